What follows belongs to an exercise in optimizing a design on an open flow for small area, a short achievable clock period and few clock cycles per item; a production flow would make more cautious choices. Where RTL was checked, it was by simulation tests only, not by an equivalence proof against the original. Order is by start time. A run may have started before the one above it ended, and the first run may already hold edits. Some runs may be left out. An edit can pass the tests and still lose a function that they never use. For runs 2 and 3, only the layout was checked, not whether the RTL still works. Power and IR drop assume default switching activity.

--- config.mk ---
export PLATFORM = sky130hd
export DESIGN_NAME = alu_op_sequencer
export DESIGN_NICKNAME = alu_op_sequencer
export VERILOG_FILES = /design/flow/design.v
export SDC_FILE = /design/flow/constraint.sdc
export NUM_CORES = 4
export LEC_CHECK = 0
export CAP_MARGIN = 20
export CORE_MARGIN = 2
export CORE_UTILIZATION = 30
export SLEW_MARGIN = 20
--- constraint.sdc ---
create_clock -name core_clock -period 5.0 [get_ports {clk}]
set_input_delay 1.0000 -clock core_clock [delete_from_list [all_inputs] [get_ports {clk}]]
set_output_delay 1.0000 -clock core_clock [all_outputs]
set_load 0.01 [all_outputs]
--- design.v ---
module alu_op_sequencer #(
    parameter int N    = 32,
    parameter int REGS = 16
) (
    input  logic         clk,
    input  logic         rst,
    input  logic         instr_valid,
    output logic         instr_ready,
    input  logic [3:0]   instr_func,
    input  logic [3:0]   instr_rd,
    input  logic [3:0]   instr_rs,
    input  logic [3:0]   instr_rt,
    input  logic         instr_use_imm,
    input  logic [N-1:0] instr_imm,
    output logic [N-1:0] alu_a,
    output logic [N-1:0] alu_b,
    output logic [3:0]   alu_func,
    input  logic [N-1:0] alu_res,
    output logic         res_valid,
    output logic [N-1:0] res_data,
    output logic [3:0]   res_rd,
    input  logic [3:0]   dbg_addr,
    output logic [N-1:0] dbg_data
);
    logic [N-1:0]    regfile [REGS];
    logic [REGS-1:0] rvalid;         
    logic            accept;
    function automatic logic [N-1:0] rf_read(input logic [3:0] addr);
        rf_read = rvalid[addr] ? regfile[addr] : '0;
    endfunction
    assign instr_ready = ~rst;
    assign accept      = instr_valid & ~rst;
    always_comb begin
        alu_a    = rf_read(instr_rs);
        alu_b    = instr_use_imm ? instr_imm : rf_read(instr_rt);
        alu_func = instr_func;
    end
    always_comb begin
        dbg_data = rf_read(dbg_addr);
    end
    always_ff @(posedge clk or posedge rst) begin
        if (rst) begin
            res_valid <= 1'b0;
        end else begin
            res_valid <= accept;
        end
    end
    always_ff @(posedge clk) begin
        res_data <= alu_res;
        res_rd   <= instr_rd;
    end
    always_ff @(posedge clk or posedge rst) begin
        if (rst) begin
            rvalid <= '0;
        end else if (accept) begin
            rvalid[instr_rd] <= 1'b1;
        end
    end
    always_ff @(posedge clk) begin
        if (instr_valid) begin
            regfile[instr_rd] <= alu_res;
        end
    end
endmodule
--- run.sh ---
#!/bin/bash
# synth_recipe.tcl (not shown) runs the flow's synth.tcl, then flattens the netlist and writes it again
# the make line also repeats each setting of config.mk as NAME=value (left out here)
make -C /OpenROAD-flow-scripts/flow DESIGN_CONFIG=/design/flow/config.mk WORK_HOME=/design/flow/orfs CLKGATE_MAP_FILE= SYNTH_SCRIPT=/design/flow/synth_recipe.tcl finish
==> results of run 1 <==
synth_stat cells (6+ instances only):
cell type and n:
a21o_1 10, a22o_1 32, a22oi_1 64, buf_1 17, buf_2 22, buf_6 28, clkbuf_1 67, dfrtp_1 17
dfxtp_1 36, edfxtp_1 512, mux4_2 458, nand2_1 41, nor2_1 17, nor2b_1 70, nor3_1 6
cell type report:
| type | count | share of cell area (%) |
|---|---|---|
| Multi-Input combinational cell | 731 | 34.4 |
| Clock inverter | 38 | 1.03 |
| Tap cell | 1276 | 4.47 |
| Sequential cell | 565 | 46.2 |
| Clock buffer | 89 | 5.30 |
| Timing Repair Buffer | 285 | 8.46 |
| Antenna cell | 2 | 0.0140 |
| Inverter | 4 | 0.0420 |
through the flow:
| stage | std cells | cell area (µm²) |
|---|---|---|
| after floorplan | 1439 | 29500 |
| after global placement | 2861 | 33500 |
| after detailed placement | 2861 | 33500 |
| after CTS | 2988 | 35700 |
| after global routing | 2989 | 35700 |
| final | 2990 | 35700 |
worst paths after layout:
| kind | start | endpoint |
|---|---|---|
| max | instr_rt[1] | alu_b[30] |
| max reg2reg | rvalid[8]$_DFFE_PP0P_ | rvalid[8]$_DFFE_PP0P_ |
| min in group asynchronous | rst | rvalid[9]$_DFFE_PP0P_ |
| min reg2reg | rvalid[6]$_DFFE_PP0P_ | rvalid[6]$_DFFE_PP0P_ |
| min | rvalid[6]$_DFFE_PP0P_ | rvalid[6]$_DFFE_PP0P_ |
| max in group asynchronous | rst | rvalid[10]$_DFFE_PP0P_ |
power by group through the flow:
stage,registers (mW),logic [mW],clock network [mW]
after floorplan,5.46,1.02,0
after global placement,5.47,1.88,0
after detailed placement,5.49,1.89,0
after CTS,5.39,1.89,5.15
after global routing,5.40,1.97,5.33
final,5.39,1.86,5.03
sequential cells by signal (all words and copies together) (netlist names):
| signal | flops |
|---|---|
| res_data | 32 |
| res_valid | 1 |
| rvalid | 16 |
| regfile | 512 |
| res_rd | 4 |
cell families after synthesis:
logic type | Yosys count | share of synthesized area, %
simple gates | 141 | 2.48
compound gates | 117 | 3.16
fa+ha+maj | 4 | 0.170
mux | 466 | 35.3
flops | 565 | 56.1
buf+inv | 143 | 2.69
xor+xnor | 3 | 0.0892
critical path, stage by stage:
cell	delay, ns
clkdlybuf4s50_1	0.73
mux4_2	0.37
o2111ai_1	0.30
o41ai_4	0.14
buf_4	0.29
a22o_1	0.26
clkdlybuf4s50_1	0.48
layer usage:
metal	GRT usage, %	vias to the layer above
met2	32.2	749
li1	-	6843
met4	6.07	4
met3	3.42	150
met5	0	-
met1	23.5	9307
==> summary.md, run 1 <==
| Metric | Value |
|---|---|
| Worst path arrival time | about 3.6 ns |
| P_int | between 9 and 10 mW |
| Worst path required time | about 4 ns |
| Final Skew | 0 ns |
| Total Negative Setup Slacks | 0 ns |
| Synth Instances | around 1400 |
| Layout Nets | between 1500 and 2000 |
| Slew headroom | approximately two fifths |
| Pre-CTS setup slack | 0.379 ns |
| YS warnings | 1 |
| Chip width | ~320 µm |
| Via/cell ratio | ~5.7 |
| P_sw | ~3 mW |
| Leading cell type in the layout, fill and taps excluded | edfxtp_1 |
| Uppermost routed layer | met5 |
| Worst-case reg-to-reg path depth | 1 |
| Core area | 0.0970 mm² |
| Clock Pin Slew Worst Setup and Hold Paths | ~0.06 ns |
| Gr usage total | between 10% and 20% |
| Setup WS post-layout | approximately 0.42 ns |
| Hold Path Class | reg -> reg |
| Fmax | about 0.22 GHz |
| Most frequent cells in the layout | 512 x edfxtp_1, 458 x mux4_2, 206 x clkdlybuf4s50_1 |
| CP Class | in -> out |
| Gate power share | between 10% and 20% |
| CTS tree | built |
| DRT Wirelength | 93.1 mm |
| First-pass GRT wire length | ~130 mm |
| Initial antenna violation count | 3 |
| Seq pwr share | roughly 44% |
| Core Rows | 114 |
| Pin count of the biggest net entering global routing | a little under 70 |
| Yosys cell types | 33 |
| Footprint of the multi-input gates | 0.0123 mm² |
| Avg WL per Cell | around 31 µm |
| Flop-to-flop setup slack | between 4 and 5 ns |
| Met3 Routed Length | a little under 6 mm |
| Post-Syn Area | roughly 0.029 mm² |
| Overflow after GRT | 0 |
| M1 wire length | roughly 36 mm |
| Clock group share of total power | ~41% |
| Slew Limit Fails | 0 |
| Hold Path Depth | 1 |
| Inserted Clock Buffers | around 70 |
| Worst-path fanout max | 22 |
| Clk root buf | clkbuf_16 |
| Net Sw Frac | between 20% and 30% |
| Total I/O pin count | 226 |
| Hold WS | 0.504 ns |
| Outcome | timing/DRC/antenna clean |
| DR DRC count | 0 |
| Leading area contributor after synthesis | edfxtp_1 |
| I/O Buffers | ~220 |
| Fin crit period | roughly 4.6 ns |
| Critical Path Sink Type | output pin |
| Total setup buffers inserted after CTS | 0 |
| 1st-pass router iterations | 5 |
| DPL Wire Length | ~55 mm |
| Final Hold Fails | 0 |
| Starting density of the core | between 30% and 40% |
| Layout area overhead | 21.3% |
| PwrDens | 344 mW/mm² |
| Gpl congestion | 0.765 |
| Seq/Total Area, Yosys | approximately 56% |
| ANT nets after route | 0 |
| Sequential cell area | ~0.017 mm² |
| Final design utilization | between 30 and 40% |
| H-tree depth | 3 |
| Max-Cap Viols | 0 |
| Synth Register Bits | roughly 570 |
| Finish-stage setup viols | 0 |
| Synth top area cells | edfxtp_1 52%, mux4_2 35%, dfxtp_1 2.4% |
| Via Count | roughly 17000 |
| Worst-Margin Slew | around 0.89 ns |
| Die span in y | roughly 320 µm |
| RSZ-0062 raised after global routing | false |
| Clock latency on the worst-skew pair | around 0.60 ns |
| VDD IR-drop max | between 0.2 and 0.25 mV |
| Met2 wire len | between 40 and 50 mm |
| Worst-case clock buffer depth | 3 |
| Post-Syn Area per Cell | just over 20 µm² |
| Fin crit share | around nine tenths |
| Hold_buf cts | 0 |
| Startpoint Class | primary input |
| Post_cts resized | 0 |
| Filler instances | roughly 9000 |
| FFs w/ async S/R, synth | under 10% |
| Top-area cell type share of the netlist area | ~52% |
| Most common flop cell mapped by yosys | edfxtp_1 |
| Leakage | around 11 nW |
| Final Power | between 10 and 15 mW |
| Number of flops mapped to enable cells by yosys | roughly 510 |
| Vias in the first global route | ~18000 |
| Clk sinks | between 500 and 600 |
| Die ar. | ~0.10 mm² |
| Initial DRC Count | roughly 1700 |
| Fraction of layout cells with a size suffix above 1 | between 30% and 40% |
Testbench counts, summed over its fixed seeds: cycles 3,208, items 3,200.
==> run 2, diff against run 1 <==
--- a/design.v
+++ b/design.v
@@ -28,3 +28,10 @@
     function automatic logic [N-1:0] rf_read(input logic [3:0] addr);
-        rf_read = rvalid[addr] ? regfile[addr] : '0;
+        logic [REGS-1:0] sel;
+        for (int i = 0; i < REGS; i++) begin
+            sel[i] = (addr == i[3:0]) & rvalid[i];
+        end
+        rf_read = '0;
+        for (int i = 0; i < REGS; i++) begin
+            rf_read = rf_read | ({N{sel[i]}} & regfile[i]);
+        end
     endfunction
==> run 2 against run 1 <==
Against the previous run:
- the layout now fails its checks (negative setup slack)
- highest routed layer unchanged
- cell count up 27%
- power up 2.8%
- synthesized cell count up 60%
==> summary.md, run 2 <==
| Metric | Value |
|---|---|
| Outcome | finished with violations |
| Failing Checks | negative setup slack |
| Main combinational cell family by area after synthesis | compound AO/OA/AOI/OAI gates |
| Vias in the first global route | 24600 (+35%) |
| Xor/xnor share of the synthesized area | 0.0977% (+0.0085 points) |
| Finish-stage setup viols | 1 (+1) |
| Die span in y | 303 µm (-4.4%) |
| Simple-gate area share of the yosys netlist | 11.6% (+9.1 points) |
| Pin count of the biggest net entering global routing | 37 (-46%) |
| Worst-case clock buffer depth | 3 (unchanged) |
| Worst path required time | 4.00 ns (about the same) |
| FFs w/ async S/R, synth | 3.01% (unchanged) |
| 1st-pass router iterations | 7 (+2) |
| Slew Limit Fails | 0 (unchanged) |
| Initial DRC Count | 4767 (+180%) |
| Leading cell type in the layout, fill and taps excluded | edfxtp_1 |
| Final Hold Fails | 0 (unchanged) |
| ANT nets after route | 0 (unchanged) |
| Most common flop cell mapped by yosys | edfxtp_1 |
| Final Skew | 0 ns (unchanged) |
| Gr usage total | 28.8% (+10 points) |
| Cell with the most instances after synthesis | edfxtp_1 |
| Yosys cell types | 65 (+97%) |
| Core Rows | 109 (-4.4%) |
| Chip width | 303 µm (-4.4%) |
| DPL Wire Length | 84.9 mm (+54%) |
| Number of flops mapped to enable cells by yosys | 512 (unchanged) |
| Startpoint Class | primary input |
| Fraction of layout cells with a size suffix above 1 | 14.7% (-24 points) |
| Biggest register | regfile |
| Synth Register Bits | 565 (unchanged) |
| Layout Nets | 2670 (+53%) |
| Synth top area cells | edfxtp_1 57%, a22oi_1 11%, o22ai_1 4.2% |
| Seq/Total Area, Yosys | 61.4% (+5.3 points) |
| Antenna cells | 0 (-2) |
| CTS tree | built |
| Non-Filler Instances | 3798 (+27%) |
| Worst-Margin Slew | 1.10 ns (+0.213 ns) |
| YS warnings | 1 (unchanged) |
| Fmax | 0.195 GHz (-11%) |
| DR DRC count | 0 (unchanged) |
| Largest register FFs | 512 (unchanged) |
| Hold Path Class | reg -> reg |
| Critical Path Sink Type | output pin |
| Hold WS | 0.659 ns (+0.155 ns) |
| I/O Buffers | 217 (unchanged) |
| Layout area overhead | 28.3% |
| Post-Syn Area | 0.0269 mm² (-8.7%) |
| Clock latency on the worst-skew pair | 0.62 ns (+0.02 ns) |
| Leakage | 11.8 nW (+4.8%) |
| Top cells by count, synth | 512 x edfxtp_1, 405 x a22oi_1, 273 x nand2_1, 181 x o22ai_1, 141 x clkbuf_1 |
| Die ar. | 0.0921 mm² (-8.6%) |
| Multiplexer share of the synthesized area | 0% (-35 points) |
| Avg WL per Cell | 36.1 µm (+16%) |
| Hold_buf cts | 0 (unchanged) |
| VDD IR-drop max | 0.241 mV (+17%) |
| Gpl congestion | 0.970 (+27%) |
| Inst Count DP | 3666 (+28%) |
| Fin crit period | 5.13 ns (+0.548 ns) |
| DRT Wirelength | 137 mm (+47%) |
| Post-synthesis adder-cell area fraction | 0.233% (+0.063 points) |
| Initial antenna violation count | 2 (-1) |
| Most frequent cells in the layout | 512 x edfxtp_1, 405 x a22oi_1, 273 x nand2_1 |
| Inserted Clock Buffers | 70 (+1.4%) |
| Post-synthesis compound-gate area fraction | 23.0% (+20 points) |
| Via Count | 25700 (+51%) |
| Clk root buf | clkbuf_16 |
| Worst path arrival time | 4.13 ns (+0.55 ns) |
| Max-Cap Viols | 0 (unchanged) |
| PwrDens | 366 mW/mm² (+6.5%) |
| Via/cell ratio | 6.76 (+19%) |
| H-tree depth | 3 (unchanged) |
| Overflow after GRT | 0 (unchanged) |
| Clk sinks | 565 (unchanged) |
| Fin crit share | 103% (+11 points) |
| Leading area contributor after synthesis | edfxtp_1 |
| First-pass GRT wire length | 187 mm (+40%) |
| Filler instances | 8357 (-5.7%) |
| Starting density of the core | 30.3% (about the same) |
| Slew headroom | 26.4% (-14 points) |
| CP Class | in -> out |
| Synth Instances | 2299 (+60%) |
| Clock Pin Slew Worst Setup and Hold Paths | 0.05 ns (about the same) |
| Final design utilization | 38.9% (+2.1 points) |
| Setup WS post-layout | -0.129 ns (-0.548 ns) |
| Worst-path fanout max | 19 (-14%) |
| Largest regs | regfile: 512 flops, res_data: 32 flops, rvalid: 16 flops |
| Core area | 0.0886 mm² (-8.6%) |
| Post-Syn Area per Cell | 11.7 µm² (-43%) |
| RSZ-0062 raised after global routing | false |
| Total I/O pin count | 226 (unchanged) |
| Top-area cell type share of the netlist area | 57.2% (+5.0 points) |
-- run 2: cell types whose count changed after synthesis, moves of 28 or more --
cell      previous run  this run
mux4_2             458         0
a22oi_1             64       405
nand2_1             41       273
o22ai_1              0       181
nor2_1              17       100
clkbuf_1            67       141
a21oi_1              0        71
nor2b_1             70         5
nand3_1              1        56
nand4_1              0        52
a31oi_1              0        36
buf_2               22        56
and3_1               0        31
a221oi_1             0        28
-- run 2: repair_timing --
action	in CTS	in global routing
gates resized for setup	5	8
hold endpoints to repair	0	0
pin swaps	0	1
endpoints found under the setup margin	3	35
setup buffers	0	4
-- run 2: layout make-up --
class / count / area (µm²) / share of cell area, %
tap: 1165 / 1460 / 4.22
clock inverter: 41 / 455 / 1.32
clock buffer: 87 / 1910 / 5.53
multi-input combinational: 1505 / 9640 / 27.9
sequential: 565 / 16500 / 47.9
inverter: 9 / 33.8 / 0.0979
timing repair buffer: 426 / 4480 / 13.0
-- run 2: path summary, 6_finish.rpt --
check	from	slack, ns	cells after the start	endpoint
worst min register to register	rvalid[1]$_DFFE_PP0P_	0.66	1	rvalid[1]$_DFFE_PP0P_
min in group asynchronous	rst	0.84	3	rvalid[8]$_DFFE_PP0P_
worst max register to register	rvalid[15]$_DFFE_PP0P_	3.70	2	rvalid[15]$_DFFE_PP0P_
worst max-delay path	instr_rt[0]	-0.13	9	alu_b[27]
max in group asynchronous	rst	3.96	3	rvalid[6]$_DFFE_PP0P_
worst min-delay path	rvalid[1]$_DFFE_PP0P_	0.66	1	rvalid[1]$_DFFE_PP0P_
-- run 2: worst max-delay path, cell delays in order --
cell and delay [ns]:
clkdlybuf4s50_1 0.57, buf_4 0.25, nand4bb_2 0.26, buf_12 0.23, nor2_1 0.07, a2111oi_0 0.76, a32oi_1 0.27, buf_4 0.23
clkdlybuf4s50_1 0.48
-- run 2: report_power, final --
part           internal [mW]  switching [mW]
sequential              5.29           0.249
combinational          0.724            1.09
clock                   3.15            2.12
-- run 2: routing by layer --
layer	wire, µm	vias to the layer above	global-route usage [%]
met1	51000	12500	38.4
met3	20800	582	9.42
li1	-	9942	-
met2	57700	2675	42.0
met5	19	-	0
met4	7660	4	14.3
-- run 2: logic make-up after synthesis --
logic type	after synthesis
flops	565
buf+inv	229
compound gates	868
simple gates	629
fa+ha+maj	5
xor+xnor	3
-- run 2: metrics by stage --
step | cell area [µm²] | worst slack, ns | setup TNS, ns | total power [mW]
after detailed placement | 32100 | -0.178 | -0.392 | 7.37
after global routing | 34500 | 0.00788 | 0 | 12.9
final | 34500 | -0.129 | -0.129 | 12.6
after floorplan | 26900 | 0.891 | 0 | 6.27
after CTS | 34400 | 0.0130 | 0 | 12.6
after global placement | 32100 | -0.303 | -0.461 | 7.37
==> run 3, diff against run 2 <==
==> design.v (replaced) <==
module alu_seq_g_inv (
    input  logic a,
    output logic y
);
    assign y = ~a;
endmodule
module alu_seq_g_nand2 (
    input  logic a, b,
    output logic y
);
    assign y = ~(a & b);
endmodule
module alu_seq_g_nor2 (
    input  logic a, b,
    output logic y
);
    assign y = ~(a | b);
endmodule
module alu_seq_g_nor3 (
    input  logic a, b, c,
    output logic y
);
    assign y = ~(a | b | c);
endmodule
module alu_seq_g_nand4 (
    input  logic a, b, c, d,
    output logic y
);
    assign y = ~(a & b & c & d);
endmodule
module alu_seq_g_and2 (
    input  logic a, b,
    output logic y
);
    assign y = a & b;
endmodule
module alu_seq_g_o22ai (
    input  logic a1, a2, b1, b2,
    output logic y
);
    assign y = ~((a1 | a2) & (b1 | b2));
endmodule
module alu_seq_rd_sel (
    input  logic [3:0]  addr,
    input  logic        en_n,
    output logic [15:0] sel_n
);
    logic [3:0] an;
    logic [3:0] pl, ph;
    for (genvar j = 0; j < 4; j++) begin : g_inv
        alu_seq_g_inv u_i (.a(addr[j]), .y(an[j]));
    end
    for (genvar k = 0; k < 4; k++) begin : g_pre
        alu_seq_g_nor3 u_l (
            .a(en_n),
            .b(k[0] ? an[0] : addr[0]),
            .c(k[1] ? an[1] : addr[1]),
            .y(pl[k]));
        alu_seq_g_nor2 u_h (
            .a(k[0] ? an[2] : addr[2]),
            .b(k[1] ? an[3] : addr[3]),
            .y(ph[k]));
    end
    for (genvar i = 0; i < 16; i++) begin : g_sel
        begin : g_s
            alu_seq_g_nand2 u_s (.a(pl[i%4]), .b(ph[i/4]), .y(sel_n[i]));
        end
    end
endmodule
module alu_seq_rd_mux #(
    parameter int N     = 32,
    parameter bit EXTRA = 1'b0
) (
    input  logic [16*N-1:0] data_n,
    input  logic [15:0]     sel_n,
    input  logic [N-1:0]    xdata,
    input  logic            xsel,
    output logic [N-1:0]    q
);
    for (genvar b = 0; b < N; b++) begin : g_bit
        logic [7:0] t;       
        logic [3:0] u;       
        for (genvar m = 0; m < 8; m++) begin : g_t
            alu_seq_g_o22ai u_t (
                .a1(sel_n[2*m]),   .a2(data_n[(2*m)*N + b]),
                .b1(sel_n[2*m+1]), .b2(data_n[(2*m+1)*N + b]),
                .y(t[m]));
        end
        if (EXTRA) begin : g_x
            logic xt;
            alu_seq_g_and2 u_x (.a(xsel), .b(xdata[b]), .y(xt));
            alu_seq_g_nor3 u_u0 (.a(t[0]), .b(t[1]), .c(xt), .y(u[0]));
        end else begin : g_nx
            alu_seq_g_nor2 u_u0 (.a(t[0]), .b(t[1]), .y(u[0]));
        end
        for (genvar m = 1; m < 4; m++) begin : g_u
            alu_seq_g_nor2 u_u (.a(t[2*m]), .b(t[2*m+1]), .y(u[m]));
        end
        alu_seq_g_nand4 u_q (.a(u[0]), .b(u[1]), .c(u[2]), .d(u[3]), .y(q[b]));
    end
endmodule
module alu_op_sequencer #(
    parameter int N    = 32,
    parameter int REGS = 16
) (
    input  logic         clk,
    input  logic         rst,
    input  logic         instr_valid,
    output logic         instr_ready,
    input  logic [3:0]   instr_func,
    input  logic [3:0]   instr_rd,
    input  logic [3:0]   instr_rs,
    input  logic [3:0]   instr_rt,
    input  logic         instr_use_imm,
    input  logic [N-1:0] instr_imm,
    output logic [N-1:0] alu_a,
    output logic [N-1:0] alu_b,
    output logic [3:0]   alu_func,
    input  logic [N-1:0] alu_res,
    output logic         res_valid,
    output logic [N-1:0] res_data,
    output logic [3:0]   res_rd,
    input  logic [3:0]   dbg_addr,
    output logic [N-1:0] dbg_data
);
    logic [N-1:0]    regfile_n [REGS];    
    logic            accept;
    assign instr_ready = ~rst;
    assign accept      = instr_valid & ~rst;
    assign alu_func    = instr_func;
    localparam int GRP = 2;
    localparam int GW  = N / GRP;
    for (genvar g = 0; g < GRP; g++) begin : g_grp
        logic [15:0]      sa_n, sb_n, sd_n;
        logic [16*GW-1:0] dat_n;
        always_comb begin
            for (int i = 0; i < REGS; i++) begin
                dat_n[i*GW +: GW] = regfile_n[i][g*GW +: GW];
            end
        end
        alu_seq_rd_sel u_sel_a (.addr(instr_rs), .en_n(1'b0), .sel_n(sa_n));
        alu_seq_rd_mux #(.N(GW), .EXTRA(1'b0)) u_mux_a (
            .data_n(dat_n), .sel_n(sa_n), .xdata({GW{1'b0}}), .xsel(1'b0),
            .q(alu_a[g*GW +: GW]));
        alu_seq_rd_sel u_sel_b (.addr(instr_rt), .en_n(instr_use_imm), .sel_n(sb_n));
        alu_seq_rd_mux #(.N(GW), .EXTRA(1'b1)) u_mux_b (
            .data_n(dat_n), .sel_n(sb_n), .xdata(instr_imm[g*GW +: GW]),
            .xsel(instr_use_imm), .q(alu_b[g*GW +: GW]));
        alu_seq_rd_sel u_sel_d (.addr(dbg_addr), .en_n(rst), .sel_n(sd_n));
        alu_seq_rd_mux #(.N(GW), .EXTRA(1'b0)) u_mux_d (
            .data_n(dat_n), .sel_n(sd_n), .xdata({GW{1'b0}}), .xsel(1'b0),
            .q(dbg_data[g*GW +: GW]));
    end
    always_ff @(posedge clk or posedge rst) begin
        if (rst) begin
            res_valid <= 1'b0;
        end else begin
            res_valid <= accept;
        end
    end
    always_ff @(posedge clk) begin
        res_data <= alu_res;
        res_rd   <= instr_rd;
    end
    always_ff @(posedge clk) begin
        for (int i = 0; i < REGS; i++) begin
            if (rst || (instr_valid && instr_rd == i[3:0])) begin
                regfile_n[i] <= rst ? '1 : ~alu_res;
            end
        end
    end
endmodule
==> flow/run.sh (new file) <==
#!/bin/bash
# The standard layout (standard.sh, with its unchanged synthesis) with a
# few changes made through ORFS's own variables:
#  - port buffers are plain buf_2 cells instead of the delay cells that
#    buffer_ports picks by default;
#  - before global placement, the read-mux OAI22 gates are marked dont_touch
#    so that timing repair sizes the select drivers instead of the 768 small
#    mux gates (flow/dont_touch_mux.tcl);
#  - setup repair only sizes up and buffers;
#  - clock tree: sink clusters of up to 16, clkbuf_8 only, no dummy loads.
# standard.sh's output goes to standard.log here; ORFS's per-step logs are
# under orfs/logs/.
set -euo pipefail
here=$(pwd)
export BUFFER_PORTS_ARGS="-buffer_cell sky130_fd_sc_hd__buf_2"
export PRE_GLOBAL_PLACE_TCL="$here/flow/dont_touch_mux.tcl"
export SETUP_MOVE_SEQUENCE="sizeup,buffer"
export CTS_ARGS="-sink_clustering_enable -repair_clock_nets -dont_use_dummy_load -buf_list sky130_fd_sc_hd__clkbuf_8 -sink_clustering_size 16 -sink_clustering_max_diameter 60"
bash standard.sh > standard.log 2>&1
==> flow/dont_touch_mux.tcl (new file) <==
# keep the read-mux first-level gates (OAI22) at their synthesized size
set n 0
foreach inst [get_cells *] {
  if {[regexp {^sky130_fd_sc_hd__o22ai_} [get_property $inst ref_name]]} {
    set_dont_touch $inst
    incr n
  }
}
puts "dont_touch on $n read-mux cells"
==> standard.sh (new file) <==
#!/bin/bash
# synth_recipe.tcl (not shown) runs the flow's synth.tcl, then flattens the netlist and writes it again
# the make line also repeats each setting of config.mk as NAME=value (left out here)
make -C /OpenROAD-flow-scripts/flow DESIGN_CONFIG=/design/flow/config.mk WORK_HOME=/design/flow/orfs CLKGATE_MAP_FILE= SYNTH_SCRIPT=/design/flow/synth_recipe.tcl "${@:-finish}"
--- a/config.mk
+++ b/config.mk
@@ -9,3 +9,6 @@
 export CORE_MARGIN = 2
-export CORE_UTILIZATION = 30
-export SLEW_MARGIN = 20
+export CORE_UTILIZATION = 50
+export SETUP_SLACK_MARGIN = 2
+export SLEW_MARGIN = 60
+export SYNTH_HIERARCHICAL = 1
+export SYNTH_MINIMUM_KEEP_SIZE = 0
removed: run.sh
==> run 3 against run 2 <==
Against the previous run:
- now clean on timing, DRC and antenna
- largest power group unchanged
- non-clock buffer count decreased by 96
- worst setup slack improved by 1.6 ns
- clock power down 55%
- routed wire length down 20%
- global-route usage is 14 points higher
- hold slack worse by 0.30 ns
- critical path depth unchanged
- combinational power fell by 26%
- sequential share of layout area is 4.0 points higher
- critical path type unchanged
- flip-flop and latch count shrank 16
- first-iteration DRC count grew 6.4%
==> summary.md, run 3 <==
| Metric | Value |
|---|---|
| Fin crit share | 70.2% (-32 points) |
| Initial DRC Count | 5072 (+6.4%) |
| VDD IR-drop max | 0.253 mV (+5.1%) |
| Core area | 0.0487 mm² (-45%) |
| Synth Instances | 2070 (-10%) |
| Synth Register Bits | 549 (-2.8%) |
| DR DRC count | 0 (unchanged) |
| Initial antenna violation count | 1 (-1) |
| Worst-case clock buffer depth | 3 (unchanged) |
| Worst path arrival time | 2.51 ns (-1.62 ns) |
| FFs w/ async S/R, synth | 0.182% (-2.8 points) |
| Synth top area cells | edfxtp_1 63%, o22ai_1 20%, nor2_1 5.7% |
| Slew headroom | 58.9% (+33 points) |
| CTS tree | built |
| Post-route cell area | 0.0310 mm² (-10%) |
| Starting density of the core | 50.4% (+20 points) |
| Hold WS | 0.359 ns (-0.300 ns) |
| Largest register FFs | 512 (unchanged) |
| Number of flops mapped to enable cells by yosys | 512 (unchanged) |
| Clock Pin Slew Worst Setup and Hold Paths | 0.09 ns (+0.04 ns) |
| Via Count | 23700 (-7.6%) |
| Cell with the most instances after synthesis | o22ai_1 |
| Die ar. | 0.0509 mm² (-45%) |
| Slew Limit Fails | 0 (unchanged) |
| Startpoint Class | primary input |
| CP Class | in -> out |
| Worst-path fanout max | 16 (-3) |
| Chip width | 226 µm (-26%) |
| Leading area contributor after synthesis | edfxtp_1 |
| Worst path required time | 4.00 ns (about the same) |
| DRT Wirelength | 110 mm (-20%) |
| Fraction of layout cells with a size suffix above 1 | 25.2% (+10 points) |
| Fmax | 0.285 GHz (+46%) |
| Final Hold Fails | 0 (unchanged) |
| Pre-CTS setup slack | 1.05 ns (+1.23 ns) |
| Most frequent cells in the layout | 768 x o22ai_1, 512 x edfxtp_1, 341 x nor2_1 |
| Sequential cell area | 0.0161 mm² (-2.4%) |
| Post-Syn Area per Cell | 11.9 µm² (+1.4%) |
| Vias in the first global route | 22900 (-6.8%) |
| Biggest register | regfile_n |
| ANT nets after route | 0 (unchanged) |
| Die span in y | 226 µm (-26%) |
| Total Negative Setup Slacks | 0 ns (+0.129 ns) |
| Avg WL per Cell | 35.5 µm (-1.8%) |
| Clk sinks | 549 (-2.8%) |
| Largest regs | regfile_n: 512 flops, res_data: 32 flops, res_rd: 4 flops |
| Post-Syn Area | 0.0246 mm² (-8.7%) |
| Dpl cell area | 0.0272 mm² (-15%) |
| Core Rows | 81 (-26%) |
| Filler instances | 3596 (-57%) |
| 1st-pass router iterations | 9 (+2) |
| Yosys cell types | 28 (-57%) |
| DPL Wire Length | 61.8 mm (-27%) |
| Layout area overhead | 26.4% |
| Total I/O pin count | 226 (unchanged) |
| Gr usage total | 42.7% (+14 points) |
| Finish-stage setup viols | 0 (-1) |
| Seq/Total Area, Yosys | 65.6% (+4.2 points) |
| Top cells by count, synth | 768 x o22ai_1, 512 x edfxtp_1, 376 x nor2_1, 129 x nand2_1, 96 x nand4_1 |
| Setup WS post-layout | 1.49 ns (+1.62 ns) |
| Hold Path Class | in -> async |
| Non-Filler Instances | 3110 (-18%) |
| Clk root buf | clkbuf_8 |
| RSZ-0062 raised after global routing | true |
| Leakage | 10.1 nW (-15%) |
| Inserted Clock Buffers | 49 (-30%) |
| I/O Buffers | 217 (unchanged) |
| Max-Cap Viols | 0 (unchanged) |
| Leading cell type in the layout, fill and taps excluded | o22ai_1 |
| Critical Path Sink Type | output pin |
| Outcome | timing/DRC/antenna clean |
| First-pass GRT wire length | 153 mm (-18%) |
| YS warnings | 8 (+7) |
| Footprint of the multi-input gates | 0.0104 mm² (+7.9%) |
| PwrDens | 306 mW/mm² (-16%) |
| H-tree depth | 2 (-1) |
| Layout Nets | 2535 (-5.1%) |
| Inst Count DP | 2971 (-19%) |
| Pin count of the biggest net entering global routing | 33 (-11%) |
| Worst-Margin Slew | 0.617 ns (-0.488 ns) |
| Via/cell ratio | 7.63 (+13%) |
| Overflow after GRT | 0 (unchanged) |
| Most common flop cell mapped by yosys | edfxtp_1 |
| Top-area cell type share of the netlist area | 62.6% (+5.4 points) |
| Fin crit period | 3.51 ns (-1.62 ns) |
| Gpl congestion | 0.936 (-3.5%) |
## run 3: changes by cell type after synthesis, sizes merged, moves of 36 or more
cell | previous run | this run
clkbuf | 142 | 0
nand4 | 53 | 96
buf | 78 | 11
nor2 | 100 | 377
nor3 | 11 | 56
nand2 | 273 | 129
a21oi | 71 | 0
a22oi | 405 | 0
nand3 | 56 | 1
a31oi | 36 | 0
o22ai | 181 | 768
## run 3: what timing repair did
item / in CTS / in global routing
hold buffers: 0 / 0
setup buffers: 79 / 9
cloned: 0 / 0
setup endpoints to repair: 97 / 96
gates resized for setup: 348 / 33
## run 3: layer usage
layer | global-route usage (%) | wire length, µm
met5 | 0 | 0
met2 | 66.1 | 49500
met1 | 51.5 | 35900
met3 | 11.1 | 15400
met4 | 32.9 | 9400
## run 3: worst max-delay path, cell delays in order
cell,delay (ns)
buf_12,0.13
inv_8,0.04
nor3_4,0.23
buf_6,0.18
nand2_8,0.14
o22ai_1,0.18
nor2_1,0.10
nand4_1,0.27
buf_2,0.20
## run 3: power breakdown
part	internal, mW	total, mW	switching, mW
registers	5.47	5.77	0.305
logic	0.460	1.34	0.875
clock network	0.872	2.39	1.52
total	6.80	9.50	2.70
## run 3: through the flow
step	total power, mW	utilization (%)
2_1_floorplan	6.28	-
3_3_place_gp	6.80	54.6
3_5_place_dp	6.88	55.7
4_1_cts	9.37	63.1
5_1_grt	9.72	63.7
6_report	9.50	63.7
## run 3: kinds of logic after synthesis
kind of cell,Yosys count,share of synthesized area (%)
simple gates,699,13.6
flops,549,65.6
other cells,1,0.0153
compound gates,784,20.1
buf+inv,37,0.662
## run 3: per-module statistics from Yosys, one instance, submodules excluded, a selection
module / flops+latches / copies in the design
alu_seq_g_nand2: 0 / 96
alu_seq_g_o22ai: 0 / 768
alu_seq_g_and2: 0 / 32
alu_op_sequencer: 549 / 1
alu_seq_g_nor2: 0 / 376
alu_seq_g_nand4: 0 / 96
alu_seq_g_nor3: 0 / 56
alu_seq_g_inv: 0 / 24
## run 3: layout make-up
cell class / count / share of cell area, %
tap: 664 / 2.68
clock buffer: 49 / 2.17
multi-input combinational: 1491 / 33.5
inverter: 26 / 0.548
antenna: 1 / 0.00806
timing repair buffer: 330 / 9.15
sequential: 549 / 51.9
## run 3: worst max path at each step
| stage | startpoint | cells past startpoint | to |
|---|---|---|---|
| detailed placement | rst | 7 | dbg_data[25] |
| floorplan | instr_rd[3] | 3 | regfile_n[5][0]$_DFFE_PP_ |
| finish | instr_rs[0] | 9 | alu_a[27] |
| global placement | instr_use_imm | 7 | alu_b[29] |
| global route | instr_rs[0] | 9 | alu_a[27] |
| CTS | instr_use_imm | 8 | alu_b[29] |
==> run 4, diff against run 3 <==
--- a/design.v
+++ b/design.v
@@ -127,2 +127,9 @@
     logic            accept;
+    logic [16*N-1:0] rf_flat_n;
+    logic [15:0]     sel_a_n, sel_b_n, sel_d_n;
+    always_comb begin
+        for (int i = 0; i < REGS; i++) begin
+            rf_flat_n[i*N +: N] = regfile_n[i];
+        end
+    end
     assign instr_ready = ~rst;
@@ -130,25 +137,11 @@
     assign alu_func    = instr_func;
-    localparam int GRP = 2;
-    localparam int GW  = N / GRP;
-    for (genvar g = 0; g < GRP; g++) begin : g_grp
-        logic [15:0]      sa_n, sb_n, sd_n;
-        logic [16*GW-1:0] dat_n;
-        always_comb begin
-            for (int i = 0; i < REGS; i++) begin
-                dat_n[i*GW +: GW] = regfile_n[i][g*GW +: GW];
-            end
-        end
-        alu_seq_rd_sel u_sel_a (.addr(instr_rs), .en_n(1'b0), .sel_n(sa_n));
-        alu_seq_rd_mux #(.N(GW), .EXTRA(1'b0)) u_mux_a (
-            .data_n(dat_n), .sel_n(sa_n), .xdata({GW{1'b0}}), .xsel(1'b0),
-            .q(alu_a[g*GW +: GW]));
-        alu_seq_rd_sel u_sel_b (.addr(instr_rt), .en_n(instr_use_imm), .sel_n(sb_n));
-        alu_seq_rd_mux #(.N(GW), .EXTRA(1'b1)) u_mux_b (
-            .data_n(dat_n), .sel_n(sb_n), .xdata(instr_imm[g*GW +: GW]),
-            .xsel(instr_use_imm), .q(alu_b[g*GW +: GW]));
-        alu_seq_rd_sel u_sel_d (.addr(dbg_addr), .en_n(rst), .sel_n(sd_n));
-        alu_seq_rd_mux #(.N(GW), .EXTRA(1'b0)) u_mux_d (
-            .data_n(dat_n), .sel_n(sd_n), .xdata({GW{1'b0}}), .xsel(1'b0),
-            .q(dbg_data[g*GW +: GW]));
-    end
+    alu_seq_rd_sel u_sel_a (.addr(instr_rs), .en_n(1'b0), .sel_n(sel_a_n));
+    alu_seq_rd_mux #(.N(N), .EXTRA(1'b0)) u_mux_a (
+        .data_n(rf_flat_n), .sel_n(sel_a_n), .xdata({N{1'b0}}), .xsel(1'b0), .q(alu_a));
+    alu_seq_rd_sel u_sel_b (.addr(instr_rt), .en_n(instr_use_imm), .sel_n(sel_b_n));
+    alu_seq_rd_mux #(.N(N), .EXTRA(1'b1)) u_mux_b (
+        .data_n(rf_flat_n), .sel_n(sel_b_n), .xdata(instr_imm), .xsel(instr_use_imm), .q(alu_b));
+    alu_seq_rd_sel u_sel_d (.addr(dbg_addr), .en_n(rst), .sel_n(sel_d_n));
+    alu_seq_rd_mux #(.N(N), .EXTRA(1'b0)) u_mux_d (
+        .data_n(rf_flat_n), .sel_n(sel_d_n), .xdata({N{1'b0}}), .xsel(1'b0), .q(dbg_data));
     always_ff @(posedge clk or posedge rst) begin
==> run 4 against run 3 <==
Against the previous run:
- still clean
- cell area down 6.0%
- combinational power down 12%
- global-route usage down 2.4 points
- cell count down 5.5%
- routed wire length down 6.1%
- area after synthesis down 1.6%
- critical path type unchanged
- critical endpoint is now alu_b[0]
- largest power group unchanged
- highest routed layer is now met5
==> summary.md, run 4 <==
| Metric | Value |
|---|---|
| Fin crit period | 3.69 ns (+0.176 ns) |
| Most frequent cells in the layout | 754 x o22ai_1, 512 x edfxtp_1, 341 x nor2_1 |
| Critical Path Sink Type | output pin |
| Die span in y | 224 µm (-0.78%) |
| Worst-path fanout max | 32 (+16) |
| Final design utilization | 61.1% (-2.6 points) |
| Seq pwr share | 62.2% (+1.4 points) |
| Startpoint Class | primary input |
| Gate power share | 12.8% (-1.3 points) |
| Core Rows | 80 (-1.2%) |
| Setup crit start | instr_rt[1] |
| Inst Count DP | 2854 (-3.9%) |
| Overflow after GRT | 0 (unchanged) |
| Avg WL per Cell | 35.2 µm (-0.60%) |
| Post-Syn Area | 0.0242 mm² (-1.6%) |
| 1st-pass router iterations | 6 (-3) |
| Worst-Margin Slew | 0.592 ns (-0.0248 ns) |
| Clock Pin Slew Worst Setup and Hold Paths | 0.10 ns (about the same) |
| Non-Filler Instances | 2938 (-5.5%) |
| Yosys cell types | 28 (unchanged) |
| Vias in the first global route | 21600 (-5.8%) |
| HP Start | alu_res[16] |
| DRT Wirelength | 104 mm (-6.1%) |
| Core area | 0.0477 mm² (-2.1%) |
| Number of flops mapped to enable cells by yosys | 512 (unchanged) |
| Leakage | 9.66 nW (-4.3%) |
| Top-area cell type share of the netlist area | 63.6% (+1.0 points) |
| Net Sw Frac | 27.3% (-1.1 points) |
| Gpl congestion | 0.900 (-3.8%) |
| CTS tree | built |
| Worst-case clock buffer depth | 3 (unchanged) |
| Final Power | 9.25 mW (-2.6%) |
| Uppermost routed layer | met5 |
| Via/cell ratio | 7.72 (+1.2%) |
| Total I/O pin count | 226 (unchanged) |
| VDD IR-drop max | 0.258 mV (+1.7%) |
| Cell with the most instances after synthesis | o22ai_1 |
| DR DRC count | 0 (unchanged) |
| PwrDens | 317 mW/mm² (+3.6%) |
| Max-Cap Viols | 0 (unchanged) |
| Layout area overhead | 20.7% |
| P_sw | 2.53 mW (-6.6%) |
| Synth top area cells | edfxtp_1 64%, o22ai_1 20%, nor2_1 5.7% |
| Clk root buf | clkbuf_8 |
| Worst path arrival time | 2.69 ns (+0.18 ns) |
| Seq/Total Area, Yosys | 66.7% (+1.1 points) |
| ANT nets after route | 0 (unchanged) |
| Synth Instances | 1986 (-4.1%) |
| Inserted Clock Buffers | 48 (-2.0%) |
| Met2 wire len | 44.2 mm (-11%) |
| YS warnings | 8 (unchanged) |
| Hold Path Class | in -> reg |
| Leading cell type in the layout, fill and taps excluded | o22ai_1 |
| Layout Nets | 2412 (-4.9%) |
| Largest regs | regfile_n: 512 flops, res_data: 32 flops, res_rd: 4 flops |
| Largest register FFs | 512 (unchanged) |
| Synth Register Bits | 549 (unchanged) |
| Chip width | 224 µm (-0.78%) |
| Top cells by count, synth | 768 x o22ai_1, 512 x edfxtp_1, 364 x nor2_1, 96 x nand4_1, 81 x nand2_1 |
| Initial antenna violation count | 3 (+2) |
| Worst path required time | 4.00 ns (about the same) |
| Clk sinks | 549 (unchanged) |
| Leading area contributor after synthesis | edfxtp_1 |
| Biggest register | regfile_n |
| P_int | 6.73 mW (-1.1%) |
| First-pass GRT wire length | 144 mm (-6.1%) |
| Fmax | 0.271 GHz (-4.8%) |
| DPL Wire Length | 54.5 mm (-12%) |
| Slew headroom | 60.5% (+1.7 points) |
| Hold Path Depth | 1 |
| M1 wire length | 36.1 mm (+0.58%) |
| Finish-stage setup viols | 0 (unchanged) |
| Via Count | 22700 (-4.4%) |
| Critical Path Sink | alu_b[0] |
| Initial DRC Count | 3891 (-23%) |
| I/O Buffers | 217 (unchanged) |
| Die ar. | 0.0501 mm² (-1.6%) |
| CP Class | in -> out |
| Pin count of the biggest net entering global routing | 33 (unchanged) |
| RSZ-0062 raised after global routing | true |
| Outcome | timing/DRC/antenna clean |
| Slew Limit Fails | 0 (unchanged) |
| Starting density of the core | 50.6% (+0.24 points) |
| Fraction of layout cells with a size suffix above 1 | 22.0% (-3.1 points) |
| Most common flop cell mapped by yosys | edfxtp_1 |
| Post-Syn Area per Cell | 12.2 µm² (+2.6%) |
| Fin crit share | 73.7% (+3.5 points) |
| Final Hold Fails | 0 (unchanged) |
| Clock group share of total power | 25.0% (-0.2 points) |
| Total Negative Setup Slacks | 0 ns (unchanged) |
| H-tree depth | 2 (unchanged) |
| Gr usage total | 40.3% (-2.4 points) |
| Met3 Routed Length | 16.9 mm (+9.7%) |
| Hold_buf cts | 0 (unchanged) |
| FFs w/ async S/R, synth | 0.182% (unchanged) |
run 4: cell types whose count changed after synthesis:
| cell | before | now |
|---|---|---|
| inv_1 | 25 | 13 |
| nand2_1 | 129 | 81 |
| nor3_2 | 56 | 44 |
| nor2_1 | 376 | 364 |
run 4: metal layers:
| metal | vias to the layer above | GRT usage (%) |
|---|---|---|
| met4 | 4 | 21.8 |
| met1 | 10800 | 53.7 |
| met5 | - | 0 |
| li1 | 8985 | - |
| met3 | 545 | 12.2 |
| met2 | 2353 | 59.5 |
run 4: worst min path at each step:
stage                     slack [ns]                    to
after floorplan                 0.96   res_valid$_DFF_PP0_
after global placement          1.12  res_data[27]$_DFF_P_
after detailed placement        1.12  res_data[16]$_DFF_P_
after CTS                       0.38  res_data[16]$_DFF_P_
after global routing            0.40   res_data[8]$_DFF_P_
final                           0.42  res_data[16]$_DFF_P_
run 4: kinds of logic after synthesis:
| group | Yosys count | synth area share, % |
|---|---|---|
| AOI/OAI and AO/OA | 784 | 20.4 |
| DFF | 549 | 66.7 |
| other | 1 | 0.0155 |
| and+or+nand+nor | 627 | 12.4 |
| buffers and inverters | 25 | 0.486 |
run 4: critical path: stages:
cell      delay, ns
buf_12         0.12
clkinv_8       0.05
nor3_4         0.03
buf_6          0.13
nand2_8        0.38
o22ai_2        0.13
nor3_2         0.35
nand4_1        0.27
buf_2          0.22
run 4: through the flow:
step,hold slack [ns],instance area (µm²),setup WS [ns]
2_1_floorplan,0.956,24800,1.79
3_3_place_gp,1.12,26700,1.07
3_5_place_dp,1.12,27600,0.847
4_1_cts,0.383,29100,1.49
5_1_grt,0.396,29200,1.34
6_report,0.419,29200,1.31
run 4: layout make-up:
cell class | count | area (µm²)
antenna | 1 | 2.50
clock buffer | 48 | 661
multi-input combinational | 1415 | 9170
timing repair buffer | 296 | 2360
sequential | 549 | 16100
tap | 615 | 769
fill | 3671 | 18600
inverter | 14 | 100
run 4: repair_timing:
action	in CTS	in global routing
gates cloned	0	0
endpoints found under the setup margin	97	96
setup buffers	34	1
gates resized for setup	109	15
run 4: power by group through the flow:
| stage | combinational, mW | sequential [mW] | clock (mW) |
|---|---|---|---|
| 3_5_place_dp | 1.06 | 5.85 | 0 |
| 4_1_cts | 1.13 | 5.75 | 2.31 |
| 6_report | 1.18 | 5.76 | 2.32 |
| 3_3_place_gp | 0.977 | 5.83 | 0 |
| 5_1_grt | 1.21 | 5.80 | 2.47 |
| 2_1_floorplan | 0.515 | 5.79 | 0 |
run 4: per-module statistics from Yosys, one instance, submodules excluded, a selection:
module | cells inside | flops+latches | area [µm²]
alu_seq_g_inv | 1 | 0 | 3.75
alu_seq_g_nand2 | 1 | 0 | 3.75
alu_seq_g_o22ai | 1 | 0 | 6.26
alu_seq_g_and2 | 1 | 0 | 6.26
alu_seq_g_nor2 | 1 | 0 | 3.75
alu_seq_g_nor3 | 1 | 0 | 10.0
alu_seq_g_nand4 | 1 | 0 | 6.26
alu_op_sequencer | 622 | 549 | 16500
Testbench counts for the RTL of run 4, summed over its fixed seeds: cycles 3,208, items 3,200.
==> run 5, diff against run 4 <==
--- a/flow/run.sh
+++ b/flow/run.sh
@@ -5,6 +5,2 @@
 #    buffer_ports picks by default;
-#  - before global placement, the read-mux OAI22 gates are marked dont_touch
-#    so that timing repair sizes the select drivers instead of the 768 small
-#    mux gates (flow/dont_touch_mux.tcl);
-#  - setup repair only sizes up and buffers;
 #  - clock tree: sink clusters of up to 16, clkbuf_8 only, no dummy loads.
@@ -13,5 +9,3 @@
 set -euo pipefail
-here=$(pwd)
 export BUFFER_PORTS_ARGS="-buffer_cell sky130_fd_sc_hd__buf_2"
-export PRE_GLOBAL_PLACE_TCL="$here/flow/dont_touch_mux.tcl"
 export SETUP_MOVE_SEQUENCE="sizeup,buffer"
--- a/config.mk
+++ b/config.mk
@@ -10,3 +10,3 @@
 export CORE_UTILIZATION = 50
-export SETUP_SLACK_MARGIN = 2
+export SETUP_SLACK_MARGIN = 1.5
 export SLEW_MARGIN = 60
removed: flow/dont_touch_mux.tcl
==> run 5 against run 4 <==
Against the previous run:
- fmax is 3.1% higher
- critical path depth stayed put
- clock power hardly changed
- global-route usage is 0.55 points lower
- synthesized cell count stayed put
- hold slack better by 0.0048 ns
- critical endpoint is now dbg_data[27]
- highest routed layer is now met4
==> summary.md, run 5 <==
| Metric | Value |
|---|---|
| Biggest register | regfile_n |
| ANT nets after route | 0 (unchanged) |
| 1st-pass router iterations | 10 (+4) |
| Synth Instances | 1986 (unchanged) |
| Worst-Margin Slew | 0.607 ns (+0.0148 ns) |
| Pin count of the biggest net entering global routing | 33 (unchanged) |
| Slew Limit Fails | 0 (unchanged) |
| Final design utilization | 61.6% (+0.47 points) |
| Outcome | timing/DRC/antenna clean |
| CTS tree | built |
| Clk sinks | 549 (unchanged) |
| Die ar. | 0.0501 mm² (unchanged) |
| Via Count | 22900 (+1.1%) |
| H-tree depth | 2 (unchanged) |
| Core Rows | 80 (unchanged) |
| Total I/O pin count | 226 (unchanged) |
| Layout area overhead | 21.6% |
| Leading area contributor after synthesis | edfxtp_1 |
| Starting density of the core | 50.6% (unchanged) |
| Top-area cell type share of the netlist area | 63.6% (unchanged) |
| Finish-stage setup viols | 0 (unchanged) |
| RSZ-0062 raised after global routing | true |
| Clock Pin Slew Worst Setup and Hold Paths | 0.10 ns (about the same) |
| Chip width | 224 µm (unchanged) |
| Via/cell ratio | 7.67 (-0.74%) |
| Inserted Clock Buffers | 46 (-4.2%) |
| Layout Nets | 2466 (+2.2%) |
| Most common flop cell mapped by yosys | edfxtp_1 |
| Post-Syn Area per Cell | 12.2 µm² (unchanged) |
| Worst-path fanout max | 16 (-50%) |
| Initial antenna violation count | 0 (-3) |
| Avg WL per Cell | 34.7 µm (-1.6%) |
| Post-Syn Area | 0.0242 mm² (unchanged) |
| DRT Wirelength | 104 mm (+0.26%) |
| Leakage | 10.0 nW (+4.0%) |
| Clk root buf | clkbuf_8 |
| Fin crit period | 3.57 ns (-0.111 ns) |
| Worst path required time | 4.00 ns (about the same) |
| Seq/Total Area, Yosys | 66.7% (unchanged) |
| Cell with the most instances after synthesis | o22ai_1 |
| Initial DRC Count | 4554 (+17%) |
| Most frequent cells in the layout | 736 x o22ai_1, 512 x edfxtp_1, 347 x nor2_1 |
| Fmax | 0.280 GHz (+3.1%) |
| Largest register FFs | 512 (unchanged) |
| PwrDens | 312 mW/mm² (-1.6%) |
| First-pass GRT wire length | 142 mm (-1.5%) |
| CP Class | in -> out |
| Hold Path Class | in -> reg |
| I/O Buffers | 217 (unchanged) |
| Synth top area cells | edfxtp_1 64%, o22ai_1 20%, nor2_1 5.7% |
| Slew headroom | 59.5% (-0.99 points) |
| Startpoint Class | primary input |
| Gr usage total | 39.8% (-0.55 points) |
| DPL Wire Length | 58.7 mm (+7.8%) |
| Die span in y | 224 µm (unchanged) |
| Critical Path Sink Type | output pin |
| Yosys cell types | 28 (unchanged) |
| Fin crit share | 71.5% (-2.2 points) |
| Worst-case clock buffer depth | 3 (unchanged) |
| Number of flops mapped to enable cells by yosys | 512 (unchanged) |
| Largest regs | regfile_n: 512 flops, res_data: 32 flops, res_rd: 4 flops |
| Gpl congestion | 0.893 (-0.78%) |
| Total Negative Setup Slacks | 0 ns (unchanged) |
| Max-Cap Viols | 0 (unchanged) |
| Leading cell type in the layout, fill and taps excluded | o22ai_1 |
| Hold_buf cts | 0 (unchanged) |
| VDD IR-drop max | 0.220 mV (-14%) |
| DR DRC count | 0 (unchanged) |
| Fraction of layout cells with a size suffix above 1 | 23.6% (+1.6 points) |
| Vias in the first global route | 21400 (-0.60%) |
| FFs w/ async S/R, synth | 0.182% (unchanged) |
| Top cells by count, synth | 768 x o22ai_1, 512 x edfxtp_1, 364 x nor2_1, 96 x nand4_1, 81 x nand2_1 |
| Overflow after GRT | 0 (unchanged) |
| Core area | 0.0477 mm² (unchanged) |
| Worst path arrival time | 2.57 ns (-0.12 ns) |
| YS warnings | 8 (unchanged) |
| Synth Register Bits | 549 (unchanged) |
| Final Hold Fails | 0 (unchanged) |
==> run 5: metal layers <==
layer / vias up / share of wire (%) / GRT usage (%)
met5: - / 0 / 0
met4: 0 / 5.9 / 22.2
met3: 515 / 15 / 10.1
met2: 2317 / 44 / 60.9
met1: 11000 / 34 / 52.0
li1: 9124 / - / -
==> run 5: where the power goes <==
| part | total, mW | leakage, nW | switching, mW | internal, mW |
|---|---|---|---|---|
| combinational | 1.13 | 4.32 | 0.745 | 0.384 |
| sequential | 5.76 | 5.40 | 0.295 | 5.47 |
| clock | 2.29 | 0.331 | 1.46 | 0.822 |
==> run 5: final timing paths <==
check                                        to         from  slack, ns  cells past startpoint
min                        res_data[29]$_DFF_P_  alu_res[29]       0.42                      1
max in group asynchronous   res_valid$_DFF_PP0_          rst       4.14                      3
max                                dbg_data[27]  dbg_addr[2]       1.43                      9
min in group asynchronous   res_valid$_DFF_PP0_          rst       0.55                      3
==> run 5: metrics by stage <==
step	cell area, µm²	worst slack (ns)	hold slack (ns)	std cells	total power [mW]
6_report	29400	1.43	0.424	2992	9.18
5_1_grt	29400	1.45	0.409	2991	9.40
4_1_cts	28600	1.48	0.401	2968	9.07
3_5_place_dp	27000	0.941	1.12	2901	6.83
3_3_place_gp	26700	0.883	1.12	2891	6.77
2_1_floorplan	24200	1.77	0.956	1989	6.27
==> run 5: Yosys stat by module, one instance, submodules excluded, a selection <==
module / times used / area [µm²] / flops+latches
alu_seq_g_inv: 12 / 3.75 / 0
alu_seq_g_nor3: 44 / 10.0 / 0
alu_seq_g_nand4: 96 / 6.26 / 0
alu_seq_g_and2: 32 / 6.26 / 0
alu_seq_g_nand2: 48 / 3.75 / 0
alu_op_sequencer: 1 / 16500 / 549
alu_seq_g_nor2: 364 / 3.75 / 0
==> run 5: area by class of cell <==
| cell class | instances | area (µm²) |
|---|---|---|
| diodes | 1 | 2.50 |
| flip-flops and latches | 549 | 16100 |
| well taps | 615 | 769 |
| clock buffers | 46 | 633 |
| multi-input cells | 1415 | 8850 |
| repair buffers | 352 | 2960 |
| fillers | 3663 | 18300 |
| inverters | 14 | 80.1 |
==> run 5: cells by family after synthesis <==
kind of cell / Yosys count / synth area share [%]
compound gates: 784 / 20.4
simple gates: 627 / 12.4
buf+inv: 25 / 0.486
flops: 549 / 66.7
other cells: 1 / 0.0155
==> run 5: repair_timing <==
item	in CTS	in global routing
setup buffers	21	23
setup endpoints to repair	96	82
gates resized for setup	161	153
==> run 5: worst max-delay path, cell delays in order <==
cell     delay, ns
buf_2         0.12
inv_2         0.11
nor2_4        0.08
nand2_2       0.17
buf_8         0.29
o22ai_1       0.13
nor2_1        0.19
nand4_1       0.25
buf_2         0.22
==> run 6, diff against run 5 <==
--- a/flow/run.sh
+++ b/flow/run.sh
@@ -2,5 +2,10 @@
 # The standard layout (standard.sh, with its unchanged synthesis) with a
-# few changes made through ORFS's own variables:
+# few changes made through ORFS's own variables and step hooks:
 #  - port buffers are plain buf_2 cells instead of the delay cells that
 #    buffer_ports picks by default;
+#  - before the first global placement the 512 register-file flops are put
+#    in a grid, one column per register and one row band per bit
+#    (flow/place_regfile.tcl), and held there through global placement;
+#    afterwards they are released (flow/unfix_regfile.tcl) and treated like
+#    any other cell;
 #  - clock tree: sink clusters of up to 16, clkbuf_8 only, no dummy loads.
@@ -9,3 +14,6 @@
 set -euo pipefail
+here=$(pwd)
 export BUFFER_PORTS_ARGS="-buffer_cell sky130_fd_sc_hd__buf_2"
+export PRE_GLOBAL_PLACE_SKIP_IO_TCL="$here/flow/place_regfile.tcl"
+export POST_GLOBAL_PLACE_TCL="$here/flow/unfix_regfile.tcl"
 export SETUP_MOVE_SEQUENCE="sizeup,buffer"
==> flow/place_regfile.tcl (new file) <==
# Place the register-file flip-flops in a grid before global placement:
# register i in column i, bit b in row band b (or, in a narrow core, eight
# columns and two row bands per bit). The flops are left FIRM for
# global placement (see unfix_regfile.tcl), so the read-mux gates gather
# around them and each read select line runs along one column.
set block [ord::get_db_block]
set rows {}
foreach r [$block getRows] {
  lappend rows [list [lindex [$r getOrigin] 1] $r]
}
set rows [lsort -integer -index 0 $rows]
set nrows [llength $rows]
set core [$block getCoreArea]
set cx0 [$core xMin]
set cx1 [$core xMax]

# occupied intervals per row y (tap cells are already placed)
array set occ {}
foreach inst [$block getInsts] {
  set st [$inst getPlacementStatus]
  if {$st eq "NONE" || $st eq "UNPLACED"} { continue }
  set bb [$inst getBBox]
  lappend occ([$bb yMin]) [list [$bb xMin] [$bb xMax]]
}

proc free_at {y x w} {
  global occ
  if {![info exists occ($y)]} { return 1 }
  foreach iv $occ($y) {
    if {$x < [lindex $iv 1] && [lindex $iv 0] < $x + $w} { return 0 }
  }
  return 1
}

set nreg 16
set nbit 32
set placed 0
# registers per row: all 16 when they fit across the core with room to
# spare, else 8 (each bit then takes two rows)
set fw 11040
foreach inst [$block getInsts] {
  if {[regexp {^regfile_n} [$inst getName]]} { set fw [[$inst getMaster] getWidth]; break }
}
if {($cx1 - $cx0) >= 1.05 * $nreg * $fw} { set ncol $nreg } else { set ncol [expr {$nreg / 2}] }
set nband [expr {$nbit * $nreg / $ncol}]
foreach inst [$block getInsts] {
  if {![regexp {^regfile_n\\?\[(\d+)\\?\]\\?\[(\d+)\\?\]} [$inst getName] -> i b]} { continue }
  set band [expr {$b * ($nreg / $ncol) + $i / $ncol}]
  set ri [expr {int(($band + 0.5) * $nrows / $nband)}]
  set r [lindex [lindex $rows $ri] 1]
  set y [lindex [$r getOrigin] 1]
  set ox [lindex [$r getOrigin] 0]
  set sw [$r getSpacing]
  set ns [$r getSiteCount]
  set w [[$inst getMaster] getWidth]
  set wsites [expr {($w + $sw - 1) / $sw}]
  set want [expr {$cx0 + ($cx1 - $cx0) * (($i % $ncol) + 0.5) / $ncol - $w / 2.0}]
  set k0 [expr {int(round(($want - $ox) / double($sw)))}]
  set done 0
  for {set d 0} {$d < $ns && !$done} {incr d} {
    foreach k [list [expr {$k0 + $d}] [expr {$k0 - $d}]] {
      if {$k < 0 || $k + $wsites > $ns} { continue }
      set x [expr {$ox + $k * $sw}]
      if {[free_at $y $x $w]} {
        $inst setOrient [$r getOrient]
        $inst setLocation $x $y
        $inst setPlacementStatus FIRM
        lappend occ($y) [list $x [expr {$x + $w}]]
        set done 1
        incr placed
        break
      }
    }
  }
}
puts "place_regfile: placed $placed register-file flops in a grid of $ncol columns"
==> flow/unfix_regfile.tcl (new file) <==
# Release the register-file flops placed by place_regfile.tcl so that the
# later steps may legalise and move them like any other cell.
set n 0
foreach inst [[ord::get_db_block] getInsts] {
  if {[$inst getPlacementStatus] eq "FIRM"} {
    $inst setPlacementStatus PLACED
    incr n
  }
}
puts "unfix_regfile: released $n flops"
--- a/config.mk
+++ b/config.mk
@@ -8,2 +8,3 @@
 export CAP_MARGIN = 20
+export CORE_ASPECT_RATIO = 1.6
 export CORE_MARGIN = 2
==> run 6 against run 5 <==
Against the previous run:
- still clean
- worst setup slack got worse by 0.079 ns
- fmax decreased by 2.2%
- cell area decreased by 3.4%
- routed wire length decreased by 11%
- area after synthesis unchanged
- critical endpoint is now alu_b[11]
- largest cell class unchanged
- largest power group unchanged
- highest routed layer is now met5
==> summary.md, run 6 <==
| Metric | Value |
|---|---|
| DR DRC count | 0 (unchanged) |
| Fin crit share | 73.1% (+1.6 points) |
| Chip width | 178 µm (-21%) |
| Total Negative Setup Slacks | 0 ns (unchanged) |
| Inserted Clock Buffers | 40 (-13%) |
| Startpoint Class | primary input |
| PwrDens | 317 mW/mm² (+1.7%) |
| Worst-path fanout max | 32 (+16) |
| Synth top area cells | edfxtp_1 64%, o22ai_1 20%, nor2_1 5.7% |
| Worst path required time | 4.00 ns (about the same) |
| YS warnings | 8 (unchanged) |
| Leading cell type in the layout, fill and taps excluded | o22ai_1 |
| DPL Wire Length | 65.8 mm (+12%) |
| Leakage | 9.71 nW (-3.3%) |
| I/O Buffers | 217 (unchanged) |
| Finish-stage setup viols | 0 (unchanged) |
| DRT Wirelength | 92.2 mm (-11%) |
| Total I/O pin count | 226 (unchanged) |
| CP bufs+invs | 4 (unchanged) |
| Die ar. | 0.0502 mm² (about the same) |
| Via Count | 22100 (-3.9%) |
| Critical Path Sink Type | output pin |
| Leading area contributor after synthesis | edfxtp_1 |
| Cell with the most instances after synthesis | o22ai_1 |
| H-tree depth | 2 (unchanged) |
| Post-Syn Area | 0.0242 mm² (unchanged) |
| VDD IR-drop max | 0.165 mV (-25%) |
| ANT nets after route | 0 (unchanged) |
| Via/cell ratio | 7.47 (-2.6%) |
| CTS tree | built |
| First-pass GRT wire length | 130 mm (-8.4%) |
| CP Class | in -> out |
| Hold WS | 0.478 ns (+0.0535 ns) |
| Hold Path Class | in -> reg |
| RSZ-0062 raised after global routing | true |
| Worst path arrival time | 2.65 ns (+0.08 ns) |
| Die span in y | 282 µm (+26%) |
| Final Hold Fails | 0 (unchanged) |
| Clk root buf | clkbuf_8 |
| Core area | 0.0476 mm² (-0.22%) |
| Seq/Total Area, Yosys | 66.7% (unchanged) |
| Avg WL per Cell | 31.2 µm (-10%) |
| Layout area overhead | 17.6% |
| Vias in the first global route | 19600 (-8.5%) |
| Max-Cap Viols | 0 (unchanged) |
| Gr usage total | 35.6% (-4.2 points) |
| Slowest cell on the critical path | nor2_1 |
| Number of flops mapped to enable cells by yosys | 512 (unchanged) |
| Largest register FFs | 512 (unchanged) |
| Biggest register | regfile_n |
| Crit path cell chain | buf_4 > inv_4 > nor3_4 > nand2_2 > buf_12 > o22ai_1 > nor2_1 > nand4_1 > buf_2 |
| Largest regs | regfile_n: 512 flops, res_data: 32 flops, res_rd: 4 flops |
| Outcome | timing/DRC/antenna clean |
| Clk sinks | 549 (unchanged) |
| Core Rows | 101 (+26%) |
| Initial antenna violation count | 11 (+11) |
| Fin crit period | 3.65 ns (+0.0788 ns) |
| Top-area cell type share of the netlist area | 63.6% (unchanged) |
| Worst-case clock buffer depth | 3 (unchanged) |
| Layout Nets | 2415 (-2.1%) |
| Clock Pin Slew Worst Setup and Hold Paths | 0.10 ns (about the same) |
| Yosys cell types | 28 (unchanged) |
| Pin count of the biggest net entering global routing | 33 (unchanged) |
| Worst Hold End | res_data[29]$_DFF_P_ |
| Fraction of layout cells with a size suffix above 1 | 23.5% (-0.13 points) |
| Starting density of the core | 50.7% (+0.11 points) |
| Most frequent cells in the layout | 738 x o22ai_1, 512 x edfxtp_1, 313 x nor2_1 |
| Final Power | 9.02 mW (-1.7%) |
| Final design utilization | 59.7% (-1.9 points) |
| Top cells by count, synth | 768 x o22ai_1, 512 x edfxtp_1, 364 x nor2_1, 96 x nand4_1, 81 x nand2_1 |
| Initial DRC Count | 4759 (+4.5%) |
| FFs w/ async S/R, synth | 0.182% (unchanged) |
| HP Start | alu_res[29] |
| Post-Syn Area per Cell | 12.2 µm² (unchanged) |
| Hold Path Depth | 1 (unchanged) |
| Synth Register Bits | 549 (unchanged) |
| Overflow after GRT | 0 (unchanged) |
| 1st-pass router iterations | 10 (unchanged) |
| Fmax | 0.274 GHz (-2.2%) |
| Synth Instances | 1986 (unchanged) |
| Most common flop cell mapped by yosys | edfxtp_1 |
| Slew Limit Fails | 0 (unchanged) |
| Delay-heaviest family, CP | simple AND/OR/NAND/NOR gates |
| Worst stage delay on the critical path | 0.35 ns (+0.06 ns) |
==> run 6: cell types whose count changed in the layout (fill, tap and decap cells not counted), sizes merged <==
| cell | delta |
|---|---|
| buf | -47 |
| diode | +9 |
| clkbuf | -4 |
==> run 6: metal layers <==
layer	track usage (%)	share of wire (%)	vias to the layer above	wire [µm]
met5	0	0.0087	-	8
met4	16.9	6.1	2	5600
met3	14.4	19	393	17600
met2	46.7	39	2546	36200
met1	51.1	36	10100	32800
li1	-	-	8998	-
==> run 6: how the worst max path moves through the flow <==
stage	cells after the start	endpoint	slack, ns	start
after floorplan	6	alu_b[0]	1.77	instr_rt[0]
after global placement	8	alu_b[18]	1.07	instr_use_imm
after detailed placement	8	alu_b[18]	1.06	instr_use_imm
after CTS	9	alu_a[8]	1.50	instr_rs[1]
after global routing	9	alu_b[11]	1.35	instr_rt[0]
final	9	alu_b[11]	1.35	instr_rt[1]
==> run 6: logic make-up after synthesis <==
group	count (synthesis)	synth area share, %
AOI/OAI and AO/OA	784	20.4
and+or+nand+nor	627	12.4
DFF	549	66.7
buffers and inverters	25	0.486
other	1	0.0155
==> run 6: layout make-up <==
class / count / area (µm²)
Clock buffer: 40 / 551
Antenna cell: 10 / 25.0
Timing Repair Buffer: 307 / 2280
Fill cell: 3702 / 19200
Tap cell: 618 / 773
Inverter: 14 / 67.6
Sequential cell: 549 / 16100
Multi-Input combinational cell: 1415 / 8610
==> run 6: what timing repair did <==
action	CTS	global route
setup buffers	10	9
setup endpoints to repair	96	85
hold buffers	0	0
gates resized for setup	104	155
==> run 6: where the power goes <==
part / internal (mW) / switching, mW / total, mW / leakage [nW]
registers: 5.47 / 0.391 / 5.86 / 5.40
logic: 0.345 / 0.715 / 1.06 / 4.03
clock network: 0.720 / 1.38 / 2.10 / 0.288
total: 6.54 / 2.49 / 9.02 / 9.71
==> run 6: per-stage QoR <==
step           instance area (µm²)  setup slack (ns)  instances
6_report                     28400              1.35       2953
5_1_grt                      28400              1.35       2952
4_1_cts                      27700              1.50       2934
3_5_place_dp                 26600              1.06       2884
3_3_place_gp                 26600              1.07       2876
2_1_floorplan                24200              1.77       1989
==> run 6: modules after synthesis, one instance, submodules excluded, a selection <==
| module | times used | cells inside | area, µm² | flops+latches |
|---|---|---|---|---|
| alu_op_sequencer | 1 | 622 | 16500 | 549 |
| alu_seq_g_nand2 | 48 | 1 | 3.75 | 0 |
| alu_seq_g_and2 | 32 | 1 | 6.26 | 0 |
| alu_seq_g_inv | 12 | 1 | 3.75 | 0 |
| alu_seq_g_o22ai | 768 | 1 | 6.26 | 0 |
| alu_seq_g_nor3 | 44 | 1 | 10.0 | 0 |
| alu_seq_g_nor2 | 364 | 1 | 3.75 | 0 |
| alu_seq_g_nand4 | 96 | 1 | 6.26 | 0 |
==> run 7, diff against run 6 <==
--- a/flow/place_regfile.tcl
+++ b/flow/place_regfile.tcl
@@ -1,4 +1,3 @@
 # Place the register-file flip-flops in a grid before global placement:
-# register i in column i, bit b in row band b (or, in a narrow core, eight
-# columns and two row bands per bit). The flops are left FIRM for
+# register i in column i, bit b in row band b. The flops are left FIRM for
 # global placement (see unfix_regfile.tcl), so the read-mux gates gather
@@ -37,14 +36,5 @@
 set placed 0
-# registers per row: all 16 when they fit across the core with room to
-# spare, else 8 (each bit then takes two rows)
-set fw 11040
-foreach inst [$block getInsts] {
-  if {[regexp {^regfile_n} [$inst getName]]} { set fw [[$inst getMaster] getWidth]; break }
-}
-if {($cx1 - $cx0) >= 1.05 * $nreg * $fw} { set ncol $nreg } else { set ncol [expr {$nreg / 2}] }
-set nband [expr {$nbit * $nreg / $ncol}]
 foreach inst [$block getInsts] {
   if {![regexp {^regfile_n\\?\[(\d+)\\?\]\\?\[(\d+)\\?\]} [$inst getName] -> i b]} { continue }
-  set band [expr {$b * ($nreg / $ncol) + $i / $ncol}]
-  set ri [expr {int(($band + 0.5) * $nrows / $nband)}]
+  set ri [expr {int(($b + 0.5) * $nrows / $nbit)}]
   set r [lindex [lindex $rows $ri] 1]
@@ -56,3 +46,3 @@
   set wsites [expr {($w + $sw - 1) / $sw}]
-  set want [expr {$cx0 + ($cx1 - $cx0) * (($i % $ncol) + 0.5) / $ncol - $w / 2.0}]
+  set want [expr {$cx0 + ($cx1 - $cx0) * ($i + 0.5) / $nreg - $w / 2.0}]
   set k0 [expr {int(round(($want - $ox) / double($sw)))}]
@@ -75,2 +65,2 @@
 }
-puts "place_regfile: placed $placed register-file flops in a grid of $ncol columns"
+puts "place_regfile: placed $placed register-file flops in a grid"
--- a/config.mk
+++ b/config.mk
@@ -8,3 +8,2 @@
 export CAP_MARGIN = 20
-export CORE_ASPECT_RATIO = 1.6
 export CORE_MARGIN = 2
==> run 7 against run 6 <==
Against the previous run:
- first-iteration DRC count rose by 5.2%
- sequential share of layout area up 0.25 points
- flip-flop and latch count stayed put
==> summary.md, run 7 <==
| Metric | Value |
|---|---|
| Yosys cell types | 28 (unchanged) |
| Seq/Total Area, Yosys | 66.7% (unchanged) |
| Startpoint Class | primary input |
| Top-area cell type share of the netlist area | 63.6% (unchanged) |
| I/O Buffers | 217 (unchanged) |
| Slew Limit Fails | 0 (unchanged) |
| Vias in the first global route | 18700 (-4.7%) |
| Multiplexer share of the synthesized area | 0% (unchanged) |
| First-pass GRT wire length | 128 mm (-1.1%) |
| Total Negative Setup Slacks | 0 ns (unchanged) |
| CP Class | in -> out |
| Via Count | 21500 (-2.5%) |
| Core area | 0.0477 mm² (+0.22%) |
| Worst path required time | 4.00 ns (about the same) |
| Worst-case clock buffer depth | 3 (unchanged) |
| Worst-path fanout max | 32 (unchanged) |
| Gr usage total | 34.6% (-0.93 points) |
| Layout Nets | 2404 (-0.46%) |
| Finish-stage setup viols | 0 (unchanged) |
| Clk root buf | clkbuf_8 |
| Largest regs | regfile_n: 512 flops, res_data: 32 flops, res_rd: 4 flops |
| Top cells by count, synth | 768 x o22ai_1, 512 x edfxtp_1, 364 x nor2_1, 96 x nand4_1, 81 x nand2_1 |
| DPL Wire Length | 64.1 mm (-2.6%) |
| YS warnings | 8 (unchanged) |
| Delay-heaviest family, CP | simple AND/OR/NAND/NOR gates |
| Slew headroom | between 60% and 70% |
| Fmax | 0.279 GHz (+1.8%) |
| ANT nets after route | 0 (unchanged) |
| Filler instances | 3833 (+3.5%) |
| Pin count of the biggest net entering global routing | 39 (+18%) |
| PwrDens | 321 mW/mm² (+1.3%) |
| Layout area overhead | 17.0% |
| VDD IR-drop max | 0.146 mV (-11%) |
| Max-Cap Viols | 0 (unchanged) |
| Most frequent cells in the layout | 735 x o22ai_1, 512 x edfxtp_1, 307 x nor2_1 |
| CTS tree | built |
| RSZ-0062 raised after global routing | true |
| Slowest cell on the critical path | nor3_4 |
| Via/cell ratio | 7.33 (-1.8%) |
| Post-synthesis compound-gate area fraction | 20.4% (unchanged) |
| Avg WL per Cell | 30.9 µm (-0.90%) |
| Total I/O pin count | 226 (unchanged) |
| Leading area contributor after synthesis | edfxtp_1 |
| Clock Pin Slew Worst Setup and Hold Paths | 0.10 ns (about the same) |
| Final design utilization | 59.3% (-0.39 points) |
| Number of flops mapped to enable cells by yosys | 512 (unchanged) |
| Crit path cell chain | buf_2 > inv_4 > nor3_4 > nand2_1 > buf_6 > o22ai_1 > nor2_2 > nand4_1 > buf_2 |
| Die span in y | 224 µm (-21%) |
| Die ar. | 0.0501 mm² (about the same) |
| Leakage | 9.58 nW (-1.4%) |
| Most common flop cell mapped by yosys | edfxtp_1 |
| Synth top area cells | edfxtp_1 64%, o22ai_1 20%, nor2_1 5.7% |
| Xor/xnor share of the synthesized area | 0% (unchanged) |
| Initial DRC Count | 5007 (+5.2%) |
| Fraction of layout cells with a size suffix above 1 | 23.2% (-0.32 points) |
| Fin crit period | 3.59 ns (-0.0660 ns) |
| Worst path arrival time | 2.59 ns (-0.06 ns) |
| DRT Wirelength | 90.7 mm (-1.6%) |
| Main combinational cell family by area after synthesis | compound AO/OA/AOI/OAI gates |
| H-tree depth | 2 (unchanged) |
| FFs w/ async S/R, synth | 0.182% (unchanged) |
| Critical Path Sink Type | output pin |
| Post-Syn Area | 0.0242 mm² (unchanged) |
| Post-synthesis adder-cell area fraction | 0% (unchanged) |
| Starting density of the core | 50.6% (-0.11 points) |
| 1st-pass router iterations | 9 (-1) |
| Core Rows | 80 (-21%) |
| Fin crit share | 71.7% (-1.3 points) |
| Synth Instances | 1986 (unchanged) |
| Leading cell type in the layout, fill and taps excluded | o22ai_1 |
| Outcome | timing/DRC/antenna clean |
| Hold Path Class | in -> reg |
| DR DRC count | 0 (unchanged) |
| Cell seen most often among critical-path stages | buf_2 |
| Final Hold Fails | 0 (unchanged) |
| Worst stage delay on the critical path | 0.30 ns (-0.05 ns) |
| Synth Register Bits | 549 (unchanged) |
| Cell with the most instances after synthesis | o22ai_1 |
| Worst-Margin Slew | between 0.5 and 0.6 ns |
| Overflow after GRT | 0 (unchanged) |
| CP bufs+invs | 4 (unchanged) |
| Largest register FFs | 512 (unchanged) |
| Chip width | 224 µm (+26%) |
| Simple-gate area share of the yosys netlist | 12.4% (unchanged) |
| Biggest register | regfile_n |
| Initial antenna violation count | 10 (-1) |
| Post-Syn Area per Cell | 12.2 µm² (unchanged) |
| Clk sinks | 549 (unchanged) |
| Inserted Clock Buffers | 43 (+7.5%) |
[run 7: changes by cell type in the layout (fill, tap and decap cells not counted), sizes merged]
cell / before / now
diode: 10 / 3
buf: 304 / 293
[run 7: timing repair]
item / CTS / global route
hold buffers: 0 / 0
resized for setup: 74 / 175
endpoints found under the hold margin: 0 / 0
gates cloned: 0 / 0
setup endpoints to repair: 93 / 96
setup buffers: 2 / 5
[run 7: area by class of cell]
| class | count | area (µm²) | share of cell area (%) |
|---|---|---|---|
| Antenna cell | 3 | 7.51 | 0.0265 |
| Clock buffer | 43 | 592 | 2.09 |
| Inverter | 14 | 72.6 | 0.256 |
| Multi-Input combinational cell | 1415 | 8600 | 30.4 |
| Sequential cell | 549 | 16100 | 57.0 |
| Tap cell | 615 | 769 | 2.72 |
| Timing Repair Buffer | 293 | 2140 | 7.55 |
[run 7: metal layers]
layer	routed length (µm)	global-route usage, %
met5	175	1.08
met4	3080	8.99
met3	18800	18.6
met2	32900	41.4
met1	35800	53.1
[run 7: per-stage QoR]
| step | instance area [µm²] | hold WS, ns | power [mW] | std cells | worst slack, ns |
|---|---|---|---|---|---|
| 2_1_floorplan | 24200 | 0.956 | 6.27 | 1989 | 1.77 |
| 3_3_place_gp | 26500 | 1.12 | 6.85 | 2869 | 0.972 |
| 3_5_place_dp | 26600 | 1.12 | 6.84 | 2879 | 0.987 |
| 4_1_cts | 27500 | 0.398 | 8.99 | 2924 | 1.49 |
| 5_1_grt | 28300 | 0.426 | 9.28 | 2931 | 1.42 |
| 6_report | 28300 | 0.436 | 9.10 | 2932 | 1.41 |
[run 7: kinds of logic (layout without fill, tap and decap cells)]
kind of cell	count (synthesis)	after routing
compound gates	784	784
simple gates	627	627
flops	549	549
buf+inv	25	350
other cells	1	7
[run 7: modules after synthesis (local to each module, per instance), excerpt]
module            flops+latches  area [µm²]  cells inside
alu_op_sequencer            549       16500           622
alu_seq_g_and2                0        6.26             1
alu_seq_g_inv                 0        3.75             1
alu_seq_g_nand2               0        3.75             1
alu_seq_g_nand4               0        6.26             1
alu_seq_g_nor2                0        3.75             1
alu_seq_g_o22ai               0        6.26             1
[run 7: where the power goes]
group          internal, mW  switching [mW]
Combinational         0.344           0.711
Sequential             5.47           0.366
Clock                 0.771            1.44
[run 7: final timing paths]
path	cells past startpoint	to	slack (ns)	startpoint
min in group asynchronous	2	res_valid$_DFF_PP0_	0.45	rst
setup / recovery	9	alu_b[24]	1.41	instr_rt[0]
hold / removal	1	res_data[31]$_DFF_P_	0.44	alu_res[31]
max in group asynchronous	2	res_valid$_DFF_PP0_	4.18	rst
==> run 8, diff against run 7 <==
--- a/flow/run.sh
+++ b/flow/run.sh
@@ -9,3 +9,4 @@
 #    afterwards they are released (flow/unfix_regfile.tcl) and treated like
-#    any other cell;
+#    any other cell, and the read-address, enable and reset inputs get
+#    buf_8 port buffers (flow/size_inbufs.tcl);
 #  - clock tree: sink clusters of up to 16, clkbuf_8 only, no dummy loads.
@@ -17,3 +18,3 @@
 export PRE_GLOBAL_PLACE_SKIP_IO_TCL="$here/flow/place_regfile.tcl"
-export POST_GLOBAL_PLACE_TCL="$here/flow/unfix_regfile.tcl"
+export POST_GLOBAL_PLACE_TCL="$here/flow/post_global_place.tcl"
 export SETUP_MOVE_SEQUENCE="sizeup,buffer"
--- a/flow/place_regfile.tcl
+++ b/flow/place_regfile.tcl
@@ -1,3 +1,4 @@
 # Place the register-file flip-flops in a grid before global placement:
-# register i in column i, bit b in row band b. The flops are left FIRM for
+# register i in column i, bit b in row band b (or, in a narrow core, eight
+# columns and two row bands per bit). The flops are left FIRM for
 # global placement (see unfix_regfile.tcl), so the read-mux gates gather
@@ -36,5 +37,14 @@
 set placed 0
+# registers per row: all 16 when they fit across the core with room to
+# spare, else 8 (each bit then takes two rows)
+set fw 11040
+foreach inst [$block getInsts] {
+  if {[regexp {^regfile_n} [$inst getName]]} { set fw [[$inst getMaster] getWidth]; break }
+}
+if {($cx1 - $cx0) >= 1.05 * $nreg * $fw} { set ncol $nreg } else { set ncol [expr {$nreg / 2}] }
+set nband [expr {$nbit * $nreg / $ncol}]
 foreach inst [$block getInsts] {
   if {![regexp {^regfile_n\\?\[(\d+)\\?\]\\?\[(\d+)\\?\]} [$inst getName] -> i b]} { continue }
-  set ri [expr {int(($b + 0.5) * $nrows / $nbit)}]
+  set band [expr {$b * ($nreg / $ncol) + $i / $ncol}]
+  set ri [expr {int(($band + 0.5) * $nrows / $nband)}]
   set r [lindex [lindex $rows $ri] 1]
@@ -46,3 +56,3 @@
   set wsites [expr {($w + $sw - 1) / $sw}]
-  set want [expr {$cx0 + ($cx1 - $cx0) * ($i + 0.5) / $nreg - $w / 2.0}]
+  set want [expr {$cx0 + ($cx1 - $cx0) * (($i % $ncol) + 0.5) / $ncol - $w / 2.0}]
   set k0 [expr {int(round(($want - $ox) / double($sw)))}]
@@ -65,2 +75,2 @@
 }
-puts "place_regfile: placed $placed register-file flops in a grid"
+puts "place_regfile: placed $placed register-file flops in a grid of $ncol columns"
==> flow/post_global_place.tcl (new file) <==
# After global placement: release the register-file flops and strengthen
# the read-address input buffers.
set here [file dirname [info script]]
source [file join $here unfix_regfile.tcl]
source [file join $here size_inbufs.tcl]
==> flow/size_inbufs.tcl (new file) <==
# Give the read-address, enable and reset inputs stronger port buffers: the
# buffer that each of these ports drives becomes a buf_8.
set n 0
foreach bt [[ord::get_db_block] getBTerms] {
  if {![regexp {^(instr_rs|instr_rt|dbg_addr|instr_use_imm|rst)} [$bt getName]]} { continue }
  set net [$bt getNet]
  if {$net eq "NULL"} { continue }
  foreach it [$net getITerms] {
    set inst [$it getInst]
    if {[regexp {^sky130_fd_sc_hd__buf_[12]$} [[$inst getMaster] getName]]} {
      replace_cell [get_cells [$inst getName]] sky130_fd_sc_hd__buf_8
      incr n
    }
  }
}
puts "size_inbufs: resized $n input buffers"
==> run 8 against run 7 <==
Against the previous run:
- first-iteration DRC count grew 1.3%
- combinational power about the same
- clock power about the same
- sequential power barely moved
- utilization increased by 0.40 points
- fmax shrank 0.43%
- synthesized cell count stayed put
- hold slack better by 0.0024 ns
- critical path depth grew 1
- largest cell class unchanged
==> summary.md, run 8 <==
| Metric | Value |
|---|---|
| DPL Wire Length | 64.0 mm (-0.11%) |
| Top-area cell type share of the netlist area | 63.6% (unchanged) |
| Fin crit share | 72.0% (+0.31 points) |
| PwrDens | 320 mW/mm² (-0.53%) |
| Overflow after GRT | 0 (unchanged) |
| Worst path required time | 4.00 ns (about the same) |
| Total Negative Setup Slacks | 0 ns (unchanged) |
| Hold_buf cts | 0 (unchanged) |
| Starting density of the core | 50.6% (unchanged) |
| Leading cell type in the layout, fill and taps excluded | o22ai_1 |
| Inserted Clock Buffers | 44 (+2.3%) |
| YS warnings | 8 (unchanged) |
| Worst path arrival time | 2.60 ns (about the same) |
| CTS tree | built |
| Dpl cell area | 0.0267 mm² (+0.52%) |
| Via/cell ratio | 7.33 (about the same) |
| Gr usage total | 34.3% (-0.38 points) |
| Post-route cell area | 0.0285 mm² (+0.67%) |
| Fin crit period | 3.60 ns (+0.0154 ns) |
| CP Class | in -> out |
| 1st-pass router iterations | 8 (-1) |
| Clk sinks | 549 (unchanged) |
| VDD IR-drop max | 0.155 mV (+5.7%) |
| DRT Wirelength | 90.5 mm (-0.26%) |
| Worst-path fanout max | 19 (-41%) |
| Cell with the most instances after synthesis | o22ai_1 |
| Most common flop cell mapped by yosys | edfxtp_1 |
| Slew headroom | 61.2% (+0.95 points) |
| Critical Path Sink | dbg_data[16] |
| Via Count | 21500 (-0.014%) |
| Core Rows | 80 (unchanged) |
| Worst-case clock buffer depth | 3 (unchanged) |
| Clk root buf | clkbuf_8 |
| Setup crit start | dbg_addr[0] |
| Slew Limit Fails | 0 (unchanged) |
| Synth Register Bits | 549 (unchanged) |
| M1 wire length | 35.2 mm (-1.6%) |
| Yosys cell types | 28 (unchanged) |
| I/O Buffers | 217 (unchanged) |
| Total I/O pin count | 226 (unchanged) |
| Die ar. | 0.0501 mm² (unchanged) |
| Layout area overhead | 17.8% |
| ANT nets after route | 0 (unchanged) |
| Post-Syn Area per Cell | 12.2 µm² (unchanged) |
| Leading area contributor after synthesis | edfxtp_1 |
| Most frequent cells in the layout | 710 x o22ai_1, 512 x edfxtp_1, 312 x nor2_1 |
| Chip width | 224 µm (unchanged) |
| Synth Instances | 1986 (unchanged) |
| Die span in y | 224 µm (unchanged) |
| Max-Cap Viols | 0 (unchanged) |
| Number of flops mapped to enable cells by yosys | 512 (unchanged) |
| Finish-stage setup viols | 0 (unchanged) |
| Seq/Total Area, Yosys | 66.7% (unchanged) |
| Pin count of the biggest net entering global routing | 39 (unchanged) |
| Startpoint Class | primary input |
| Largest register FFs | 512 (unchanged) |
| Worst-Margin Slew | 0.582 ns (-0.0142 ns) |
| Final Hold Fails | 0 (unchanged) |
| Avg WL per Cell | 30.9 µm (-0.22%) |
| Uppermost routed layer | met5 |
| Vias in the first global route | 18500 (-0.90%) |
| Layout Nets | 2405 (+0.042%) |
| Core area | 0.0477 mm² (unchanged) |
| Hold Path Class | in -> reg |
| Outcome | timing/DRC/antenna clean |
| Biggest register | regfile_n |
| Synth top area cells | edfxtp_1 64%, o22ai_1 20%, nor2_1 5.7% |
| Met2 wire len | 32.9 mm (about the same) |
| Initial DRC Count | 5073 (+1.3%) |
| Clock Pin Slew Worst Setup and Hold Paths | 0.11 ns (about the same) |
| First-pass GRT wire length | 127 mm (-1.2%) |
| Top cells by count, synth | 768 x o22ai_1, 512 x edfxtp_1, 364 x nor2_1, 96 x nand4_1, 81 x nand2_1 |
| Met3 Routed Length | 19.0 mm (+0.71%) |
| Final design utilization | 59.7% (+0.40 points) |
| Fmax | 0.278 GHz (-0.43%) |
| Leakage | 9.64 nW (+0.63%) |
| DR DRC count | 0 (unchanged) |
| Fraction of layout cells with a size suffix above 1 | 23.9% (+0.77 points) |
| Post-Syn Area | 0.0242 mm² (unchanged) |
| Initial antenna violation count | 6 (-4) |
| FFs w/ async S/R, synth | 0.182% (unchanged) |
| Filler instances | 3772 (-1.6%) |
| Critical Path Sink Type | output pin |
| H-tree depth | 2 (unchanged) |
| Largest regs | regfile_n: 512 flops, res_data: 32 flops, res_rd: 4 flops |
| RSZ-0062 raised after global routing | true |
[run 8: worst min-delay path by stage]
stage	cells past startpoint	end	startpoint	slack [ns]
after floorplan	2	res_valid$_DFF_PP0_	rst	0.96
after global placement	1	res_data[31]$_DFF_P_	alu_res[31]	1.12
after detailed placement	2	res_valid$_DFF_PP0_	rst	1.06
after CTS	2	res_valid$_DFF_PP0_	rst	0.38
after global routing	1	res_data[31]$_DFF_P_	alu_res[31]	0.44
final	1	res_data[28]$_DFF_P_	alu_res[28]	0.44
[run 8: logic make-up (layout without fill, tap and decap cells)]
group / Yosys count / count (layout) / share of synthesized area (%)
compound gates: 784 / 784 / 20.4
other cells: 1 / 5 / 0.0155
flops: 549 / 549 / 66.7
simple gates: 627 / 627 / 12.4
buf+inv: 25 / 351 / 0.486
[run 8: per-stage QoR]
stage	worst slack (ns)	hold slack (ns)	power (mW)	cells
after global placement	0.972	1.12	6.85	2869
final	1.40	0.439	9.11	2931
after global routing	1.42	0.440	9.29	2930
after CTS	1.49	0.382	8.99	2923
after detailed placement	1.23	1.06	6.85	2879
after floorplan	1.77	0.956	6.27	1989
[run 8: final cells by class]
class | instances | area (µm²) | share of cell area [%]
flip-flops and latches | 549 | 16100 | 56.6
multi-input cells | 1415 | 8710 | 30.6
repair buffers | 293 | 2200 | 7.73
well taps | 615 | 769 | 2.70
clock buffers | 44 | 606 | 2.13
inverters | 14 | 76.3 | 0.268
diodes | 1 | 2.50 | 0.00878
[run 8: routing by layer]
metal	track usage, %	vias up
met5	0	-
met4	10.4	6
met3	18.4	277
met2	40.4	2290
met1	52.5	9944
li1	-	8978
[run 8: report_power, final]
part	internal, mW	leakage (nW)	switching (mW)	total [mW]
sequential	5.47	5.40	0.374	5.84
combinational	0.354	3.92	0.708	1.06
clock	0.789	0.316	1.42	2.20
[run 8: per-module statistics from Yosys (local to each module, per instance), excerpt]
module | area, µm² | copies in the design
alu_seq_g_nand2 | 3.75 | 48
alu_seq_g_inv | 3.75 | 12
alu_op_sequencer | 16500 | 1
alu_seq_g_nand4 | 6.26 | 96
alu_seq_g_o22ai | 6.26 | 768
alu_seq_g_nor2 | 3.75 | 364
alu_seq_g_nor3 | 10.0 | 44
alu_seq_g_and2 | 6.26 | 32
[run 8: repair_timing]
item	CTS	global route
setup endpoints to repair	56	96
setup buffers	0	7
resized for setup	35	206
pin swaps	0	0
[run 8: worst max-delay path, stage by stage]
cell and delay, ns:
buf_8 0.11, clkinvlp_4 0.11, nor3_4 0.05, buf_4 0.16, nand2_4 0.11, buf_6 0.20, o22ai_1 0.09, nor2_1 0.40
nand4_1 0.16, buf_2 0.20
==> run 9, diff against run 8 <==
--- a/flow/run.sh
+++ b/flow/run.sh
@@ -9,4 +9,3 @@
 #    afterwards they are released (flow/unfix_regfile.tcl) and treated like
-#    any other cell, and the read-address, enable and reset inputs get
-#    buf_8 port buffers (flow/size_inbufs.tcl);
+#    any other cell;
 #  - clock tree: sink clusters of up to 16, clkbuf_8 only, no dummy loads.
@@ -18,3 +17,3 @@
 export PRE_GLOBAL_PLACE_SKIP_IO_TCL="$here/flow/place_regfile.tcl"
-export POST_GLOBAL_PLACE_TCL="$here/flow/post_global_place.tcl"
+export POST_GLOBAL_PLACE_TCL="$here/flow/unfix_regfile.tcl"
 export SETUP_MOVE_SEQUENCE="sizeup,buffer"
--- a/config.mk
+++ b/config.mk
@@ -8,2 +8,3 @@
 export CAP_MARGIN = 20
+export CORE_ASPECT_RATIO = 1.25
 export CORE_MARGIN = 2
removed: flow/post_global_place.tcl
removed: flow/size_inbufs.tcl
==> run 9 against run 8 <==
Against the previous run:
- still clean on timing, DRC and antenna
- combinational power is essentially flat
- worst setup slack gained 0.034 ns
- flip-flop and latch count is the same
==> summary.md, run 9 <==
| Metric | Value |
|---|---|
| Worst Hold End | res_data[1]$_DFF_P_ |
| Layout Nets | 2417 (+0.50%) |
| Worst-case clock buffer depth | 3 (unchanged) |
| Seq/Total Area, Yosys | 66.7% (unchanged) |
| Via Count | 21500 (+0.21%) |
| Layout area overhead | 18.1% |
| Seq pwr share | 63.9% (-0.2 points) |
| FFs w/ async S/R, synth | 0.182% (unchanged) |
| Critical Path Sink Type | output pin |
| Initial DRC Count | 3854 (-24%) |
| Vias in the first global route | 18800 (+1.4%) |
| Most frequent cells in the layout | 722 x o22ai_1, 512 x edfxtp_1, 317 x nor2_1 |
| Largest regs | regfile_n: 512 flops, res_data: 32 flops, res_rd: 4 flops |
| First-pass GRT wire length | 127 mm (+0.11%) |
| Largest register FFs | 512 (unchanged) |
| Startpoint Class | primary input |
| Non-Filler Instances | 2972 (+1.4%) |
| Post-route cell area | 0.0285 mm² (+0.21%) |
| Fin crit period | 3.57 ns (-0.0336 ns) |
| Final Power | 9.10 mW (about the same) |
| Worst stage delay on the critical path | 0.32 ns (-0.08 ns) |
| Clk root buf | clkbuf_8 |
| Total Negative Setup Slacks | 0 ns (unchanged) |
| Worst path arrival time | 2.57 ns (-0.03 ns) |
| Core Rows | 90 (+13%) |
| P_sw | 2.51 mW (+0.38%) |
| HP Start | alu_res[1] |
| Core area | 0.0480 mm² (+0.47%) |
| DR DRC count | 0 (unchanged) |
| Worst-Margin Slew | 0.579 ns (-0.00362 ns) |
| Via/cell ratio | 7.25 (-1.2%) |
| Clock group share of total power | 24.4% (+0.2 points) |
| Chip width | 201 µm (-10%) |
| Sequential cell area | 0.0161 mm² (unchanged) |
| Top-area cell type share of the netlist area | 63.6% (unchanged) |
| Fin crit share | 71.4% (-0.67 points) |
| Cell with the most instances after synthesis | o22ai_1 |
| Post-Syn Area per Cell | 12.2 µm² (unchanged) |
| Clk sinks | 549 (unchanged) |
| Overflow after GRT | 0 (unchanged) |
| Most common flop cell mapped by yosys | edfxtp_1 |
| H-tree depth | 2 (unchanged) |
| Leading area contributor after synthesis | edfxtp_1 |
| Biggest register | regfile_n |
| Slowest cell on the critical path | nor2_1 |
| Yosys cell types | 28 (unchanged) |
| Fraction of layout cells with a size suffix above 1 | 23.8% (-0.12 points) |
| Slew Limit Fails | 0 (unchanged) |
| DPL Wire Length | 63.2 mm (-1.2%) |
| Hold Path Depth | 1 (unchanged) |
| Inst Count DP | 2914 (+1.2%) |
| Post-Syn Area | 0.0242 mm² (unchanged) |
| Number of flops mapped to enable cells by yosys | 512 (unchanged) |
| Footprint of the multi-input gates | 0.00873 mm² (+0.19%) |
| Die ar. | 0.0501 mm² (about the same) |
| YS warnings | 8 (unchanged) |
| DRT Wirelength | 88.4 mm (-2.3%) |
| Synth Instances | 1986 (unchanged) |
| Leakage | 9.71 nW (+0.77%) |
| Initial antenna violation count | 4 (-2) |
| ANT nets after route | 0 (unchanged) |
| Die span in y | 250 µm (+12%) |
| Max-Cap Viols | 0 (unchanged) |
| Top cells by count, synth | 768 x o22ai_1, 512 x edfxtp_1, 364 x nor2_1, 96 x nand4_1, 81 x nand2_1 |
| VDD IR-drop max | 0.192 mV (+24%) |
| Fmax | 0.280 GHz (+0.94%) |
| Dpl cell area | 0.0267 mm² (-0.25%) |
| CTS tree | built |
| RSZ-0062 raised after global routing | true |
| Inserted Clock Buffers | 43 (-2.3%) |
| Slew headroom | 61.4% (+0.24 points) |
| Pin count of the biggest net entering global routing | 37 (-5.1%) |
| Outcome | timing/DRC/antenna clean |
| I/O Buffers | 217 (unchanged) |
| 1st-pass router iterations | 9 (+1) |
| Synth Register Bits | 549 (unchanged) |
| Synth top area cells | edfxtp_1 64%, o22ai_1 20%, nor2_1 5.7% |
| Gate power share | 11.7% (about the same) |
| Final design utilization | 59.5% (-0.15 points) |
| P_int | 6.60 mW (-0.27%) |
| Hold Path Class | in -> reg |
| Avg WL per Cell | 29.8 µm (-3.6%) |
| Worst-path fanout max | 32 (+13) |
| Worst path required time | 4.00 ns (about the same) |
| Leading cell type in the layout, fill and taps excluded | o22ai_1 |
| Starting density of the core | 50.4% (-0.24 points) |
| Final Hold Fails | 0 (unchanged) |
| Clock Pin Slew Worst Setup and Hold Paths | 0.11 ns (about the same) |
| CP Class | in -> out |
| Gr usage total | 33.6% (-0.68 points) |
| Net Sw Frac | 27.5% (+0.13 points) |
| Finish-stage setup viols | 0 (unchanged) |
| Total I/O pin count | 226 (unchanged) |
| Crit path cell chain | clkbuf_4 > inv_4 > nor3_4 > buf_4 > nand2_2 > buf_12 > o22ai_1 > nor2_1 > nand4_1 > buf_2 |
| PwrDens | 319 mW/mm² (-0.30%) |
| Filler instances | 3889 (+3.1%) |
-- run 9: final cells by class --
cell class,instances,area share [%]
repair buffers,306,7.84
diodes,1,0.00877
clock buffers,43,2.07
flip-flops and latches,549,56.5
well taps,644,2.82
multi-input cells,1415,30.6
inverters,14,0.219
-- run 9: metrics by stage --
stage	hold WS [ns]	setup WS (ns)
2_1_floorplan	0.956	1.77
3_3_place_gp	1.12	1.15
3_5_place_dp	1.12	1.11
4_1_cts	0.407	1.45
5_1_grt	0.424	1.40
6_report	0.447	1.43
-- run 9: what timing repair did --
| item | 4_1_cts | 5_1_grt |
|---|---|---|
| resized for setup | 81 | 187 |
| setup buffers | 4 | 10 |
| endpoints found under the setup margin | 91 | 94 |
| pin swaps | 0 | 0 |
| hold buffers | 0 | 0 |
-- run 9: cells by family (layout without fill, tap and decap cells) --
family	Yosys count	after routing	synth area share (%)
AND/OR/NAND/NOR	627	627	12.4
other	1	5	0.0155
flip-flops	549	549	66.7
AO/OA/AOI/OAI	784	784	20.4
buffers and inverters	25	363	0.486
-- run 9: modules after synthesis (local to each module, per instance), a selection --
module,cell area (µm²),flops+latches
alu_seq_g_nor2,3.75,0
alu_seq_g_nand4,6.26,0
alu_seq_g_nand2,3.75,0
alu_seq_g_inv,3.75,0
alu_seq_g_and2,6.26,0
alu_seq_g_nor3,10.0,0
alu_op_sequencer,16500,549
alu_seq_g_o22ai,6.26,0
-- run 9: how the worst max path moves through the flow --
stage,from,to,slack (ns)
CTS,instr_rs[0],alu_a[1],1.45
floorplan,instr_rt[0],alu_b[0],1.77
global placement,rst,dbg_data[25],1.15
global route,instr_rs[1],alu_a[6],1.40
finish,instr_rs[1],alu_a[6],1.43
detailed placement,rst,dbg_data[7],1.11
-- run 9: metal layers --
| layer | up-vias | routed length [µm] | GRT usage (%) |
|---|---|---|---|
| li1 | 8995 | - | - |
| met1 | 10200 | 34700 | 50.7 |
| met2 | 2150 | 33300 | 41.9 |
| met3 | 232 | 16600 | 15.1 |
| met4 | 4 | 3780 | 12.0 |
| met5 | - | 26 | 0 |
-- run 9: power by group through the flow --
stage / Clock [mW] / Combinational, mW / Sequential, mW
floorplan: 0 / 0.481 / 5.78
global placement: 0 / 0.930 / 5.89
detailed placement: 0 / 0.955 / 5.87
CTS: 2.25 / 0.974 / 5.78
global route: 2.39 / 1.11 / 5.85
finish: 2.22 / 1.07 / 5.81
-- run 9: critical path: cells and delay by family --
family / cells / cell delay [ns]
buffers and inverters: 5 / 0.81
AND/OR/NAND/NOR: 4 / 0.67
AO/OA/AOI/OAI: 1 / 0.09
==> run 10, diff against run 9 <==
--- a/design.v
+++ b/design.v
@@ -30,7 +30,7 @@
 endmodule
-module alu_seq_g_and2 (
-    input  logic a, b,
+module alu_seq_g_a211oi (
+    input  logic a1, a2, b, c,
     output logic y
 );
-    assign y = a & b;
+    assign y = ~((a1 & a2) | b | c);
 endmodule
@@ -89,5 +89,3 @@
         if (EXTRA) begin : g_x
-            logic xt;
-            alu_seq_g_and2 u_x (.a(xsel), .b(xdata[b]), .y(xt));
-            alu_seq_g_nor3 u_u0 (.a(t[0]), .b(t[1]), .c(xt), .y(u[0]));
+            alu_seq_g_a211oi u_u0 (.a1(xsel), .a2(xdata[b]), .b(t[0]), .c(t[1]), .y(u[0]));
         end else begin : g_nx
==> run 10 against run 9 <==
Against the previous run:
- sequential share of layout area fell by 0.14 points
- area after synthesis is 0.50% lower
- cell area up 0.25%
- first-iteration DRC count fell by 1.9%
- flip-flop and latch count stayed put
- global-route usage grew 0.51 points
- hold slack got worse by 0.015 ns
- still clean on timing, DRC and antenna
- combinational power about the same
- critical path type unchanged
- clock power about the same
- power increased by 0.42%
- synthesized cell count down 1.6%
- die area shrank 0.49%
==> summary.md, run 10 <==
| Metric | Value |
|---|---|
| Setup WS post-layout | 1.43 ns (-0.00359 ns) |
| CP bufs+invs | 4 (-1) |
| Die ar. | 0.0499 mm² (-0.49%) |
| YS warnings | 8 (unchanged) |
| Largest register FFs | 512 (unchanged) |
| Fraction of layout cells with a size suffix above 1 | 25.7% (+1.9 points) |
| Leading area contributor after synthesis | edfxtp_1 |
| Clock Pin Slew Worst Setup and Hold Paths | 0.11 ns (about the same) |
| VDD IR-drop max | 0.172 mV (-10%) |
| H-tree depth | 2 (unchanged) |
| Worst path arrival time | 2.57 ns (about the same) |
| Hold_buf cts | 0 (unchanged) |
| DPL Wire Length | 63.5 mm (+0.44%) |
| DR DRC count | 0 (unchanged) |
| Clk root buf | clkbuf_8 |
| RSZ-0062 raised after global routing | true |
| CP Class | in -> out |
| Worst-path fanout max | 32 (unchanged) |
| Fin crit share | 71.4% (+0.072 points) |
| Synth top area cells | edfxtp_1 64%, o22ai_1 20%, nor2_1 5.7% |
| Footprint of the multi-input gates | 0.00886 mm² (+1.5%) |
| Dpl cell area | 0.0265 mm² (-0.67%) |
| Inst Count DP | 2871 (-1.5%) |
| Slowest cell on the critical path | nor3_4 |
| Crit path cell chain | buf_2 > inv_2 > nor3_4 > nand2_2 > buf_12 > o22ai_1 > nor2_2 > nand4_1 > buf_2 |
| Seq/Total Area, Yosys | 67.0% (+0.33 points) |
| Synth Register Bits | 549 (unchanged) |
| First-pass GRT wire length | 128 mm (+0.78%) |
| Post-route cell area | 0.0286 mm² (+0.25%) |
| Fmax | 0.280 GHz (-0.10%) |
| CTS tree | built |
| Layout area overhead | 19.0% |
| Delay-heaviest family, CP | simple AND/OR/NAND/NOR gates |
| Cell seen most often among critical-path stages | buf_2 |
| Filler instances | 3821 (-1.7%) |
| Inserted Clock Buffers | 44 (+2.3%) |
| Vias in the first global route | 18500 (-1.4%) |
| Total I/O pin count | 226 (unchanged) |
| Finish-stage setup viols | 0 (unchanged) |
| Starting density of the core | 50.8% (+0.43 points) |
| Worst stage delay on the critical path | 0.37 ns (+0.05 ns) |
| Initial antenna violation count | 6 (+2) |
| Critical Path Sink Type | output pin |
| Post-Syn Area per Cell | 12.3 µm² (+1.1%) |
| Gr usage total | 34.1% (+0.51 points) |
| Number of flops mapped to enable cells by yosys | 512 (unchanged) |
| Final Power | 9.14 mW (+0.42%) |
| Max-Cap Viols | 0 (unchanged) |
| Layout Nets | 2374 (-1.8%) |
| 1st-pass router iterations | 9 (unchanged) |
| I/O Buffers | 217 (unchanged) |
| Total Negative Setup Slacks | 0 ns (unchanged) |
| Core area | 0.0473 mm² (-1.3%) |
| Pre-CTS setup slack | 1.10 ns (-0.00682 ns) |
| Clk sinks | 549 (unchanged) |
| DRT Wirelength | 89.5 mm (+1.2%) |
| Top cells by count, synth | 768 x o22ai_1, 512 x edfxtp_1, 364 x nor2_1, 96 x nand4_1, 81 x nand2_1 |
| Fin crit period | 3.57 ns (+0.00359 ns) |
| Post-Syn Area | 0.0241 mm² (-0.50%) |
| Startpoint Class | primary input |
| Slew Limit Fails | 0 (unchanged) |
| Most common flop cell mapped by yosys | edfxtp_1 |
| Die span in y | 249 µm (-0.24%) |
| Leakage | 9.65 nW (-0.67%) |
| Cell with the most instances after synthesis | o22ai_1 |
| Via Count | 21400 (-0.84%) |
| Avg WL per Cell | 30.6 µm (+2.8%) |
| Synth Instances | 1954 (-1.6%) |
| Worst-case clock buffer depth | 3 (unchanged) |
| ANT nets after route | 0 (unchanged) |
| Yosys cell types | 28 (unchanged) |
| Final Hold Fails | 0 (unchanged) |
| Top-area cell type share of the netlist area | 63.9% (+0.32 points) |
| Core Rows | 89 (-1.1%) |
| Worst path required time | 4.00 ns (about the same) |
| FFs w/ async S/R, synth | 0.182% (unchanged) |
| Via/cell ratio | 7.30 (+0.79%) |
| Hold Path Class | in -> async |
| Most frequent cells in the layout | 691 x o22ai_1, 512 x edfxtp_1, 305 x nor2_1 |
| Outcome | timing/DRC/antenna clean |
| Worst-Margin Slew | 0.559 ns (-0.0195 ns) |
| Largest regs | regfile_n: 512 flops, res_data: 32 flops, res_rd: 4 flops |
| Slew headroom | 62.7% (+1.3 points) |
| Chip width | 200 µm (-0.24%) |
| Non-Filler Instances | 2924 (-1.6%) |
| Pin count of the biggest net entering global routing | 33 (-11%) |
| PwrDens | 319 mW/mm² (+0.17%) |
| Overflow after GRT | 0 (unchanged) |
| Biggest register | regfile_n |
| Sequential cell area | 0.0161 mm² (unchanged) |
| Leading cell type in the layout, fill and taps excluded | o22ai_1 |
| Initial DRC Count | 3781 (-1.9%) |
[run 10: cell types whose count changed after synthesis]
| cell | delta |
|---|---|
| nor3_2 | -32 |
| and2_1 | -32 |
| a211oi_2 | +32 |
[run 10: repair_timing]
item,in CTS,in global routing
resized for setup,77,243
setup buffers,1,5
endpoints found under the setup margin,72,95
pin swaps,0,0
[run 10: layer usage]
metal	vias up	global-route usage [%]	routed length, µm
li1	8873	-	-
met1	10100	53.1	35100
met2	2156	42.6	34600
met3	209	13.5	16500
met4	6	10.8	3330
met5	-	0	38
[run 10: cells by family (layout without fill, tap and decap cells)]
| group | count (synthesis) | in the layout | synth area share [%] |
|---|---|---|---|
| buffers and inverters | 25 | 352 | 0.489 |
| flip-flops | 549 | 549 | 67.0 |
| AO/OA/AOI/OAI | 816 | 816 | 22.2 |
| AND/OR/NAND/NOR | 563 | 563 | 10.3 |
| other | 1 | 7 | 0.0156 |
[run 10: final cells by class]
type	count	share of cell area (%)
Multi-Input combinational cell	1383	30.9
Antenna cell	3	0.0262
Tap cell	637	2.78
Inverter	14	0.214
Timing Repair Buffer	294	7.59
Clock buffer	44	2.12
Sequential cell	549	56.3
[run 10: where the power goes]
part	internal, mW	switching (mW)
sequential	5.47	0.347
combinational	0.359	0.728
clock	0.789	1.45
total	6.62	2.52
[run 10: worst paths after layout]
| kind | endpoint | slack (ns) | start | cells past startpoint |
|---|---|---|---|---|
| worst max-delay path | alu_a[15] | 1.43 | instr_rs[0] | 9 |
| worst min-delay path | res_valid$_DFF_PP0_ | 0.43 | rst | 2 |
| max in group asynchronous | res_valid$_DFF_PP0_ | 4.25 | rst | 2 |
| min in group core_clock | res_data[1]$_DFF_P_ | 0.44 | alu_res[1] | 1 |
[run 10: metrics by stage]
stage	hold WS, ns	utilization, %
5_1_grt	0.385	60.5
2_1_floorplan	0.956	-
3_3_place_gp	1.12	55.8
3_5_place_dp	1.12	56.0
4_1_cts	0.398	58.0
6_report	0.432	60.5
[run 10: Yosys stat by module, one instance, submodules excluded, excerpt]
module / times used / flops+latches / cell area, µm²
alu_seq_g_inv: 12 / 0 / 3.75
alu_seq_g_nor2: 364 / 0 / 3.75
alu_op_sequencer: 1 / 549 / 16500
alu_seq_g_nand2: 48 / 0 / 3.75
alu_seq_g_nor3: 12 / 0 / 10.0
alu_seq_g_a211oi: 32 / 0 / 12.5
alu_seq_g_nand4: 96 / 0 / 6.26
alu_seq_g_o22ai: 768 / 0 / 6.26
Testbench counts for the RTL of run 10, summed over its fixed seeds: cycles 3,208, items 3,200.

==> afterwards: timing with drivers on the ports <==
Ports are ideal in the flow. The routed layouts listed here were re-timed in OpenROAD.
Step 1 sets driving cells, clkbuf_16 on the clock port and buf_2 on the other inputs (assumed; they add their load-dependent delay and slew).
Step 2 moves the port delays by t, midway between the first and last clock arrival at a register: inputs arrive t later, outputs are due t later. That takes back most of the time a late clock gives input paths.
Three values: no drivers, after step 1, after step 2; two values: the first two.
run	t, ns	slack for setup (ns)	worst setup path after step 2	slew at the worst register clock pin (ns)	pins driven straight from the clock port
run 1	0.666	0.419 / 0.383 / 0.383	input to output	0.06 / 0.06	1
run 2	0.690	-0.129 / -0.159 / -0.159	input to output	0.07 / 0.07	1
run 3	0.745	1.491 / 1.395 / 1.395	input to output	0.11 / 0.11	1
run 4	0.718	1.315 / 1.265 / 1.265	input to output	0.11 / 0.11	1
run 5	0.715	1.426 / 1.322 / 1.322	input to output	0.11 / 0.11	1
run 6	0.660	1.347 / 1.242 / 1.242	input to output	0.11 / 0.11	1
run 7	0.712	1.413 / 1.328 / 1.328	input to output	0.11 / 0.11	1
run 8	0.707	1.398 / 1.295 / 1.295	input to output	0.11 / 0.11	1
run 9	0.696	1.432 / 1.365 / 1.365	input to output	0.11 / 0.11	1
run 10	0.698	1.428 / 1.358 / 1.358	input to output	0.11 / 0.11	1
For run 6, which loses most, drivers alone change the setup slack by -0.105 ns; drivers and shift together by -0.105 ns.
